What follows belongs to an exercise in optimizing a design on an open flow for small area; a production flow would make more cautious choices.
RTL that was checked went through simulation tests only; none was proved equivalent to the original.
The runs stand in the order in which they began. Some may have run side by side, so a run need not build on the results above it, and the first need not be the original design.
Not every run is shown, and edits may drop behaviour that the tests do not exercise.
No functional check of the RTL was part of runs 1 and 2.
Power is estimated from default activity; no workload was simulated. The flow treats the clock pin as an ideal source, which a real chip does not have.

File: design/flow/config.mk
export PLATFORM = sky130hd
export DESIGN_NAME = apb_mem_top
export DESIGN_NICKNAME = apb_mem_top
export VERILOG_FILES = /design/flow/design.v
export SDC_FILE = /design/flow/constraint.sdc
export NUM_CORES = 4
export LEC_CHECK = 0
export CAP_MARGIN = 20
export CORE_MARGIN = 2
export CORE_UTILIZATION = 50
export SLEW_MARGIN = 20
export SYNTH_HIERARCHICAL = 1
export SYNTH_MEMORY_MAX_BITS = 8192
File: design/flow/constraint.sdc
create_clock -name core_clock -period 10.0 [get_ports {i_PCLK}]
set_input_delay 2.0000 -clock core_clock [delete_from_list [all_inputs] [get_ports {i_PCLK}]]
set_output_delay 2.0000 -clock core_clock [all_outputs]
set_load 0.01 [all_outputs]
File: design/flow/design.v
`default_nettype none
module apb_slave_mem #(
    parameter int DATA_WIDTH  = 16,
    parameter int ADDR_WIDTH  = 16,
    parameter int DEPTH       = 256,
    parameter int BASE_ADDR   = 0,
    parameter int WAIT_CYCLES = 2
) (
    input  logic                  i_PCLK,
    input  logic                  i_PRESETn,
    input  logic [ADDR_WIDTH-1:0] i_PADDR,
    input  logic                  i_PSEL,
    input  logic                  i_PENABLE,
    input  logic                  i_PWRITE,
    input  logic [DATA_WIDTH-1:0] i_PWDATA,
    output logic                  o_PREADY,
    output logic [DATA_WIDTH-1:0] o_PRDATA,
    output logic                  o_PSLVERR
);
    localparam int c_IDX_W = (DEPTH > 1) ? $clog2(DEPTH) : 1;
    localparam int c_LO_W  = c_IDX_W / 2;
    localparam int c_HI_W  = c_IDX_W - c_LO_W;
    localparam logic [ADDR_WIDTH:0] c_BASE_EXT  = (ADDR_WIDTH+1)'(BASE_ADDR);
    localparam logic [ADDR_WIDTH:0] c_DEPTH_EXT = (ADDR_WIDTH+1)'(DEPTH);
    logic                    w_setup;
    logic [ADDR_WIDTH:0]     w_diff;
    logic                    w_err_new;
    logic [c_IDX_W-1:0]      w_idx_new;
    assign w_setup   = i_PSEL && !i_PENABLE;
    assign w_diff    = {1'b0, i_PADDR} - c_BASE_EXT;
    assign w_err_new = ({1'b0, i_PADDR} < c_BASE_EXT) || (w_diff >= c_DEPTH_EXT);
    assign w_idx_new = w_diff[c_IDX_W-1:0];
    logic r_pready_q, r_pslverr_q, r_rd_q, r_we_q;
    always_ff @(posedge i_PCLK or negedge i_PRESETn) begin
        if (!i_PRESETn) begin
            r_pready_q  <= 1'b0;
            r_pslverr_q <= 1'b0;
            r_rd_q      <= 1'b0;
            r_we_q      <= 1'b0;
        end else begin
            r_pready_q  <= w_setup;
            r_pslverr_q <= w_setup && w_err_new;
            r_rd_q      <= w_setup && !w_err_new && !i_PWRITE;
            r_we_q      <= w_setup && !w_err_new && i_PWRITE;
        end
    end
    logic [c_IDX_W-1:0]    r_idx_q;
    logic [DATA_WIDTH-1:0] r_wdata_q;
    always_ff @(posedge i_PCLK) begin
        r_idx_q   <= w_idx_new;
        r_wdata_q <= i_PWDATA;
    end
    localparam int c_NLO = 1 << c_LO_W;
    localparam int c_NHI = 1 << c_HI_W;
    logic [c_NLO-1:0] w_wlo_n, w_rlo_n;
    logic [c_NHI-1:0] w_hi_n;
    apb_mem_predec #(.N(c_LO_W)) u_wlo (
        .i_en (r_we_q && i_PSEL),
        .i_idx(r_idx_q[c_LO_W-1:0]),
        .o_sel_n(w_wlo_n)
    );
    apb_mem_predec #(.N(c_LO_W)) u_rlo (
        .i_en (r_rd_q),
        .i_idx(r_idx_q[c_LO_W-1:0]),
        .o_sel_n(w_rlo_n)
    );
    apb_mem_predec #(.N(c_HI_W)) u_hi (
        .i_en (1'b1),
        .i_idx(r_idx_q[c_IDX_W-1:c_LO_W]),
        .o_sel_n(w_hi_n)
    );
    logic [DEPTH*DATA_WIDTH-1:0] r_mem_q, w_mem_d;
    logic [DEPTH-1:0]            w_load, w_keep, w_rsel;
    for (genvar i = 0; i < DEPTH; i++) begin : g_word
        apb_mem_wdec u_wdec (
            .i_lo_n(w_wlo_n[i % c_NLO]),
            .i_hi_n(w_hi_n[i / c_NLO]),
            .o_load(w_load[i]),
            .o_keep(w_keep[i])
        );
        apb_mem_nor2 u_rdec (
            .a(w_rlo_n[i % c_NLO]),
            .b(w_hi_n[i / c_NLO]),
            .y(w_rsel[i])
        );
        for (genvar b = 0; b < DATA_WIDTH; b++) begin : g_bit
            apb_mem_hold u_hold (
                .q   (r_mem_q[i*DATA_WIDTH+b]),
                .keep(w_keep[i]),
                .d   (r_wdata_q[b]),
                .load(w_load[i]),
                .y   (w_mem_d[i*DATA_WIDTH+b])
            );
        end
    end
    always_ff @(posedge i_PCLK) begin
        r_mem_q <= w_mem_d;
    end
    logic [DATA_WIDTH-1:0] w_rd;
    for (genvar b = 0; b < DATA_WIDTH; b++) begin : g_bit
        logic [DEPTH-1:0] w_col;
        for (genvar i = 0; i < DEPTH; i++) begin : g_col
            assign w_col[i] = r_mem_q[i*DATA_WIDTH+b];
        end
        apb_mem_ormux #(.DEPTH(DEPTH)) u_mux (
            .i_d  (w_col),
            .i_sel(w_rsel),
            .o_q  (w_rd[b])
        );
    end
    assign o_PREADY  = r_pready_q;
    assign o_PRDATA  = w_rd;
    assign o_PSLVERR = r_pslverr_q;
endmodule
module apb_mem_predec #(
    parameter int N = 4
) (
    input  logic              i_en,
    input  logic [N-1:0]      i_idx,
    output logic [(1<<N)-1:0] o_sel_n
);
    always_comb begin
        for (int i = 0; i < (1 << N); i++) begin
            o_sel_n[i] = !(i_en && (i_idx == N'(i)));
        end
    end
endmodule
module apb_mem_wdec (
    input  logic i_lo_n,
    input  logic i_hi_n,
    output logic o_load,
    output logic o_keep
);
    assign o_load = ~(i_lo_n | i_hi_n);
    assign o_keep = ~o_load;
endmodule
module apb_mem_nor2 (
    input  logic a,
    input  logic b,
    output logic y
);
    assign y = ~(a | b);
endmodule
module apb_mem_hold (
    input  logic q,
    input  logic keep,
    input  logic d,
    input  logic load,
    output logic y
);
    assign y = (q & keep) | (d & load);
endmodule
module apb_mem_ormux #(
    parameter int DEPTH = 256
) (
    input  logic [DEPTH-1:0] i_d,
    input  logic [DEPTH-1:0] i_sel,
    output logic             o_q
);
    localparam int c_G3 = DEPTH / 3;
    localparam int c_R  = DEPTH - 3 * c_G3;
    localparam int c_G  = c_G3 + (c_R != 0 ? 1 : 0);
    logic [c_G-1:0] w_n;
    for (genvar g = 0; g < c_G3; g++) begin : g_aoi
        apb_mem_aoi222 u_aoi (
            .a0(i_d[3*g]),   .s0(i_sel[3*g]),
            .a1(i_d[3*g+1]), .s1(i_sel[3*g+1]),
            .a2(i_d[3*g+2]), .s2(i_sel[3*g+2]),
            .y (w_n[g])
        );
    end
    if (c_R == 1) begin : g_r1
        assign w_n[c_G3] = ~(i_d[DEPTH-1] & i_sel[DEPTH-1]);
    end else if (c_R == 2) begin : g_r2
        assign w_n[c_G3] = ~((i_d[DEPTH-2] & i_sel[DEPTH-2]) |
                             (i_d[DEPTH-1] & i_sel[DEPTH-1]));
    end
    assign o_q = ~&w_n;
endmodule
module apb_mem_aoi222 (
    input  logic a0, s0, a1, s1, a2, s2,
    output logic y
);
    assign y = ~((a0 & s0) | (a1 & s1) | (a2 & s2));
endmodule
`default_nettype wire
`default_nettype none
module apb_mem_top (
    input  logic        i_PCLK,
    input  logic        i_PRESETn,
    input  logic [15:0] i_PADDR,
    input  logic        i_PSEL,
    input  logic        i_PENABLE,
    input  logic        i_PWRITE,
    input  logic [15:0] i_PWDATA,
    output logic        o_PREADY,
    output logic [15:0] o_PRDATA,
    output logic        o_PSLVERR
);
    apb_slave_mem #(
        .DATA_WIDTH (16),
        .ADDR_WIDTH (16),
        .DEPTH      (256),
        .BASE_ADDR  (16'h0100),
        .WAIT_CYCLES(2)
    ) u_mem (
        .i_PCLK   (i_PCLK),
        .i_PRESETn(i_PRESETn),
        .i_PADDR  (i_PADDR),
        .i_PSEL   (i_PSEL),
        .i_PENABLE(i_PENABLE),
        .i_PWRITE (i_PWRITE),
        .i_PWDATA (i_PWDATA),
        .o_PREADY (o_PREADY),
        .o_PRDATA (o_PRDATA),
        .o_PSLVERR(o_PSLVERR)
    );
endmodule
`default_nettype wire
File: design/flow/run.sh
#!/bin/bash
# synth_recipe.tcl (not shown) runs the flow's synth.tcl, then flattens the netlist and writes it again
# the make line also repeats each setting of config.mk as NAME=value (left out here)
make -C /OpenROAD-flow-scripts/flow DESIGN_CONFIG=/design/flow/config.mk WORK_HOME=/design/flow/orfs CLKGATE_MAP_FILE= SYNTH_SCRIPT=/design/flow/synth_recipe.tcl finish
==> results of run 1 <==
per-stage QoR:
| stage | setup slack, ns | instances | total power [mW] | util, % |
|---|---|---|---|---|
| after global routing | 0.810 | 15800 | 34.0 | 58.8 |
| after floorplan | 4.78 | 10900 | 17.0 | - |
| final | 0.502 | 15800 | 33.3 | 58.8 |
| after global placement | 1.58 | 15100 | 17.3 | 53.4 |
| after detailed placement | 1.76 | 15100 | 17.3 | 53.5 |
| after CTS | 0.735 | 15800 | 33.3 | 58.7 |
registers in the layout, summed over array words and instances, names as in the netlist:
register / cells
u_mem.r_rd_q: 1
u_mem.r_we_q: 1
u_mem.r_pready_q: 1
u_mem.r_mem_q: 4096
u_mem.r_wdata_q: 16
u_mem.r_pslverr_q: 1
u_mem.r_idx_q: 8
cell type report:
type,count,area (sq um)
multi-input combinational,6779,57400
inverter,2,7.51
antenna,11,27.5
clock buffer,609,12400
timing repair buffer,464,3760
fill,22500,114000
sequential,4124,82600
clock inverter,148,1890
tap,3705,4640
layer usage:
layer  track usage [%]  vias to the layer above  wire, um
li1                  -                    49800         -
met4              18.2                       12     28000
met1              51.6                    60300    228000
met3              7.86                     1119     59600
met2              54.1                     7800    241000
met5                 0                        -        81
cells in the final DEF, fill, tap and decap left out, types with 40 or more instances in the layout:
master / netlist / final
nor2_1: 517 / 324
nor2_2: 0 / 192
clkbuf_1: 0 / 78
bufinv_16: 0 / 40
clkinv_2: 0 / 77
buf_4: 0 / 397
clkdlybuf4s50_1: 0 / 54
clkbuf_8: 0 / 101
nand4_1: 336 / 336
a22o_1: 4096 / 4096
clkbuf_16: 0 / 430
or2_1: 256 / 256
a222oi_1: 1360 / 1360
dfxtp_1: 4120 / 4104
power by group through the flow:
stage          sequential [mW]  clock [mW]  combinational, mW
4_1_cts                   16.5        16.4              0.414
3_5_place_dp              16.9           0              0.414
6_report                  16.5        16.3              0.432
5_1_grt                   16.5        17.1              0.433
3_3_place_gp              16.9           0              0.406
2_1_floorplan             17.0           0             0.0150
Yosys stat by module (local to each module, per instance), a selection:
module | cells inside | area, sq um | copies in the design | flops+latches
apb_mem_aoi222 | 1 | 10.0 | 1360 | 0
apb_mem_hold | 1 | 8.76 | 4096 | 0
apb_mem_nor2 | 1 | 3.75 | 256 | 0
apb_mem_wdec | 2 | 10.0 | 256 | 0
cells by family (layout without fill, tap and decap cells):
kind of cell,Yosys count,count (layout),synth area share [%]
simple gates,1298,1298,4.90
buf+inv,2,1223,0.00540
flops,4124,4124,59.3
other cells,1,15,0.00269
compound gates,5473,5473,35.7
xor+xnor,2,2,0.0126
fa+ha+maj,2,2,0.0180
worst reg2reg max path: cells and delay by family (launching register included):
kind,cells,cell delay [ns]
AND/OR/NAND/NOR,3,1.84
buffers and inverters,1,0.67
AO/OA/AOI/OAI,1,0.27
flip-flops,1,0.77
how the worst max path moves through the flow:
stage                               to  slack (ns)  cells past startpoint
after floorplan            o_PRDATA[0]        4.78                      8
after global placement    o_PRDATA[13]        1.58                      9
after detailed placement   o_PRDATA[1]        1.76                     10
after CTS                  o_PRDATA[1]        0.73                     10
after global routing       o_PRDATA[1]        0.81                      9
final                      o_PRDATA[1]        0.50                      9
==> flow_summary.yaml, run 1 <==
timing:
  max_slew.worst_pin.slew_ns: 1.28
  skew_ns: 0.0335
  finalHoldViolations: 0
  maxSlewHeadroom_pct: 14.1
  fin_crit_ns: 9.50
  rsz0062_at_grt: "no"
  setup_violations: 0
  fin_hold_ws_ns: 0.484
  fmax_mhz: 105
  min_period_over_period_pct: 95.0
  setup_tns_ns: 0
  final_max_slew_viol_count: 0
global_route:
  antenna_found_initial: 26
  grt_pass1_vias: 111000
  grt-ovfl-total: 0
  grt_pass1_wl_um: 795000
  grt.total_usage_pct: 37.0
  grt_max_degree: 132
clock_tree:
  cts_buffer_depth: 4
  cts_tree: "built"
  postCtsHoldBufs: 0
  insertion_delay_ns: 0.98
  postCtsSetupBuffers: 0
  cts.clk_slew.worst_paths_ns: 0.06
  ctsResizeCount: 0
  cts_inserted_buffers: 416
  htree_levels: 5
  clock-root-buffer: "clkbuf_16"
  cts.sinks: 4124
power:
  pwr-share-seq_pct: 49.6
  p_sw_share_pct: 21.5
  clkPwrFrac_pct: 49.1
  cellInternalPower_mw: 26.1
  power_switching_mw: 7.16
  power.share.combinational_pct: 1.3
  leakage_nw: 60.1
  irDropWorstVdd_mv: 0.151
  p_per_area_nw_per_um2: 204
worst_setup_path:
  r2r-start: "u_mem.r_idx_q[1]"
  crit_path_top_delay_cell: "a2111oi_2"
  r2r_end: "u_mem.r_mem_q[3802]"
  crit_required_ns: 8.00
  path_cells: "nor2_1, nand2_2, nor2_1, a222oi_1, nand4_1, or4_1, a2111oi_2, nand4_1, clkdlybuf4s50_1"
  rrSetupSlack_ns: 6.40
  end_kind: "primary output"
  cp_top_family: "simple AND/OR/NAND/NOR gates"
  critPathBufInv: 1
  crit_start: "u_mem.r_idx_q[3]"
  cpPeakStageDelay_ns: 1.14
  critPathMaxFanout: 16
  reg2reg_depth: 5
  crit_path_start_kind: "flop"
  cp_data_arrival_time_ns: 7.50
  critical_path_class: "reg2out"
routing:
  vias: 119000
  ant_nets: 0
  wl_per_cell_um: 35.2
  drt-total-wl_um: 557000
  drc: 0
  via_per_inst: 7.52
  drtIter0Drc: 22600
  dr.pass1.iters: 20
placed_design:
  port_buffers: 54
  place_congestion: 0.950
  dp_hpwl_um: 341000
  place_area_sq_um: 148000
yosys:
  yosys_register_bits: 4124
  synth_flop_cell: "dfxtp_1"
  synthArstFlopShare_pct: 0.0970
  yosys-top-cells-area: "dfxtp_1 59%, a22o_1 26%, a222oi_1 9.8%"
  synth_common_cells: "4120 x dfxtp_1, 4096 x a22o_1, 1360 x a222oi_1"
  syn_area_sq_um: 139000
  netlist_instances: 10900
  yosysMostFrequentCell: "dfxtp_1"
  syn_area_per_cell_sq_um: 12.8
  ys_seq_area_share_pct: 59.3
  yosys_warnings: 8
  yosysTopAreaCell: "dfxtp_1"
  synth_edf_count: 0
  synth_top_cell_area_share_pct: 59.3
  yosysUniqueCellTypes: 29
final_layout:
  areaGrowthSynthToFinish_pct: 17.0
  num-nets-final: 11800
  drive_gt1_share_pct: 11.4
  final_area_sq_um: 163000
min_path:
  min_from: "u_mem.r_mem_q[1028]"
  min_path_type: "reg2reg"
  holdPathStages: 1
  min_to: "u_mem.r_mem_q[1028]"
die:
  initial_utilization_pct: 50.3
  row_count: 193
  die-area_sq_um: 283000
  dieHeight_um: 532
  core_area_sq_um: 277000
  pin_count: 55
  die_x_um: 532
status:
  status: "finished clean"
run:
  maxCapViolations: 0
==> run 2: changes to the inputs <==
--- a/design/flow/config.mk
+++ b/design/flow/config.mk
@@ -7,7 +7,9 @@
 export LEC_CHECK = 0
 export CAP_MARGIN = 20
 export CORE_MARGIN = 2
-export CORE_UTILIZATION = 50
+export CORE_UTILIZATION = 70
+export CTS_CLUSTER_DIAMETER = 100
+export CTS_CLUSTER_SIZE = 30
 export SLEW_MARGIN = 20
 export SYNTH_HIERARCHICAL = 1
 export SYNTH_MEMORY_MAX_BITS = 8192
==> run 2 against run 1 <==
Sequential cell count is the same; sequential power is essentially flat; total power fell by 25%; global-route usage is 10 points higher; largest power group unchanged.
==> flow_summary.yaml, run 2 <==
final_layout:
  layout_commonest_cell: "dfxtp_1"
  areaGrowthSynthToFinish_pct: 8.42
  drive_gt1_share_pct: 7.21
  largest_register_ff_count: 4096
  mostFrequentLayoutCells: "4104 x dfxtp_1, 4096 x a22o_1, 1360 x a222oi_1"
  top_regs: "u_mem.r_mem_q (4096), u_mem.r_wdata_q (16), u_mem.r_idx_q (8)"
  top_register: "u_mem.r_mem_q"
  fin_util_pct: 76.4
  final_area_sq_um: 151000
  num-nets-final: 11500
min_path:
  min_path_type: "reg2reg"
die:
  pin_count: 55
  die_x_um: 450
  core_area_sq_um: 197000
  row_count: 163
  die-area_sq_um: 202000
  initial_utilization_pct: 70.5
  dieHeight_um: 450
routing:
  ant_nets: 0
  dr.pass1.iters: 22
  drt-total-wl_um: 507000
  wl_per_cell_um: 35.8
  drc: 0
  drtIter0Drc: 28000
  via_per_inst: 8.53
  vias: 121000
global_route:
  grt.total_usage_pct: 47.2
  grt_pass1_vias: 111000
  antenna_found_initial: 38
  grt-ovfl-total: 0
  grt_pass1_wl_um: 738000
  grt_max_degree: 137
worst_setup_path:
  critical_path_class: "reg2out"
  cpPeakStageDelay_ns: 0.94
  cp_data_arrival_time_ns: 7.14
  critPathMaxFanout: 48
  cp_top_family: "simple AND/OR/NAND/NOR gates"
  path_cells: "nor2_1, nand2_2, nor2_1, a222oi_1, nand4_1, or4_1, a2111oi_2, nand4_1, clkdlybuf4s50_1"
  crit_path_start_kind: "flop"
  crit_path_top_delay_cell: "a2111oi_2"
  end_kind: "primary output"
  critPathBufInv: 1
  crit_required_ns: 8.00
power:
  irDropWorstVdd_mv: 0.222
  p_per_area_nw_per_um2: 165
  leakage_nw: 54.8
  power_mw: 24.9
yosys:
  synth_common_cells: "4120 x dfxtp_1, 4096 x a22o_1, 1360 x a222oi_1"
  synthArstFlopShare_pct: 0.0970
  ys_seq_area_share_pct: 59.3
  synth_top_cell_area_share_pct: 59.3
  syn_area_sq_um: 139000
  yosys-top-cells-area: "dfxtp_1 59%, a22o_1 26%, a222oi_1 9.8%"
  yosysMostFrequentCell: "dfxtp_1"
  yosysTopAreaCell: "dfxtp_1"
  synth_edf_count: 0
  synth_flop_cell: "dfxtp_1"
  yosys_warnings: 8
  netlist_instances: 10900
  yosys_register_bits: 4124
  yosysUniqueCellTypes: 29
  syn_area_per_cell_sq_um: 12.8
clock_tree:
  postCtsHoldBufs: 0
  cts.sinks: 4124
  ctsResizeCount: 0
  cts_inserted_buffers: 155
  postCtsSetupBuffers: 0
  htree_levels: 4
  cts_tree: "built"
  cts_buffer_depth: 3
  insertion_delay_ns: 0.91
  cts.clk_slew.worst_paths_ns: 0.11
  clock-root-buffer: "clkbuf_16"
placed_design:
  dp_hpwl_um: 316000
  port_buffers: 54
  place_area_sq_um: 146000
  place_congestion: 1.01
timing:
  min_period_over_period_pct: 91.4
  max_slew.worst_pin.slew_ns: 1.30
  final_max_slew_viol_count: 0
  maxSlewHeadroom_pct: 13.3
  rsz0062_at_grt: "no"
  skew_ns: 0.0463
  setup_tns_ns: 0
  fmax_mhz: 109
  setup_violations: 0
  fin_crit_ns: 9.14
  finalHoldViolations: 0
run:
  maxCapViolations: 0
status:
  status: "finished clean"
run 2: cell counts after synthesis:
Identical to the previous run, type by type.
run 2: modules after synthesis, one instance, submodules excluded, excerpt:
module | flip-flops and latches | times used
apb_mem_nor2 | 0 | 256
apb_mem_wdec | 0 | 256
apb_mem_hold | 0 | 4096
apb_mem_aoi222 | 0 | 1360
run 2: power by group:
| group | internal (mW) | leakage (nW) | switching [mW] | total (mW) |
|---|---|---|---|---|
| Clock | 3.03 | 2.09 | 4.93 | 7.96 |
| Sequential | 16.4 | 33.2 | 0.0697 | 16.5 |
| Combinational | 0.0354 | 19.4 | 0.371 | 0.407 |
run 2: stage by stage:
stage          hold WS, ns  std cells  worst slack (ns)
3_5_place_dp         0.470      14000              2.00
2_1_floorplan        0.455      10900              4.78
5_1_grt              0.503      14100             0.928
4_1_cts              0.497      14100              1.05
6_report             0.495      14200             0.856
3_3_place_gp         0.465      13900              2.07
run 2: worst paths after layout:
kind,from,endpoint,slack (ns),depth (start not counted)
min,u_mem.r_mem_q[426],u_mem.r_mem_q[426],0.49,1
max reg2reg,u_mem.r_idx_q[3],u_mem.r_mem_q[962],6.54,5
max,u_mem.r_idx_q[7],o_PRDATA[11],0.86,9
max in group asynchronous,i_PRESETn,u_mem.r_we_q,8.41,1
min in group asynchronous,i_PRESETn,u_mem.r_rd_q,1.35,1
min reg2reg,u_mem.r_mem_q[426],u_mem.r_mem_q[426],0.49,1
run 2: layout make-up:
class	count	area [sq um]
antenna	17	42.5
multi-input combinational	6779	57300
fill	13000	46500
sequential	4124	82600
clock inverter	7	96.3
clock buffer	174	4160
tap	2640	3300
inverter	2	7.51
timing repair buffer	414	3310
run 2: cell families (layout without fill, tap and decap cells):
logic type      Yosys count  after routing  synth area share [%]
buf+inv                   2            597               0.00540
fa+ha+maj                 2              2                0.0180
flops                  4124           4124                  59.3
simple gates           1298           1298                  4.90
compound gates         5473           5473                  35.7
xor+xnor                  2              2                0.0126
other cells               1             21               0.00269
run 2: layer usage:
layer | vias to the layer above | global-route usage [%] | part of all wire [%] | wire (um)
li1 | 48900 | - | - | -
met1 | 59300 | 62.9 | 36 | 181000
met2 | 10700 | 67.3 | 42 | 213000
met3 | 1839 | 14.5 | 15 | 76400
met4 | 36 | 28.7 | 7.2 | 36500
met5 | - | 0 | 0.070 | 357
==> run 3: changes to the inputs <==
==> design/flow/design.v (replaced) <==
`default_nettype none
module apb_slave_mem #(
    parameter int DATA_WIDTH  = 16,
    parameter int ADDR_WIDTH  = 16,
    parameter int DEPTH       = 256,
    parameter int BASE_ADDR   = 0,
    parameter int WAIT_CYCLES = 2
) (
    input  logic                  i_PCLK,
    input  logic                  i_PRESETn,
    input  logic [ADDR_WIDTH-1:0] i_PADDR,
    input  logic                  i_PSEL,
    input  logic                  i_PENABLE,
    input  logic                  i_PWRITE,
    input  logic [DATA_WIDTH-1:0] i_PWDATA,
    output logic                  o_PREADY,
    output logic [DATA_WIDTH-1:0] o_PRDATA,
    output logic                  o_PSLVERR
);
    localparam int c_IDX_W = (DEPTH > 1) ? $clog2(DEPTH) : 1;
    localparam int c_LO_W  = c_IDX_W / 2;
    localparam int c_HI_W  = c_IDX_W - c_LO_W;
    localparam logic [ADDR_WIDTH:0] c_BASE_EXT  = (ADDR_WIDTH+1)'(BASE_ADDR);
    localparam logic [ADDR_WIDTH:0] c_DEPTH_EXT = (ADDR_WIDTH+1)'(DEPTH);
    logic                    w_setup;
    logic [ADDR_WIDTH:0]     w_diff;
    logic                    w_err_new;
    logic [c_IDX_W-1:0]      w_idx_new;
    assign w_setup   = i_PSEL && !i_PENABLE;
    assign w_diff    = {1'b0, i_PADDR} - c_BASE_EXT;
    assign w_err_new = ({1'b0, i_PADDR} < c_BASE_EXT) || (w_diff >= c_DEPTH_EXT);
    assign w_idx_new = w_diff[c_IDX_W-1:0];
    logic r_pready_q, r_pslverr_q, r_rd_q, r_we_q;
    always_ff @(posedge i_PCLK or negedge i_PRESETn) begin
        if (!i_PRESETn) begin
            r_pready_q  <= 1'b0;
            r_pslverr_q <= 1'b0;
            r_rd_q      <= 1'b0;
            r_we_q      <= 1'b0;
        end else begin
            r_pready_q  <= w_setup;
            r_pslverr_q <= w_setup && w_err_new;
            r_rd_q      <= w_setup && !w_err_new && !i_PWRITE;
            r_we_q      <= w_setup && !w_err_new && i_PWRITE;
        end
    end
    logic [c_IDX_W-1:0]    r_idx_q;
    logic [DATA_WIDTH-1:0] r_wdata_q;
    always_ff @(posedge i_PCLK) begin
        r_idx_q   <= w_idx_new;
        r_wdata_q <= i_PWDATA;
    end
    localparam int c_NLO = 1 << c_LO_W;
    localparam int c_NHI = 1 << c_HI_W;
    logic [c_NLO-1:0] w_lo;
    logic [c_NHI-1:0] w_hi;
    apb_mem_predec #(.N(c_LO_W)) u_lo (
        .i_en (r_rd_q || (r_we_q && i_PSEL)),
        .i_idx(r_idx_q[c_LO_W-1:0]),
        .o_sel(w_lo)
    );
    apb_mem_predec #(.N(c_HI_W)) u_hi (
        .i_en (1'b1),
        .i_idx(r_idx_q[c_IDX_W-1:c_LO_W]),
        .o_sel(w_hi)
    );
    logic [DEPTH-1:0][DATA_WIDTH-1:0] r_mem_q, w_mem_d;
    logic [DEPTH-1:0]      w_load, w_sel_n;
    logic [DATA_WIDTH-1:0] w_cdata;
    for (genvar i = 0; i < DEPTH; i++) begin : g_word
        apb_mem_nand2 u_dec (
            .a(w_lo[i % c_NLO]),
            .b(w_hi[i / c_NLO]),
            .y(w_sel_n[i])
        );
        apb_mem_inv u_load (
            .a(w_sel_n[i]),
            .y(w_load[i])
        );
        apb_mem_hold #(.W(DATA_WIDTH)) u_hold (
            .i_q   (r_mem_q[i]),
            .i_keep({DATA_WIDTH{w_sel_n[i]}}),
            .i_d   (w_cdata),
            .i_load({DATA_WIDTH{w_load[i]}}),
            .o_y   (w_mem_d[i])
        );
    end
    always_ff @(posedge i_PCLK) begin
        r_mem_q <= w_mem_d;
    end
    localparam int c_NP = DEPTH / 2;
    localparam int c_NG = c_NP / 16;
    logic [c_NP*DATA_WIDTH-1:0] w_z;
    logic [c_NG*DATA_WIDTH-1:0] w_g;
    logic [DATA_WIDTH-1:0] w_rd;
    for (genvar p = 0; p < c_NP; p++) begin : g_pair
        apb_mem_oai22 #(.W(DATA_WIDTH)) u_oai (
            .i_a0(r_mem_q[2*p]),   .i_s0({DATA_WIDTH{w_sel_n[2*p]}}),
            .i_a1(r_mem_q[2*p+1]), .i_s1({DATA_WIDTH{w_sel_n[2*p+1]}}),
            .o_y (w_z[p*DATA_WIDTH +: DATA_WIDTH])
        );
    end
    for (genvar g = 0; g < c_NG; g++) begin : g_grp
        apb_mem_or16 #(.W(DATA_WIDTH)) u_or (
            .i_z(w_z[16*g*DATA_WIDTH +: 16*DATA_WIDTH]),
            .o_y(w_g[g*DATA_WIDTH +: DATA_WIDTH])
        );
    end
    apb_mem_rdout #(.W(DATA_WIDTH), .N(c_NG)) u_out (
        .i_en({DATA_WIDTH{r_rd_q}}),
        .i_g (w_g),
        .o_q (w_rd)
    );
    assign w_cdata = r_rd_q ? w_rd : r_wdata_q;
    assign o_PREADY  = r_pready_q;
    assign o_PRDATA  = w_rd;
    assign o_PSLVERR = r_pslverr_q;
endmodule
module apb_mem_predec #(
    parameter int N = 4
) (
    input  logic              i_en,
    input  logic [N-1:0]      i_idx,
    output logic [(1<<N)-1:0] o_sel
);
    always_comb begin
        for (int i = 0; i < (1 << N); i++) begin
            o_sel[i] = i_en && (i_idx == N'(i));
        end
    end
endmodule
module apb_mem_nand2 (
    input  logic a,
    input  logic b,
    output logic y
);
    assign y = ~(a & b);
endmodule
module apb_mem_inv (
    input  logic a,
    output logic y
);
    assign y = ~a;
endmodule
module apb_mem_hold #(
    parameter int W = 16
) (
    input  logic [W-1:0] i_q,
    input  logic [W-1:0] i_keep,
    input  logic [W-1:0] i_d,
    input  logic [W-1:0] i_load,
    output logic [W-1:0] o_y
);
    assign o_y = (i_q & i_keep) | (i_d & i_load);
endmodule
module apb_mem_oai22 #(
    parameter int W = 16
) (
    input  logic [W-1:0] i_a0,
    input  logic [W-1:0] i_s0,
    input  logic [W-1:0] i_a1,
    input  logic [W-1:0] i_s1,
    output logic [W-1:0] o_y
);
    assign o_y = ~((i_a0 | i_s0) & (i_a1 | i_s1));
endmodule
module apb_mem_or16 #(
    parameter int W = 16
) (
    input  logic [16*W-1:0] i_z,
    output logic [W-1:0] o_y
);
    always_comb begin
        o_y = '0;
        for (int k = 0; k < 16; k++) begin
            o_y = o_y | i_z[k*W +: W];
        end
    end
endmodule
module apb_mem_rdout #(
    parameter int W = 16,
    parameter int N = 8
) (
    input  logic [W-1:0]   i_en,
    input  logic [N*W-1:0] i_g,
    output logic [W-1:0] o_q
);
    logic [W-1:0] w_or;
    always_comb begin
        w_or = '0;
        for (int k = 0; k < N; k++) begin
            w_or = w_or | i_g[k*W +: W];
        end
    end
    assign o_q = ~w_or & i_en;
endmodule
`default_nettype wire
`default_nettype none
module apb_mem_top (
    input  logic        i_PCLK,
    input  logic        i_PRESETn,
    input  logic [15:0] i_PADDR,
    input  logic        i_PSEL,
    input  logic        i_PENABLE,
    input  logic        i_PWRITE,
    input  logic [15:0] i_PWDATA,
    output logic        o_PREADY,
    output logic [15:0] o_PRDATA,
    output logic        o_PSLVERR
);
    apb_slave_mem #(
        .DATA_WIDTH (16),
        .ADDR_WIDTH (16),
        .DEPTH      (256),
        .BASE_ADDR  (16'h0100),
        .WAIT_CYCLES(2)
    ) u_mem (
        .i_PCLK   (i_PCLK),
        .i_PRESETn(i_PRESETn),
        .i_PADDR  (i_PADDR),
        .i_PSEL   (i_PSEL),
        .i_PENABLE(i_PENABLE),
        .i_PWRITE (i_PWRITE),
        .i_PWDATA (i_PWDATA),
        .o_PREADY (o_PREADY),
        .o_PRDATA (o_PRDATA),
        .o_PSLVERR(o_PSLVERR)
    );
endmodule
`default_nettype wire
--- a/design/flow/config.mk
+++ b/design/flow/config.mk
@@ -8,7 +8,7 @@
 export CAP_MARGIN = 20
 export CORE_MARGIN = 2
 export CORE_UTILIZATION = 70
-export CTS_CLUSTER_DIAMETER = 100
+export CTS_CLUSTER_DIAMETER = 80
 export CTS_CLUSTER_SIZE = 30
 export SLEW_MARGIN = 20
 export SYNTH_HIERARCHICAL = 1
==> run 3 against run 2 <==
Now fails the layout checks on negative setup slack; clock skew decreased by 0.0082 ns; synthesized cell count rose by 6.0%; wire length shrank 9.5%; critical path type is now in2out; largest power group unchanged.
==> flow_summary.yaml, run 3 <==
die:
  row_count: 163
  die-area_sq_um: 201000
  die_x_um: 448
  core_area_sq_um: 197000
  initial_utilization_pct: 70.2
  dieHeight_um: 448
  pin_count: 55
final_layout:
  seq_area_sq_um: 82600
  fillers: 12900
  largest_register_ff_count: 4096
  areaGrowthSynthToFinish_pct: 9.84
  fin_util_pct: 77.1
  top_regs: "u_mem.r_mem_q (4096), u_mem.r_wdata_q (16), u_mem.r_idx_q (8)"
  layout_commonest_cell: "dfxtp_1"
  top_register: "u_mem.r_mem_q"
  num-nets-final: 12400
  drive_gt1_share_pct: 6.51
  mostFrequentLayoutCells: "4120 x dfxtp_1, 4096 x a22o_1, 2048 x o22ai_1"
  multiInputGateArea_sq_um: 55100
  final_cell_count_no_fill: 15000
  final_area_sq_um: 152000
min_path:
  min_to: "u_mem.r_mem_q[304]"
  min_path_type: "reg2reg"
  holdPathStages: 1
  min_from: "u_mem.r_mem_q[304]"
worst_setup_path:
  crit_required_ns: 8.00
  critPathMaxFanout: 20
  reg2reg_depth: 13
  cp_data_arrival_time_ns: 8.16
  r2r_end: "u_mem.r_mem_q[941]"
  critical_path_class: "in2out"
  end_kind: "primary output"
  r2r-start: "u_mem.r_idx_q[1]"
  crit_path_start_kind: "primary input"
  rrSetupSlack_ns: 2.69
clock_tree:
  clock-root-buffer: "clkbuf_16"
  ctsResizeCount: 0
  postCtsHoldBufs: 0
  htree_levels: 4
  cts_tree: "built"
  cts_inserted_buffers: 157
  cts.sinks: 4124
  postCtsSetupBuffers: 0
  insertion_delay_ns: 0.88
  cts.clk_slew.worst_paths_ns: 0.10
  cts_buffer_depth: 3
yosys:
  synth-simple-area-share_pct: 4.10
  synth_fa_ha_area_share_pct: 0.0181
  synth_xor_area_share_pct: 0.00634
  yosys_warnings: 10
  yosys_register_bits: 4124
  netlist_instances: 11600
  synthArstFlopShare_pct: 0.0970
  syn_area_per_cell_sq_um: 11.9
  yosys-top-cells-area: "dfxtp_1 60%, a22o_1 26%, o22ai_1 9.3%"
  synthMuxAreaShare_pct: 0.130
  ys_seq_area_share_pct: 59.8
  yosysUniqueCellTypes: 35
  synth_flop_cell: "dfxtp_1"
  synth_comb_area_leader: "compound AO/OA/AOI/OAI gates"
  syn_area_sq_um: 138000
  synth_compound_area_share_pct: 35.3
  yosysMostFrequentCell: "dfxtp_1"
  synth_common_cells: "4120 x dfxtp_1, 4096 x a22o_1, 2048 x o22ai_1"
  yosysTopAreaCell: "dfxtp_1"
  synth_top_cell_area_share_pct: 59.7
  synth_edf_count: 0
placed_design:
  place_area_sq_um: 147000
  port_buffers: 54
  dpl.cell_count: 14800
  dp_hpwl_um: 297000
  place_congestion: 0.964
timing:
  timing.final.ws_setup_ns: -0.163
  fmax_mhz: 98.4
  finalHoldViolations: 0
  fin_crit_ns: 10.16
  rsz0062_at_grt: "no"
  max_slew.worst_pin.slew_ns: 1.28
  min_period_over_period_pct: 102
  maxSlewHeadroom_pct: 13.9
  skew_ns: 0.0381
  fin_hold_ws_ns: 0.495
  setup_violations: 6
  final_max_slew_viol_count: 0
run:
  maxCapViolations: 0
power:
  clkPwrFrac_pct: 32.0
  p_sw_share_pct: 21.5
  irDropWorstVdd_mv: 0.212
  power_switching_mw: 5.36
  power_mw: 24.9
  p_per_area_nw_per_um2: 164
  leakage_nw: 63.2
  power.share.combinational_pct: 2.0
  pwr-share-seq_pct: 66.0
  cellInternalPower_mw: 19.5
routing:
  dr.pass1.iters: 8
  drt-total-wl_um: 459000
  vias: 117000
  ant_nets: 0
  wl_per_cell_um: 30.5
  drtIter0Drc: 17400
  drc: 0
  via_per_inst: 7.81
global_route:
  grt_pass1_vias: 107000
  grt_pass1_wl_um: 675000
  grt-ovfl-total: 0
  antenna_found_initial: 19
  grt_max_degree: 79
  grt.total_usage_pct: 43.3
status:
  status: "complete, but fails checks"
  violations: "negative setup slack"
[run 3: cell count changes after synthesis, sizes merged, moves of 207 or more]
cell / delta
nor2: -491
o22ai: +2048
a222oi: -1360
nand2: +207
inv: +256
nand4: -207
nor4: +479
or2: -256
[run 3: cell type report]
cell class | instances | share of cell area [%]
Inverter | 258 | 0.638
Clock inverter | 18 | 0.135
Clock buffer | 172 | 2.71
Sequential cell | 4124 | 54.4
Multi-Input combinational cell | 7180 | 36.3
Tap cell | 2640 | 2.18
Antenna cell | 12 | 0.0198
Timing Repair Buffer | 612 | 3.58
[run 3: power groups by stage]
stage | Combinational [mW] | Clock, mW | Sequential [mW]
floorplan | 0.179 | 0 | 16.8
global placement | 0.459 | 0 | 16.8
detailed placement | 0.473 | 0 | 16.8
CTS | 0.474 | 7.94 | 16.4
global route | 0.493 | 8.50 | 16.4
finish | 0.491 | 7.97 | 16.4
[run 3: per-module statistics from Yosys (local to each module, per instance), a selection]
module         cells inside  area [sq um]  times used  flip-flops and latches
apb_mem_inv               1          3.75         256                       0
apb_mem_nand2             1          3.75         256                       0
[run 3: critical path: stages]
cell and delay (ns):
clkdlybuf4s50_1 0.43, a21o_1 0.32, nand3b_1 0.38, nor3_2 0.17, buf_4 0.26, buf_4 0.30, nand2_1 0.64, buf_4 0.27
o22ai_1 0.10, nor4_1 0.56, buf_4 0.22, nand4_1 0.21, nor3_1 1.01, buf_4 0.27, and4b_1 0.29, buf_4 0.16
clkdlybuf4s50_1 0.53
[run 3: how the worst max path moves through the flow]
stage	from	endpoint	slack [ns]	depth (start not counted)
after detailed placement	i_PSEL	o_PRDATA[1]	0.14	16
after global routing	i_PSEL	o_PRDATA[0]	0.02	14
final	i_PSEL	o_PRDATA[8]	-0.16	17
after global placement	i_PSEL	o_PRDATA[5]	-0.30	13
after CTS	i_PSEL	o_PRDATA[1]	0.11	16
after floorplan	i_PSEL	u_mem.r_mem_q[1014]	2.55	11
[run 3: cells by family (layout without fill, tap and decap cells)]
| logic type | after synthesis | in the layout |
|---|---|---|
| AO/OA/AOI/OAI | 6148 | 6148 |
| buffers and inverters | 260 | 1060 |
| other | 1 | 16 |
| multiplexers | 16 | 16 |
| flip-flops | 4124 | 4124 |
| AND/OR/NAND/NOR | 1009 | 1009 |
| XOR/XNOR | 1 | 1 |
| adder cells (fa/ha/maj) | 2 | 2 |
[run 3: per-stage QoR]
step,setup slack [ns],setup TNS [ns]
finish,-0.163,-0.661
global route,0.0201,0
CTS,0.112,0
detailed placement,0.141,0
global placement,-0.298,-0.493
floorplan,2.55,0
[run 3: routing by layer]
| layer | part of all wire, % | GRT usage [%] |
|---|---|---|
| met5 | 0.016 | 0 |
| met4 | 6.4 | 23.5 |
| met3 | 12 | 9.60 |
| met2 | 43 | 63.8 |
| met1 | 39 | 59.3 |
==> run 4: changes to the inputs <==
==> design/flow/flow/run.sh (new file) <==
#!/bin/bash
# The standard layout (standard.sh, unchanged synthesis and steps) with two
# settings ORFS reads from the environment:
#  - the port buffers are the smallest buffer cell.
# The whole ORFS run's output goes to standard.log in this folder; ORFS's
# per-step logs stay under orfs/logs/.
set -euo pipefail
export CTS_ARGS="-sink_clustering_enable -repair_clock_nets -dont_use_dummy_load -sink_clustering_size 30 -sink_clustering_max_diameter 80"
export BUFFER_PORTS_ARGS="-buffer_cell sky130_fd_sc_hd__buf_1"
bash standard.sh > standard.log 2>&1
==> design/flow/standard.sh (new file) <==
#!/bin/bash
# synth_recipe.tcl (not shown) runs the flow's synth.tcl, then flattens the netlist and writes it again
# the make line also repeats each setting of config.mk as NAME=value (left out here)
make -C /OpenROAD-flow-scripts/flow DESIGN_CONFIG=/design/flow/config.mk WORK_HOME=/design/flow/orfs CLKGATE_MAP_FILE= SYNTH_SCRIPT=/design/flow/synth_recipe.tcl "${@:-finish}"
removed: design/flow/run.sh
==> run 4 against run 3 <==
Now clean on timing, DRC and antenna; synthesized cell count unchanged; sequential share of layout area up 0.52 points; design area down 0.95%; global-route usage up 0.20 points; combinational power down 4.1%; die area unchanged; total power down 1.3%; via count down 0.69%; critical path type unchanged; sequential power about the same; utilization down 0.73 points; clock power down 3.6%.
==> flow_summary.yaml, run 4 <==
yosys:
  synth_top_cell_area_share_pct: 59.7
  yosys_warnings: 10
  yosysTopAreaCell: "dfxtp_1"
  synthMuxAreaShare_pct: 0.130
  syn_area_sq_um: 138000
  synth_compound_area_share_pct: 35.3
  synth_fa_ha_area_share_pct: 0.0181
  synth_flop_cell: "dfxtp_1"
  synth-simple-area-share_pct: 4.10
  synth_common_cells: "4120 x dfxtp_1, 4096 x a22o_1, 2048 x o22ai_1"
  syn_area_per_cell_sq_um: 11.9
  ys_seq_area_share_pct: 59.8
  yosysUniqueCellTypes: 35
  synthArstFlopShare_pct: 0.0970
  yosys_register_bits: 4124
  synth_comb_area_leader: "compound AO/OA/AOI/OAI gates"
  synth_edf_count: 0
  netlist_instances: 11600
  synth_xor_area_share_pct: 0.00634
  yosys-top-cells-area: "dfxtp_1 60%, a22o_1 26%, o22ai_1 9.3%"
  yosysMostFrequentCell: "dfxtp_1"
timing:
  finalHoldViolations: 0
  min_period_over_period_pct: 96.7
  fmax_mhz: 103
  setup_violations: 0
  final_max_slew_viol_count: 0
  skew_ns: 0.0451
  maxSlewHeadroom_pct: 11.8
  max_slew.worst_pin.slew_ns: 1.31
  setup_tns_ns: 0
  fin_crit_ns: 9.67
  rsz0062_at_grt: "no"
global_route:
  grt_pass1_wl_um: 675000
  antenna_found_initial: 20
  grt_pass1_vias: 108000
  grt_max_degree: 106
  grt.total_usage_pct: 43.5
  grt-ovfl-total: 0
routing:
  wl_per_cell_um: 30.9
  vias: 116000
  ant_nets: 0
  drc: 0
  via_per_inst: 7.81
  dr.pass1.iters: 9
  drtIter0Drc: 16900
  drt-total-wl_um: 460000
final_layout:
  fillers: 13200
  final_cell_count_no_fill: 14900
  num-nets-final: 12300
  layout_commonest_cell: "dfxtp_1"
  top_regs: "u_mem.r_mem_q (4096), u_mem.r_wdata_q (16), u_mem.r_idx_q (8)"
  largest_register_ff_count: 4096
  mostFrequentLayoutCells: "4120 x dfxtp_1, 4096 x a22o_1, 2048 x o22ai_1"
  top_register: "u_mem.r_mem_q"
  areaGrowthSynthToFinish_pct: 8.79
  drive_gt1_share_pct: 5.71
clock_tree:
  clock-root-buffer: "clkbuf_16"
  cts.sinks: 4124
  postCtsSetupBuffers: 0
  htree_levels: 4
  cts_buffer_depth: 3
  cts_inserted_buffers: 156
  insertion_delay_ns: 0.88
  ctsResizeCount: 0
  cts_tree: "built"
  cts.clk_slew.worst_paths_ns: 0.10
  postCtsHoldBufs: 0
die:
  die_x_um: 448
  die-area_sq_um: 201000
  row_count: 163
  pin_count: 55
  initial_utilization_pct: 70.2
  dieHeight_um: 448
  core_area_sq_um: 197000
worst_setup_path:
  cp_data_arrival_time_ns: 7.67
  crit_top_cell: "buf_4"
  crit_required_ns: 8.00
  path_cells: "buf_1, a21o_1, nand3b_1, nor2_4, buf_4, nand2_1, buf_4, o22ai_1, nor4_1, nand4_1, nor4_2, buf_4, and4b_1, buf_1"
  crit_path_start_kind: "primary input"
  end_kind: "primary output"
  critPathMaxFanout: 18
  cpPeakStageDelay_ns: 1.09
  critical_path_class: "in2out"
  crit_path_top_delay_cell: "nor4_2"
run:
  maxCapViolations: 0
power:
  leakage_nw: 62.5
  power_mw: 24.6
  p_per_area_nw_per_um2: 164
  irDropWorstVdd_mv: 0.217
placed_design:
  dpl.cell_count: 14700
  place_congestion: 0.960
  port_buffers: 54
  dp_hpwl_um: 292000
min_path:
  min_path_type: "reg2reg"
status:
  status: "finished clean"
==> run 4: cell counts after synthesis <==
Identical to the previous run, type by type.
==> run 4: critical path: cells and delay by family <==
family | cells | cell delay [ns]
AO/OA/AOI/OAI | 2 | 0.46
buffers and inverters | 5 | 1.20
AND/OR/NAND/NOR | 7 | 3.96
==> run 4: per-module statistics from Yosys, one instance, submodules excluded, a selection <==
module         area, sq um  copies in the design  cells inside  flip-flops and latches
apb_mem_inv           3.75                   256             1                       0
apb_mem_nand2         3.75                   256             1                       0
==> run 4: final cells by class <==
class                      count  area (sq um)  share of cell area (%)
timing repair buffer         532          4390                    2.92
sequential                  4124         82600                    54.9
multi-input combinational   7180         55100                    36.7
clock buffer                 156          3900                    2.60
tap                         2640          3300                    2.20
antenna                        9          22.5                  0.0150
inverter                     258           968                   0.644
==> run 4: report_power, final <==
| part | leakage, nW | total (mW) | internal (mW) | switching [mW] |
|---|---|---|---|---|
| sequential | 33.2 | 16.4 | 16.4 | 0.00918 |
| combinational | 27.3 | 0.471 | 0.0647 | 0.406 |
| clock | 1.92 | 7.68 | 2.83 | 4.85 |
| total | 62.5 | 24.6 | 19.3 | 5.27 |
==> run 4: cells by family (layout without fill, tap and decap cells) <==
kind of cell | after synthesis | in the layout
AND/OR/NAND/NOR | 1009 | 1009
other | 1 | 13
adder cells (fa/ha/maj) | 2 | 2
multiplexers | 16 | 16
AO/OA/AOI/OAI | 6148 | 6148
XOR/XNOR | 1 | 1
buffers and inverters | 260 | 946
flip-flops | 4124 | 4124
==> run 4: metal layers <==
| layer | vias up | wire, um | global-route usage [%] |
|---|---|---|---|
| li1 | 50000 | - | - |
| met5 | - | 114 | 0 |
| met2 | 7262 | 199000 | 64.2 |
| met3 | 1444 | 48200 | 9.35 |
| met4 | 18 | 35800 | 30.0 |
| met1 | 57700 | 177000 | 57.2 |
==> run 4: worst paths after layout <==
kind,from,to,slack [ns],depth (start not counted)
worst max-delay path,i_PSEL,o_PRDATA[0],0.33,14
worst min-delay path,u_mem.r_mem_q[1636],u_mem.r_mem_q[1636],0.50,1
worst max register to register,u_mem.r_idx_q[5],u_mem.r_mem_q[1614],2.52,13
worst min register to register,u_mem.r_mem_q[1636],u_mem.r_mem_q[1636],0.50,1
max in group asynchronous,i_PRESETn,u_mem.r_rd_q,8.87,1
min in group asynchronous,i_PRESETn,u_mem.r_pslverr_q,0.93,1
==> run 4: stage by stage <==
step	setup slack (ns)	hold slack, ns	cell area (sq um)	util [%]
after global placement	0.356	0.466	146000	74.3
after global routing	0.453	0.504	150000	76.4
final	0.329	0.496	150000	76.4
after floorplan	2.55	0.456	138000	-
after detailed placement	0.644	0.471	146000	74.3
after CTS	0.641	0.496	150000	76.3
==> run 5: changes to the inputs <==
--- a/design/flow/design.v
+++ b/design/flow/design.v
@@ -52,12 +52,17 @@
     end
     localparam int c_NLO = 1 << c_LO_W;
     localparam int c_NHI = 1 << c_HI_W;
-    logic [c_NLO-1:0] w_lo;
+    logic [c_NLO-1:0] w_wlo, w_rlo;
     logic [c_NHI-1:0] w_hi;
-    apb_mem_predec #(.N(c_LO_W)) u_lo (
-        .i_en (r_rd_q || (r_we_q && i_PSEL)),
+    apb_mem_predec #(.N(c_LO_W)) u_wlo (
+        .i_en (r_we_q && i_PSEL),
         .i_idx(r_idx_q[c_LO_W-1:0]),
-        .o_sel(w_lo)
+        .o_sel(w_wlo)
+    );
+    apb_mem_predec #(.N(c_LO_W)) u_rlo (
+        .i_en (r_rd_q),
+        .i_idx(r_idx_q[c_LO_W-1:0]),
+        .o_sel(w_rlo)
     );
     apb_mem_predec #(.N(c_HI_W)) u_hi (
         .i_en (1'b1),
@@ -65,22 +70,26 @@
         .o_sel(w_hi)
     );
     logic [DEPTH-1:0][DATA_WIDTH-1:0] r_mem_q, w_mem_d;
-    logic [DEPTH-1:0]      w_load, w_sel_n;
-    logic [DATA_WIDTH-1:0] w_cdata;
+    logic [DEPTH-1:0]                 w_load, w_keep, w_sel_n;
     for (genvar i = 0; i < DEPTH; i++) begin : g_word
-        apb_mem_nand2 u_dec (
-            .a(w_lo[i % c_NLO]),
+        apb_mem_nand2 u_wdec (
+            .a(w_wlo[i % c_NLO]),
+            .b(w_hi[i / c_NLO]),
+            .y(w_keep[i])
+        );
+        apb_mem_inv u_load (
+            .a(w_keep[i]),
+            .y(w_load[i])
+        );
+        apb_mem_nand2 u_rdec (
+            .a(w_rlo[i % c_NLO]),
             .b(w_hi[i / c_NLO]),
             .y(w_sel_n[i])
         );
-        apb_mem_inv u_load (
-            .a(w_sel_n[i]),
-            .y(w_load[i])
-        );
         apb_mem_hold #(.W(DATA_WIDTH)) u_hold (
             .i_q   (r_mem_q[i]),
-            .i_keep({DATA_WIDTH{w_sel_n[i]}}),
-            .i_d   (w_cdata),
+            .i_keep({DATA_WIDTH{w_keep[i]}}),
+            .i_d   (r_wdata_q),
             .i_load({DATA_WIDTH{w_load[i]}}),
             .o_y   (w_mem_d[i])
         );
@@ -111,7 +120,6 @@
         .i_g (w_g),
         .o_q (w_rd)
     );
-    assign w_cdata = r_rd_q ? w_rd : r_wdata_q;
     assign o_PREADY  = r_pready_q;
     assign o_PRDATA  = w_rd;
     assign o_PSLVERR = r_pslverr_q;
==> design/flow/run.sh (new file) <==
#!/bin/bash
# synth_recipe.tcl (not shown) runs the flow's synth.tcl, then flattens the netlist and writes it again
# the make line also repeats each setting of config.mk as NAME=value (left out here)
make -C /OpenROAD-flow-scripts/flow DESIGN_CONFIG=/design/flow/config.mk WORK_HOME=/design/flow/orfs CLKGATE_MAP_FILE= SYNTH_SCRIPT=/design/flow/synth_recipe.tcl finish
removed: design/flow/flow/run.sh
removed: design/flow/standard.sh
==> run 5 against run 4 <==
Total power up 1.5%; die area up 0.61%; largest cell class unchanged; sequential share of layout area up 0.55 points; highest routed layer unchanged; critical path depth down 4; global-route usage up 3.9 points.
==> flow_summary.yaml, run 5 <==
routing:
  wl_per_cell_um: 34.2
  drt-total-wl_um: 509000
  drc: 0
  ant_nets: 0
  dr.pass1.iters: 9
  via_per_inst: 8.23
  drtIter0Drc: 22100
  vias: 122000
global_route:
  antenna_found_initial: 38
  grt_pass1_vias: 112000
  grt.total_usage_pct: 47.3
  grt_max_degree: 141
  grt-ovfl-total: 0
  grt_pass1_wl_um: 736000
power:
  irDropWorstVdd_mv: 0.205
  p_per_area_nw_per_um2: 167
  leakage_nw: 61.2
final_layout:
  drive_gt1_share_pct: 3.34
  num-nets-final: 12200
  fin_util_pct: 75.4
  top_register: "u_mem.r_mem_q"
  areaGrowthSynthToFinish_pct: 7.14
  top_regs: "u_mem.r_mem_q (4096), u_mem.r_wdata_q (16), u_mem.r_idx_q (8)"
  seq_area_sq_um: 82600
  fillers: 13300
  layout_commonest_cell: "dfxtp_1"
  largest_register_ff_count: 4096
  mostFrequentLayoutCells: "4104 x dfxtp_1, 4096 x a22o_1, 2048 x o22ai_1"
  multiInputGateArea_sq_um: 55900
timing:
  setup_tns_ns: 0
  fmax_mhz: 110
  setup_violations: 0
  min_period_over_period_pct: 90.6
  rsz0062_at_grt: "no"
  skew_ns: 0.0349
  fin_crit_ns: 9.06
  final_max_slew_viol_count: 0
  max_slew.worst_pin.slew_ns: 1.30
  maxSlewHeadroom_pct: 12.8
  finalHoldViolations: 0
worst_setup_path:
  cp_data_arrival_time_ns: 7.06
  end_kind: "primary output"
  critical_path_class: "reg2out"
  crit_required_ns: 8.00
  critPathMaxFanout: 16
  crit_path_start_kind: "flop"
clock_tree:
  ctsResizeCount: 0
  cts.sinks: 4124
  postCtsSetupBuffers: 0
  insertion_delay_ns: 0.90
  cts_buffer_depth: 3
  cts_tree: "built"
  cts_inserted_buffers: 157
  clock-root-buffer: "clkbuf_16"
  htree_levels: 4
  cts.clk_slew.worst_paths_ns: 0.11
  postCtsHoldBufs: 0
yosys:
  netlist_instances: 11800
  yosys_register_bits: 4124
  synth_flop_cell: "dfxtp_1"
  synthArstFlopShare_pct: 0.0970
  syn_area_sq_um: 139000
  synth_common_cells: "4120 x dfxtp_1, 4096 x a22o_1, 2048 x o22ai_1"
  yosys-top-cells-area: "dfxtp_1 59%, a22o_1 26%, o22ai_1 9.2%"
  synth_top_cell_area_share_pct: 59.3
  ys_seq_area_share_pct: 59.4
  syn_area_per_cell_sq_um: 11.8
  yosys_warnings: 10
  synth_edf_count: 0
  yosysTopAreaCell: "dfxtp_1"
  yosysUniqueCellTypes: 29
  yosysMostFrequentCell: "dfxtp_1"
die:
  die_x_um: 450
  die-area_sq_um: 202000
  row_count: 163
  core_area_sq_um: 197000
  pin_count: 55
  dieHeight_um: 450
  initial_utilization_pct: 70.4
placed_design:
  port_buffers: 54
  place_congestion: 1.05
  dp_hpwl_um: 320000
status:
  status: "finished clean"
min_path:
  min_path_type: "reg2reg"
run:
  maxCapViolations: 0
-- run 5: changes by cell type in the layout (fill, tap and decap cells not counted), sizes merged, moves of 3 or more --
cell / previous run / this run
buf: 532 / 143
nand2: 260 / 516
clkdlybuf4s50: 0 / 54
clkbuf: 156 / 177
diode: 9 / 27
mux2: 16 / 0
nor2: 26 / 38
inv: 258 / 267
clkinv: 0 / 4
clkinvlp: 0 / 3
nand2b: 4 / 7
-- run 5: cells by family (layout without fill, tap and decap cells) --
kind of cell | after synthesis | count (layout) | share of synthesized area [%]
other | 1 | 31 | 0.00270
buffers and inverters | 258 | 649 | 0.697
flip-flops | 4124 | 4124 | 59.4
XOR/XNOR | 2 | 2 | 0.0126
AND/OR/NAND/NOR | 1282 | 1282 | 4.83
AO/OA/AOI/OAI | 6145 | 6145 | 35.0
adder cells (fa/ha/maj) | 2 | 2 | 0.0180
-- run 5: where the power goes --
group / switching [mW] / total (mW) / internal (mW)
clock: 4.98 / 8.04 / 3.06
sequential: 0.0698 / 16.5 / 16.4
combinational: 0.376 / 0.413 / 0.0369
-- run 5: path summary, 6_finish.rpt --
kind                                     start                   to  slack (ns)  cells past startpoint
setup / recovery              u_mem.r_idx_q[0]          o_PRDATA[1]        0.94                     10
hold / removal             u_mem.r_mem_q[2674]  u_mem.r_mem_q[2674]        0.49                      1
max in group asynchronous            i_PRESETn    u_mem.r_pslverr_q        8.44                      1
hold reg to reg            u_mem.r_mem_q[2674]  u_mem.r_mem_q[2674]        0.49                      1
setup reg to reg              u_mem.r_idx_q[0]  u_mem.r_mem_q[2010]        5.78                      6
min in group asynchronous            i_PRESETn         u_mem.r_rd_q        1.34                      1
-- run 5: critical path, cell delays in order (launching register included) --
cell	delay (ns)
dfxtp_1	0.82
nand2b_1	0.49
nor2_4	0.07
buf_4	0.40
nand2_1	0.60
o22ai_1	0.30
nor4_1	0.97
nand4_1	0.52
nor4_4	0.92
and4b_1	0.48
clkdlybuf4s50_1	0.59
-- run 5: cell type report --
type	instances	share of cell area [%]
well taps	2640	2.22
repair buffers	197	1.15
clock buffers	177	2.82
clock inverters	17	0.112
flip-flops and latches	4124	55.5
diodes	27	0.0454
inverters	258	0.650
multi-input cells	7435	37.5
-- run 5: layer usage --
| layer | vias to the layer above | GRT usage [%] | share of wire, % | wire length [um] |
|---|---|---|---|---|
| met5 | - | 0 | 0.076 | 389 |
| met4 | 58 | 29.2 | 7.6 | 38500 |
| met3 | 2081 | 14.0 | 14 | 71300 |
| met2 | 10100 | 67.6 | 42 | 212000 |
| met1 | 60000 | 63.2 | 37 | 187000 |
| li1 | 50200 | - | - | - |
-- run 5: metrics by stage --
stage	setup slack, ns	power (mW)	cells	cell area, sq um	hold WS (ns)
2_1_floorplan	4.47	17.0	11800	139000	0.456
3_3_place_gp	2.20	17.2	14600	144000	0.466
3_5_place_dp	2.23	17.3	14600	144000	0.471
4_1_cts	1.25	24.8	14800	149000	0.497
5_1_grt	1.26	25.4	14900	149000	0.505
6_report	0.942	24.9	14900	149000	0.494
-- run 5: per-module statistics from Yosys (local to each module, per instance), excerpt --
module         cells inside  area (sq um)  copies in the design
apb_mem_nand2             1          3.75                   512
apb_mem_inv               1          3.75                   256
==> run 6: changes to the inputs <==
==> design/flow/flow/run.sh (new file) <==
#!/bin/bash
# The standard layout (standard.sh, unchanged synthesis and steps) with two
# settings ORFS reads from the environment:
#  - the port buffers are the smallest buffer cell.
# The whole ORFS run's output goes to standard.log in this folder; ORFS's
# per-step logs stay under orfs/logs/.
set -euo pipefail
export CTS_ARGS="-sink_clustering_enable -repair_clock_nets -dont_use_dummy_load -sink_clustering_size 30 -sink_clustering_max_diameter 80"
export BUFFER_PORTS_ARGS="-buffer_cell sky130_fd_sc_hd__buf_1"
bash standard.sh > standard.log 2>&1
==> design/flow/standard.sh (new file) <==
#!/bin/bash
# synth_recipe.tcl (not shown) runs the flow's synth.tcl, then flattens the netlist and writes it again
# the make line also repeats each setting of config.mk as NAME=value (left out here)
make -C /OpenROAD-flow-scripts/flow DESIGN_CONFIG=/design/flow/config.mk WORK_HOME=/design/flow/orfs CLKGATE_MAP_FILE= SYNTH_SCRIPT=/design/flow/synth_recipe.tcl "${@:-finish}"
removed: design/flow/run.sh
==> run 6 against run 5 <==
Fmax grew 2.6%; clock power shrank 3.6%; setup slack gained 0.23 ns; hold slack lost 0.0018 ns.
==> flow_summary.yaml, run 6 <==
clock_tree:
  postCtsHoldBufs: 0
  cts.clk_slew.worst_paths_ns: 0.11
  htree_levels: 4
  cts.sinks: 4124
  cts_buffer_depth: 3
  cts_tree: "built"
  cts_inserted_buffers: 157
  clock-root-buffer: "clkbuf_16"
  insertion_delay_ns: 0.88
  ctsResizeCount: 0
  postCtsSetupBuffers: 0
timing:
  final_max_slew_viol_count: 0
  min_period_over_period_pct: 88.3
  finalHoldViolations: 0
  fin_crit_ns: 8.83
  fmax_mhz: 113
  skew_ns: 0.0605
  max_slew.worst_pin.slew_ns: 1.35
  maxSlewHeadroom_pct: 9.18
  fin_hold_ws_ns: 0.493
  setup_tns_ns: 0
  rsz0062_at_grt: "no"
  setup_violations: 0
yosys:
  synth_common_cells: "4120 x dfxtp_1, 4096 x a22o_1, 2048 x o22ai_1"
  synthArstFlopShare_pct: 0.0970
  yosysTopAreaCell: "dfxtp_1"
  yosys_warnings: 10
  yosys_register_bits: 4124
  synth_edf_count: 0
  yosysMostFrequentCell: "dfxtp_1"
  syn_area_sq_um: 139000
  synth_flop_cell: "dfxtp_1"
  synth_top_cell_area_share_pct: 59.3
  netlist_instances: 11800
  syn_area_per_cell_sq_um: 11.8
  yosys-top-cells-area: "dfxtp_1 59%, a22o_1 26%, o22ai_1 9.2%"
  yosysUniqueCellTypes: 29
  ys_seq_area_share_pct: 59.4
routing:
  wl_per_cell_um: 33.9
  drc: 0
  ant_nets: 0
  dr.pass1.iters: 9
  vias: 122000
  via_per_inst: 8.21
  drt-total-wl_um: 503000
  drtIter0Drc: 20700
die:
  core_area_sq_um: 197000
  dieHeight_um: 450
  initial_utilization_pct: 70.4
  die-area_sq_um: 202000
  pin_count: 55
  row_count: 163
  die_x_um: 450
power:
  p_sw_share_pct: 21.7
  power_mw: 24.6
  power.share.combinational_pct: 1.7
  p_per_area_nw_per_um2: 166
  leakage_nw: 60.8
  pwr-share-seq_pct: 66.9
  cellInternalPower_mw: 19.3
  irDropWorstVdd_mv: 0.192
  power_switching_mw: 5.35
  clkPwrFrac_pct: 31.4
final_layout:
  layout_commonest_cell: "dfxtp_1"
  top_regs: "u_mem.r_mem_q (4096), u_mem.r_wdata_q (16), u_mem.r_idx_q (8)"
  top_register: "u_mem.r_mem_q"
  num-nets-final: 12200
  fin_util_pct: 75.0
  largest_register_ff_count: 4096
  mostFrequentLayoutCells: "4104 x dfxtp_1, 4096 x a22o_1, 2048 x o22ai_1"
  areaGrowthSynthToFinish_pct: 6.58
  drive_gt1_share_pct: 3.09
placed_design:
  port_buffers: 54
  dp_hpwl_um: 315000
  place_congestion: 1.00
status:
  status: "finished clean"
worst_setup_path:
  crit_path_top_delay_cell: "nor4_2"
  cp_data_arrival_time_ns: 6.83
  critical_path_class: "reg2out"
  crit_path_start_kind: "flop"
  critPathMaxFanout: 16
  crit_required_ns: 8.00
  path_cells: "nand2b_1, nor2_4, buf_4, nand2_1, o22ai_1, nor4_1, nand4_1, nor4_2, and4b_1, buf_1"
  end_kind: "primary output"
  cpPeakStageDelay_ns: 1.18
global_route:
  grt_pass1_wl_um: 731000
  busiest_layer: "met2"
  grt-ovfl-total: 0
  gr-usage-met1_pct: 63.4
  grt.met2_usage_pct: 66.1
  grtUsageMet3_pct: 14.1
  grt_max_degree: 153
  grt_pass1_vias: 111000
  antenna_found_initial: 46
  grt.total_usage_pct: 47.0
min_path:
  min_path_type: "reg2reg"
run:
  maxCapViolations: 0
## run 6: cell counts after synthesis
Identical to the previous run, type by type.
## run 6: worst paths after layout
check	slack, ns	endpoint	startpoint	cells past startpoint
max	1.17	o_PRDATA[2]	u_mem.r_idx_q[1]	10
max in group asynchronous	8.86	u_mem.r_pready_q	i_PRESETn	1
min reg2reg	0.49	u_mem.r_mem_q[2968]	u_mem.r_mem_q[2968]	1
min	0.49	u_mem.r_mem_q[2968]	u_mem.r_mem_q[2968]	1
max reg2reg	5.64	u_mem.r_mem_q[3456]	u_mem.r_we_q	7
min in group asynchronous	0.94	u_mem.r_we_q	i_PRESETn	1
## run 6: power by group through the flow
| stage | Clock [mW] | Sequential [mW] | Combinational (mW) |
|---|---|---|---|
| finish | 7.75 | 16.5 | 0.408 |
| global route | 8.22 | 16.5 | 0.401 |
| CTS | 7.65 | 16.5 | 0.385 |
| detailed placement | 0 | 16.9 | 0.384 |
| global placement | 0 | 16.9 | 0.373 |
| floorplan | 0 | 17.0 | 0.0133 |
## run 6: through the flow
stage	cells	setup slack, ns	area (sq um)
global placement	14600	2.48	144000
detailed placement	14600	2.62	144000
floorplan	11800	4.47	139000
CTS	14800	1.66	148000
global route	14800	1.42	148000
finish	14800	1.17	148000
## run 6: logic make-up after synthesis
| family | share of synthesized area (%) |
|---|---|
| flops | 59.4 |
| buf+inv | 0.697 |
| other cells | 0.00270 |
| xor+xnor | 0.0126 |
| fa+ha+maj | 0.0180 |
| compound gates | 35.0 |
| simple gates | 4.83 |
## run 6: cell type report
class	instances	area, sq um
Antenna cell	51	128
Clock buffer	157	3930
Fill cell	13400	49300
Inverter	258	968
Multi-Input combinational cell	7435	55900
Sequential cell	4124	82600
Tap cell	2640	3300
Timing Repair Buffer	183	1280
## run 6: per-module statistics from Yosys (local to each module, per instance), excerpt
module / flip-flops and latches / times used
apb_mem_inv: 0 / 256
apb_mem_nand2: 0 / 512
## run 6: per-layer routing
layer / routed length [um] / vias up / share of wire [%]
li1: - / 50100 / -
met1: 188000 / 60000 / 37
met2: 208000 / 9843 / 41
met3: 69800 / 1897 / 14
met4: 37200 / 40 / 7.4
met5: 466 / - / 0.093
## run 6: critical path: cells and delay by family (launching register included)
| kind | cells | cell delay, ns |
|---|---|---|
| AO/OA/AOI/OAI | 1 | 0.21 |
| flip-flops | 1 | 0.82 |
| AND/OR/NAND/NOR | 7 | 4.33 |
| buffers and inverters | 2 | 0.54 |
==> run 7: changes to the inputs <==
--- a/design/flow/config.mk
+++ b/design/flow/config.mk
@@ -7,7 +7,7 @@
 export LEC_CHECK = 0
 export CAP_MARGIN = 20
 export CORE_MARGIN = 2
-export CORE_UTILIZATION = 70
+export CORE_UTILIZATION = 80
 export CTS_CLUSTER_DIAMETER = 80
 export CTS_CLUSTER_SIZE = 30
 export SLEW_MARGIN = 20
==> run 7 against run 6 <==
Setup slack got worse by 0.68 ns; global-route usage increased by 7.5 points; largest power group unchanged; clock power decreased by 0.8%; total power decreased by 0.25%; first-iteration DRC count increased by 29%; register-to-register slack got worse by 0.10 ns; sequential share of layout area increased by 0.16 points; sequential cell count unchanged; clock skew decreased by 0.010 ns; area after synthesis unchanged; fmax decreased by 7.2%; critical path depth increased by 1; critical path type unchanged.
==> flow_summary.yaml, run 7 <==
worst_setup_path:
  cp_top_family: "simple AND/OR/NAND/NOR gates"
  crit_required_ns: 8.00
  end_kind: "primary output"
  crit_path_top_delay_cell: "nor4_1"
  path_cells: "nand3b_1, nor2_4, buf_4, nand2_1, o22ai_1, nor4_1, nand4_1, nor4_1, buf_4, and4b_1, buf_1"
  critPathBufInv: 3
  cpPeakStageDelay_ns: 1.18
  crit_path_start_kind: "flop"
  cp_data_arrival_time_ns: 7.51
  critPathMaxFanout: 20
  critical_path_class: "reg2out"
placed_design:
  dp_hpwl_um: 319000
  port_buffers: 54
  place_congestion: 1.09
  place_area_sq_um: 144000
routing:
  vias: 127000
  drc: 0
  ant_nets: 0
  dr.pass1.iters: 12
  drt-total-wl_um: 509000
  wl_per_cell_um: 35.0
  via_per_inst: 8.76
  drtIter0Drc: 26700
global_route:
  antenna_found_initial: 56
  grt_pass1_vias: 115000
  grt_max_degree: 156
  grt_pass1_wl_um: 737000
  grt.total_usage_pct: 54.5
  grt-ovfl-total: 0
yosys:
  yosys_warnings: 10
  synth_flop_cell: "dfxtp_1"
  syn_area_sq_um: 139000
  syn_area_per_cell_sq_um: 11.8
  synthArstFlopShare_pct: 0.0970
  yosysTopAreaCell: "dfxtp_1"
  netlist_instances: 11800
  ys_seq_area_share_pct: 59.4
  yosys-top-cells-area: "dfxtp_1 59%, a22o_1 26%, o22ai_1 9.2%"
  yosysMostFrequentCell: "dfxtp_1"
  synth_edf_count: 0
  synth_common_cells: "4120 x dfxtp_1, 4096 x a22o_1, 2048 x o22ai_1"
  synth_top_cell_area_share_pct: 59.3
  yosysUniqueCellTypes: 29
  yosys_register_bits: 4124
power:
  p_per_area_nw_per_um2: 166
  irDropWorstVdd_mv: 0.200
  power_switching_mw: 5.31
  cellInternalPower_mw: 19.3
  power.share.combinational_pct: 1.6
  power_mw: 24.6
  pwr-share-seq_pct: 67.1
  p_sw_share_pct: 21.6
  leakage_nw: 60.8
  clkPwrFrac_pct: 31.3
clock_tree:
  cts.clk_slew.worst_paths_ns: 0.11
  cts_inserted_buffers: 156
  postCtsSetupBuffers: 0
  cts_buffer_depth: 3
  ctsResizeCount: 0
  insertion_delay_ns: 0.92
  clock-root-buffer: "clkbuf_16"
  htree_levels: 4
  postCtsHoldBufs: 0
  cts.sinks: 4124
  cts_tree: "built"
die:
  core_area_sq_um: 172000
  die_x_um: 421
  dieHeight_um: 421
  row_count: 152
  initial_utilization_pct: 80.8
  pin_count: 55
  die-area_sq_um: 177000
timing:
  setup_violations: 0
  rsz0062_at_grt: "no"
  setup_tns_ns: 0
  max_slew.worst_pin.slew_ns: 1.39
  final_max_slew_viol_count: 0
  min_period_over_period_pct: 95.1
  fmax_mhz: 105
  skew_ns: 0.0502
  maxSlewHeadroom_pct: 6.30
  fin_crit_ns: 9.51
  finalHoldViolations: 0
final_layout:
  layout_commonest_cell: "dfxtp_1"
  top_regs: "u_mem.r_mem_q (4096), u_mem.r_wdata_q (16), u_mem.r_idx_q (8)"
  top_register: "u_mem.r_mem_q"
  seq_area_sq_um: 82600
  fillers: 8929
  areaGrowthSynthToFinish_pct: 6.28
  mostFrequentLayoutCells: "4104 x dfxtp_1, 4096 x a22o_1, 2048 x o22ai_1"
  largest_register_ff_count: 4096
  num-nets-final: 12200
  drive_gt1_share_pct: 3.13
  multiInputGateArea_sq_um: 55900
  final_area_sq_um: 148000
status:
  status: "finished clean"
min_path:
  min_path_type: "reg2reg"
run:
  maxCapViolations: 0
[run 7: cell counts after synthesis]
Identical to the previous run, type by type.
[run 7: logic make-up after synthesis]
family	share of synthesized area [%]
compound gates	35.0
xor+xnor	0.0126
fa+ha+maj	0.0180
buf+inv	0.697
flops	59.4
other cells	0.00270
simple gates	4.83
[run 7: power groups by stage]
stage / Combinational (mW) / Clock, mW / Sequential (mW)
2_1_floorplan: 0.0133 / 0 / 17.0
3_3_place_gp: 0.358 / 0 / 16.9
3_5_place_dp: 0.371 / 0 / 16.9
4_1_cts: 0.372 / 7.53 / 16.5
5_1_grt: 0.391 / 8.11 / 16.5
6_report: 0.405 / 7.69 / 16.5
[run 7: final timing paths]
kind | cells after the start | to | slack, ns | startpoint
worst min-delay path | 1 | u_mem.r_mem_q[3489] | 0.49 | u_mem.r_mem_q[3489]
worst max-delay path | 11 | o_PRDATA[4] | 0.49 | u_mem.r_rd_q
worst max register to register | 7 | u_mem.r_mem_q[1796] | 5.54 | u_mem.r_we_q
worst min register to register | 1 | u_mem.r_mem_q[3489] | 0.49 | u_mem.r_mem_q[3489]
min in group asynchronous | 1 | u_mem.r_rd_q | 0.97 | i_PRESETn
max in group asynchronous | 1 | u_mem.r_pslverr_q | 8.77 | i_PRESETn
[run 7: modules after synthesis, one instance, submodules excluded, a selection]
module	times used	flip-flops and latches	area, sq um	cells inside
apb_mem_inv	256	0	3.75	1
apb_mem_nand2	512	0	3.75	1
[run 7: cell type report]
| cell class | instances | area share [%] |
|---|---|---|
| clock buffer | 156 | 2.64 |
| sequential | 4124 | 55.9 |
| antenna | 50 | 0.0847 |
| timing repair buffer | 193 | 0.902 |
| inverter | 258 | 0.656 |
| multi-input combinational | 7435 | 37.8 |
| tap | 2310 | 1.96 |
[run 7: routing by layer]
layer  global-route usage, %  wire, um  vias up
met5                   0.711       512        -
met4                    41.7     51600       56
met3                    22.0     84200     3492
met2                    75.4    203000    13100
met1                    67.7    170000    60400
li1                        -         -    50100
[run 7: stage by stage]
stage	std cells	util [%]	hold slack (ns)	setup WS, ns
4_1_cts	14500	85.7	0.493	1.38
3_3_place_gp	14300	83.4	0.466	2.40
5_1_grt	14500	85.8	0.501	1.10
3_5_place_dp	14300	83.4	0.471	2.32
6_report	14500	85.8	0.494	0.489
2_1_floorplan	11800	-	0.456	4.47
==> run 8: changes to the inputs <==
--- a/design/flow/config.mk
+++ b/design/flow/config.mk
@@ -5,11 +5,11 @@
 export SDC_FILE = /design/flow/constraint.sdc
 export NUM_CORES = 4
 export LEC_CHECK = 0
-export CAP_MARGIN = 20
+export CAP_MARGIN = 5
 export CORE_MARGIN = 2
 export CORE_UTILIZATION = 80
 export CTS_CLUSTER_DIAMETER = 80
 export CTS_CLUSTER_SIZE = 30
-export SLEW_MARGIN = 20
+export SLEW_MARGIN = 5
 export SYNTH_HIERARCHICAL = 1
 export SYNTH_MEMORY_MAX_BITS = 8192
==> run 8 against run 7 <==
Now fails the layout checks on max-capacitance violations, max-slew violations; final cell count about the same; critical path depth decreased by 1; via count decreased by 0.46%; utilization decreased by 0.070 points; synthesized cell count unchanged; non-clock buffer count decreased by 3; critical path type unchanged; largest cell class unchanged.
==> flow_summary.yaml, run 8 <==
routing:
  drt-total-wl_um: 508000
  ant_nets: 0
  drc: 0
  vias: 127000
  dr.pass1.iters: 13
  wl_per_cell_um: 35.0
  via_per_inst: 8.72
  drtIter0Drc: 25900
clock_tree:
  ctsResizeCount: 0
  cts.clk_slew.worst_paths_ns: 0.12
  cts_inserted_buffers: 156
  cts_tree: "built"
  cts_buffer_depth: 3
  htree_levels: 4
  postCtsSetupBuffers: 0
  insertion_delay_ns: 0.91
  clock-root-buffer: "clkbuf_16"
  cts.sinks: 4124
  postCtsHoldBufs: 0
final_layout:
  drive_gt1_share_pct: 3.02
  largest_register_ff_count: 4096
  layout_commonest_cell: "dfxtp_1"
  multiInputGateArea_sq_um: 55800
  top_regs: "u_mem.r_mem_q (4096), u_mem.r_wdata_q (16), u_mem.r_idx_q (8)"
  mostFrequentLayoutCells: "4104 x dfxtp_1, 4096 x a22o_1, 2048 x o22ai_1"
  fillers: 8942
  areaGrowthSynthToFinish_pct: 6.19
  num-nets-final: 12200
  seq_area_sq_um: 82600
  top_register: "u_mem.r_mem_q"
placed_design:
  place_congestion: 1.09
  port_buffers: 54
  dp_hpwl_um: 319000
min_path:
  min_from: "u_mem.r_mem_q[1182]"
  min_to: "u_mem.r_mem_q[1182]"
  holdPathStages: 1
  min_path_type: "reg2reg"
timing:
  finalHoldViolations: 0
  rsz0062_at_grt: "no"
  fin_crit_ns: 9.71
  min_period_over_period_pct: 97.1
  final_max_slew_viol_count: 4
  fin_hold_ws_ns: 0.496
  max_slew.worst_pin.slew_ns: 1.59
  skew_ns: 0.0602
  maxSlewHeadroom_pct: -6.89
  setup_violations: 0
  fmax_mhz: 103
  setup_tns_ns: 0
worst_setup_path:
  r2r-start: "u_mem.r_we_q"
  crit_top_cell: "nor4_1"
  end_kind: "primary output"
  r2r_end: "u_mem.r_mem_q[527]"
  reg2reg_depth: 7
  crit_path_top_delay_cell: "nor4_1"
  path_cells: "nand3b_1, nor2_4, buf_4, nand2_1, o22ai_1, nor4_1, nand4_1, nor4_1, and4b_1, buf_1"
  cpPeakStageDelay_ns: 1.29
  critPathMaxFanout: 22
  crit_path_start_kind: "flop"
  rrSetupSlack_ns: 5.58
  cp_data_arrival_time_ns: 7.71
  crit_required_ns: 8.00
  critical_path_class: "reg2out"
global_route:
  grt.total_usage_pct: 54.4
  antenna_found_initial: 56
  grt_pass1_vias: 114000
  grt_pass1_wl_um: 737000
  grt_max_degree: 156
  grt-ovfl-total: 0
yosys:
  synth_xor_area_share_pct: 0.0126
  ys_seq_area_share_pct: 59.4
  synthArstFlopShare_pct: 0.0970
  synth_flop_cell: "dfxtp_1"
  yosysMostFrequentCell: "dfxtp_1"
  synth_common_cells: "4120 x dfxtp_1, 4096 x a22o_1, 2048 x o22ai_1"
  synthMuxAreaShare_pct: 0
  synth_fa_ha_area_share_pct: 0.0180
  syn_area_per_cell_sq_um: 11.8
  netlist_instances: 11800
  synth-simple-area-share_pct: 4.83
  yosysUniqueCellTypes: 29
  synth_top_cell_area_share_pct: 59.3
  synth_comb_area_leader: "compound AO/OA/AOI/OAI gates"
  yosys_warnings: 10
  yosys_register_bits: 4124
  synth_compound_area_share_pct: 35.0
  synth_edf_count: 0
  yosys-top-cells-area: "dfxtp_1 59%, a22o_1 26%, o22ai_1 9.2%"
  yosysTopAreaCell: "dfxtp_1"
  syn_area_sq_um: 139000
status:
  status: "complete, but fails checks"
  violations: "max-capacitance violations, max-slew violations"
power:
  power_mw: 24.6
  p_per_area_nw_per_um2: 167
  irDropWorstVdd_mv: 0.243
  leakage_nw: 60.8
die:
  die-area_sq_um: 177000
  dieHeight_um: 421
  core_area_sq_um: 172000
  row_count: 152
  pin_count: 55
  die_x_um: 421
  initial_utilization_pct: 80.8
run:
  maxCapViolations: 3
[run 8: cell counts after synthesis]
Identical to the previous run, type by type.
[run 8: power by group]
part           internal, mW  switching [mW]  leakage [nW]
sequential             16.4          0.0697          33.2
clock                  2.83            4.86          1.92
combinational        0.0261           0.378          25.6
[run 8: cell families after synthesis]
group                      Yosys count
AOI/OAI and AO/OA                 6145
DFF                               4124
and+or+nand+nor                   1282
buffers and inverters              258
xor gates and xnor gates             2
adders and majority gates            2
other                                1
[run 8: area by class of cell]
| class | instances | share of cell area (%) |
|---|---|---|
| Clock buffer | 156 | 2.64 |
| Multi-Input combinational cell | 7435 | 37.8 |
| Tap cell | 2310 | 1.96 |
| Antenna cell | 45 | 0.0763 |
| Inverter | 258 | 0.656 |
| Sequential cell | 4124 | 56.0 |
| Timing Repair Buffer | 190 | 0.888 |
[run 8: worst max path at each step]
stage,startpoint,end,slack [ns],cells after the start
2_1_floorplan,u_mem.r_idx_q[7],o_PRDATA[0],4.47,8
3_3_place_gp,u_mem.r_rd_q,o_PRDATA[12],2.40,10
3_5_place_dp,u_mem.r_rd_q,o_PRDATA[0],2.38,10
4_1_cts,u_mem.r_rd_q,o_PRDATA[0],1.46,10
5_1_grt,u_mem.r_rd_q,o_PRDATA[8],0.85,10
6_report,u_mem.r_rd_q,o_PRDATA[8],0.29,10
[run 8: Yosys stat by module, one instance, submodules excluded, a selection]
module         area, sq um  copies in the design  cells  flip-flops and latches
apb_mem_inv           3.75                   256      1                       0
apb_mem_nand2         3.75                   512      1                       0
[run 8: critical path, delay by kind of cell (launching register included)]
family / cells / cell delay, ns
buffers and inverters: 2 / 0.47
and+or+nand+nor: 7 / 5.17
DFF: 1 / 0.89
AOI/OAI and AO/OA: 1 / 0.23
[run 8: stage by stage]
| stage | utilization (%) | std cells | cell area (sq um) | setup slack, ns |
|---|---|---|---|---|
| after floorplan | - | 11800 | 139000 | 4.47 |
| after global placement | 83.4 | 14300 | 144000 | 2.40 |
| after detailed placement | 83.4 | 14300 | 144000 | 2.38 |
| after CTS | 85.7 | 14500 | 147000 | 1.46 |
| after global routing | 85.7 | 14500 | 147000 | 0.847 |
| final | 85.8 | 14500 | 148000 | 0.287 |
[run 8: routing by layer]
| layer | share of wire, % | global-route usage [%] | vias to the layer above |
|---|---|---|---|
| met5 | 0.089 | 0.0273 | - |
| met4 | 10 | 41.0 | 58 |
| met3 | 17 | 21.3 | 3377 |
| met2 | 40 | 75.5 | 13000 |
| met1 | 33 | 68.3 | 60100 |
| li1 | - | - | 50100 |
==> run 9: changes to the inputs <==
--- a/design/flow/design.v
+++ b/design/flow/design.v
@@ -52,17 +52,12 @@
     end
     localparam int c_NLO = 1 << c_LO_W;
     localparam int c_NHI = 1 << c_HI_W;
-    logic [c_NLO-1:0] w_wlo, w_rlo;
+    logic [c_NLO-1:0] w_lo;
     logic [c_NHI-1:0] w_hi;
-    apb_mem_predec #(.N(c_LO_W)) u_wlo (
-        .i_en (r_we_q && i_PSEL),
+    apb_mem_predec #(.N(c_LO_W)) u_lo (
+        .i_en (r_rd_q || r_we_q),
         .i_idx(r_idx_q[c_LO_W-1:0]),
-        .o_sel(w_wlo)
-    );
-    apb_mem_predec #(.N(c_LO_W)) u_rlo (
-        .i_en (r_rd_q),
-        .i_idx(r_idx_q[c_LO_W-1:0]),
-        .o_sel(w_rlo)
+        .o_sel(w_lo)
     );
     apb_mem_predec #(.N(c_HI_W)) u_hi (
         .i_en (1'b1),
@@ -70,26 +65,22 @@
         .o_sel(w_hi)
     );
     logic [DEPTH-1:0][DATA_WIDTH-1:0] r_mem_q, w_mem_d;
-    logic [DEPTH-1:0]                 w_load, w_keep, w_sel_n;
+    logic [DEPTH-1:0]      w_load, w_sel_n;
+    logic [DATA_WIDTH-1:0] w_cdata;
     for (genvar i = 0; i < DEPTH; i++) begin : g_word
-        apb_mem_nand2 u_wdec (
-            .a(w_wlo[i % c_NLO]),
-            .b(w_hi[i / c_NLO]),
-            .y(w_keep[i])
-        );
-        apb_mem_inv u_load (
-            .a(w_keep[i]),
-            .y(w_load[i])
-        );
-        apb_mem_nand2 u_rdec (
-            .a(w_rlo[i % c_NLO]),
+        apb_mem_nand2 u_dec (
+            .a(w_lo[i % c_NLO]),
             .b(w_hi[i / c_NLO]),
             .y(w_sel_n[i])
         );
+        apb_mem_inv u_load (
+            .a(w_sel_n[i]),
+            .y(w_load[i])
+        );
         apb_mem_hold #(.W(DATA_WIDTH)) u_hold (
             .i_q   (r_mem_q[i]),
-            .i_keep({DATA_WIDTH{w_keep[i]}}),
-            .i_d   (r_wdata_q),
+            .i_keep({DATA_WIDTH{w_sel_n[i]}}),
+            .i_d   (w_cdata),
             .i_load({DATA_WIDTH{w_load[i]}}),
             .o_y   (w_mem_d[i])
         );
@@ -97,29 +88,39 @@
     always_ff @(posedge i_PCLK) begin
         r_mem_q <= w_mem_d;
     end
-    localparam int c_NP = DEPTH / 2;
-    localparam int c_NG = c_NP / 16;
-    logic [c_NP*DATA_WIDTH-1:0] w_z;
-    logic [c_NG*DATA_WIDTH-1:0] w_g;
-    logic [DATA_WIDTH-1:0] w_rd;
-    for (genvar p = 0; p < c_NP; p++) begin : g_pair
-        apb_mem_oai22 #(.W(DATA_WIDTH)) u_oai (
-            .i_a0(r_mem_q[2*p]),   .i_s0({DATA_WIDTH{w_sel_n[2*p]}}),
-            .i_a1(r_mem_q[2*p+1]), .i_s1({DATA_WIDTH{w_sel_n[2*p+1]}}),
-            .o_y (w_z[p*DATA_WIDTH +: DATA_WIDTH])
-        );
-    end
-    for (genvar g = 0; g < c_NG; g++) begin : g_grp
-        apb_mem_or16 #(.W(DATA_WIDTH)) u_or (
-            .i_z(w_z[16*g*DATA_WIDTH +: 16*DATA_WIDTH]),
-            .o_y(w_g[g*DATA_WIDTH +: DATA_WIDTH])
-        );
-    end
-    apb_mem_rdout #(.W(DATA_WIDTH), .N(c_NG)) u_out (
-        .i_en({DATA_WIDTH{r_rd_q}}),
-        .i_g (w_g),
-        .o_q (w_rd)
-    );
+    localparam int c_NT = DEPTH / 3;
+    localparam int c_NR = DEPTH - 3 * c_NT;
+    localparam int c_NY = c_NT + (c_NR != 0 ? 1 : 0);
+    logic [c_NY*DATA_WIDTH-1:0] w_y;
+    logic [DATA_WIDTH-1:0]      w_rd;
+    for (genvar t = 0; t < c_NT; t++) begin : g_tri
+        apb_mem_aoi222 #(.W(DATA_WIDTH)) u_aoi (
+            .i_a0(r_mem_q[3*t]),   .i_s0({DATA_WIDTH{w_load[3*t]}}),
+            .i_a1(r_mem_q[3*t+1]), .i_s1({DATA_WIDTH{w_load[3*t+1]}}),
+            .i_a2(r_mem_q[3*t+2]), .i_s2({DATA_WIDTH{w_load[3*t+2]}}),
+            .o_y (w_y[t*DATA_WIDTH +: DATA_WIDTH])
+        );
+    end
+    if (c_NR == 1) begin : g_r1
+        apb_mem_nand2w #(.W(DATA_WIDTH)) u_nand (
+            .i_a(r_mem_q[DEPTH-1]),
+            .i_b({DATA_WIDTH{w_load[DEPTH-1]}}),
+            .o_y(w_y[c_NT*DATA_WIDTH +: DATA_WIDTH])
+        );
+    end else if (c_NR == 2) begin : g_r2
+        apb_mem_aoi22 #(.W(DATA_WIDTH)) u_aoi (
+            .i_a0(r_mem_q[DEPTH-2]), .i_s0({DATA_WIDTH{w_load[DEPTH-2]}}),
+            .i_a1(r_mem_q[DEPTH-1]), .i_s1({DATA_WIDTH{w_load[DEPTH-1]}}),
+            .o_y (w_y[c_NT*DATA_WIDTH +: DATA_WIDTH])
+        );
+    end
+    logic [DATA_WIDTH-1:0] w_word;
+    apb_mem_nandtree #(.W(DATA_WIDTH), .N(c_NY)) u_out (
+        .i_y(w_y),
+        .o_q(w_word)
+    );
+    assign w_rd = w_word & {DATA_WIDTH{r_rd_q}};
+    assign w_cdata = (r_we_q && i_PSEL) ? r_wdata_q : w_word;
     assign o_PREADY  = r_pready_q;
     assign o_PRDATA  = w_rd;
     assign o_PSLVERR = r_pslverr_q;
@@ -161,46 +162,54 @@
 );
     assign o_y = (i_q & i_keep) | (i_d & i_load);
 endmodule
-module apb_mem_oai22 #(
+module apb_mem_aoi222 #(
     parameter int W = 16
 ) (
     input  logic [W-1:0] i_a0,
     input  logic [W-1:0] i_s0,
     input  logic [W-1:0] i_a1,
     input  logic [W-1:0] i_s1,
-    output logic [W-1:0] o_y
-);
-    assign o_y = ~((i_a0 | i_s0) & (i_a1 | i_s1));
-endmodule
-module apb_mem_or16 #(
-    parameter int W = 16
-) (
-    input  logic [16*W-1:0] i_z,
-    output logic [W-1:0] o_y
-);
+    input  logic [W-1:0] i_a2,
+    input  logic [W-1:0] i_s2,
+    output logic [W-1:0] o_y
+);
+    assign o_y = ~((i_a0 & i_s0) | (i_a1 & i_s1) | (i_a2 & i_s2));
+endmodule
+module apb_mem_aoi22 #(
+    parameter int W = 16
+) (
+    input  logic [W-1:0] i_a0,
+    input  logic [W-1:0] i_s0,
+    input  logic [W-1:0] i_a1,
+    input  logic [W-1:0] i_s1,
+    output logic [W-1:0] o_y
+);
+    assign o_y = ~((i_a0 & i_s0) | (i_a1 & i_s1));
+endmodule
+module apb_mem_nand2w #(
+    parameter int W = 16
+) (
+    input  logic [W-1:0] i_a,
+    input  logic [W-1:0] i_b,
+    output logic [W-1:0] o_y
+);
+    assign o_y = ~(i_a & i_b);
+endmodule
+module apb_mem_nandtree #(
+    parameter int W = 16,
+    parameter int N = 86
+) (
+    input  logic [N*W-1:0] i_y,
+    output logic [W-1:0]   o_q
+);
+    logic [W-1:0] w_and;
     always_comb begin
-        o_y = '0;
-        for (int k = 0; k < 16; k++) begin
-            o_y = o_y | i_z[k*W +: W];
+        w_and = '1;
+        for (int k = 0; k < N; k++) begin
+            w_and = w_and & i_y[k*W +: W];
         end
     end
-endmodule
-module apb_mem_rdout #(
-    parameter int W = 16,
-    parameter int N = 8
-) (
-    input  logic [W-1:0]   i_en,
-    input  logic [N*W-1:0] i_g,
-    output logic [W-1:0] o_q
-);
-    logic [W-1:0] w_or;
-    always_comb begin
-        w_or = '0;
-        for (int k = 0; k < N; k++) begin
-            w_or = w_or | i_g[k*W +: W];
-        end
-    end
-    assign o_q = ~w_or & i_en;
+    assign o_q = ~w_and;
 endmodule
 `default_nettype wire
 `default_nettype none
==> design/flow/config.mk (replaced) <==
export PLATFORM = sky130hd
export DESIGN_NAME = apb_mem_top
export DESIGN_NICKNAME = apb_mem_top
export VERILOG_FILES = /design/flow/design.v
export SDC_FILE = /design/flow/constraint.sdc
export NUM_CORES = 4
export LEC_CHECK = 0
export CAP_MARGIN = 20
export CORE_MARGIN = 2
export CORE_UTILIZATION = 70
export CTS_CLUSTER_DIAMETER = 80
export CTS_CLUSTER_SIZE = 30
export SLEW_MARGIN = 20
export SYNTH_HIERARCHICAL = 1
export SYNTH_MEMORY_MAX_BITS = 8192
==> run 9 against run 8 <==
The layout fails its checks (negative setup slack); area after synthesis decreased by 1.0%; highest routed layer unchanged; via count down 11%; die area is 13% higher; setup slack got worse by 0.40 ns; first-iteration DRC count fell by 8.2%; clock skew is 0.0070 ns lower; global-route usage down 12 points; utilization shrank 10 points; synthesized cell count is 9.7% lower; sequential cell count is the same; largest cell class unchanged; hold slack worse by 0.0027 ns.
==> flow_summary.yaml, run 9 <==
worst_setup_path:
  path_cells: "or2_2, nand3b_1, nor2_4, nand2_1, inv_1, a222oi_1, nand4_1, nor4_2, nand4_1, or4_1, and2_1, buf_1"
  end_kind: "primary output"
  crit_start: "u_mem.r_rd_q"
  reg2reg_depth: 13
  r2r_end: "u_mem.r_mem_q[3011]"
  crit_required_ns: 8.00
  cp_data_arrival_time_ns: 8.11
  cp-endpoint: "o_PRDATA[2]"
  critical_path_class: "reg2out"
  crit_top_cell: "nand4_1"
  cpPeakStageDelay_ns: 0.98
  rrSetupSlack_ns: 1.17
  critPathMaxFanout: 32
  r2r-start: "u_mem.r_rd_q"
  crit_path_top_delay_cell: "nor4_2"
  crit_path_start_kind: "flop"
yosys:
  yosys_warnings: 9
  synthMuxAreaShare_pct: 0.131
  synth_comb_area_leader: "compound AO/OA/AOI/OAI gates"
  ys_seq_area_share_pct: 60.0
  yosysMostFrequentCell: "dfxtp_1"
  yosysUniqueCellTypes: 28
  synth_fa_ha_area_share_pct: 0.0182
  synth_edf_count: 0
  synth-simple-area-share_pct: 3.15
  synth_compound_area_share_pct: 36.0
  syn_area_per_cell_sq_um: 12.9
  yosys-top-cells-area: "dfxtp_1 60%, a22o_1 26%, a222oi_1 9.9%"
  yosys_register_bits: 4124
  synth_flop_cell: "dfxtp_1"
  synth_top_cell_area_share_pct: 59.9
  yosysTopAreaCell: "dfxtp_1"
  syn_area_sq_um: 138000
  synthArstFlopShare_pct: 0.0970
  synth_xor_area_share_pct: 0.00636
  netlist_instances: 10700
  synth_common_cells: "4120 x dfxtp_1, 4096 x a22o_1, 1360 x a222oi_1"
clock_tree:
  clock-root-buffer: "clkbuf_16"
  ctsResizeCount: 0
  cts_buffer_depth: 3
  cts_inserted_buffers: 156
  postCtsHoldBufs: 0
  htree_levels: 4
  insertion_delay_ns: 0.88
  postCtsSetupBuffers: 0
  cts.clk_slew.worst_paths_ns: 0.11
  cts.sinks: 4124
  cts_tree: "built"
final_layout:
  largest_register_ff_count: 4096
  fillers: 12900
  top_regs: "u_mem.r_mem_q (4096), u_mem.r_wdata_q (16), u_mem.r_idx_q (8)"
  seq_area_sq_um: 82600
  num-nets-final: 11200
  final_cell_count_no_fill: 13800
  areaGrowthSynthToFinish_pct: 7.24
  mostFrequentLayoutCells: "4120 x dfxtp_1, 4096 x a22o_1, 1360 x a222oi_1"
  top_register: "u_mem.r_mem_q"
  layout_commonest_cell: "dfxtp_1"
  multiInputGateArea_sq_um: 54600
  drive_gt1_share_pct: 4.18
run:
  maxCapViolations: 0
routing:
  drtIter0Drc: 23800
  wl_per_cell_um: 32.6
  ant_nets: 0
  drt-total-wl_um: 448000
  drc: 0
  via_per_inst: 8.19
  vias: 113000
  dr.pass1.iters: 17
min_path:
  min_path_type: "reg2reg"
status:
  status: "complete, but fails checks"
  violations: "negative setup slack"
global_route:
  grt.total_usage_pct: 42.3
  grt_max_degree: 163
  antenna_found_initial: 23
  grt_pass1_wl_um: 657000
  grt-ovfl-total: 0
  grt_pass1_vias: 102000
die:
  initial_utilization_pct: 70.5
  die_x_um: 447
  die-area_sq_um: 200000
  row_count: 162
  pin_count: 55
  core_area_sq_um: 195000
  dieHeight_um: 447
timing:
  skew_ns: 0.0532
  setup_violations: 4
  maxSlewHeadroom_pct: 12.0
  fmax_mhz: 98.9
  rsz0062_at_grt: "no"
  setup_tns_ns: -0.282
  fin_crit_ns: 10.11
  min_period_over_period_pct: 101
  fin_hold_ws_ns: 0.493
  timing.final.ws_setup_ns: -0.111
  final_max_slew_viol_count: 0
  finalHoldViolations: 0
  max_slew.worst_pin.slew_ns: 1.32
placed_design:
  dpl.cell_count: 13600
  dp_hpwl_um: 276000
  port_buffers: 54
  place_congestion: 0.956
[run 9: cell count changes after synthesis, sizes merged, moves of 16 or more]
| cell | previous run | this run |
|---|---|---|
| o22ai | 2048 | 0 |
| a222oi | 0 | 1360 |
| nor4 | 531 | 67 |
| nand2 | 516 | 292 |
| nand4 | 128 | 352 |
| or4 | 0 | 33 |
| nor3 | 28 | 8 |
| mux2 | 0 | 16 |
[run 9: critical path: cells and delay by family, from the launching register on]
kind,cells,cell delay [ns]
flops,1,0.74
buf+inv,2,0.87
simple gates,9,4.69
compound gates,1,0.91
[run 9: layout make-up]
type / count / share of cell area (%)
inverter: 258 / 0.656
timing repair buffer: 292 / 1.48
multi-input combinational: 6292 / 37.0
sequential: 4124 / 56.0
tap: 2624 / 2.22
clock buffer: 156 / 2.65
antenna: 8 / 0.0136
[run 9: modules after synthesis, one instance, submodules excluded, a selection]
module,cell area (sq um),flip-flops and latches
apb_mem_inv,3.75,0
apb_mem_nand2,3.75,0
[run 9: how the worst min path moves through the flow]
| stage | from | endpoint | slack [ns] | depth (start not counted) |
|---|---|---|---|---|
| after global placement | u_mem.r_mem_q[3229] | u_mem.r_mem_q[3229] | 0.46 | 1 |
| after CTS | u_mem.r_mem_q[3019] | u_mem.r_mem_q[3019] | 0.50 | 1 |
| after global routing | u_mem.r_mem_q[590] | u_mem.r_mem_q[590] | 0.50 | 1 |
| after detailed placement | u_mem.r_mem_q[2988] | u_mem.r_mem_q[2988] | 0.47 | 1 |
| final | u_mem.r_mem_q[3019] | u_mem.r_mem_q[3019] | 0.49 | 1 |
| after floorplan | u_mem.r_mem_q[0] | u_mem.r_mem_q[0] | 0.46 | 1 |
[run 9: logic make-up (layout without fill, tap and decap cells)]
| family | after synthesis | in the layout |
|---|---|---|
| xor+xnor | 1 | 1 |
| simple gates | 812 | 812 |
| compound gates | 5457 | 5457 |
| flops | 4124 | 4124 |
| other cells | 1 | 12 |
| fa+ha+maj | 2 | 2 |
| buf+inv | 260 | 706 |
| mux | 16 | 16 |
[run 9: per-stage QoR]
stage | worst slack [ns] | util, % | cell area, sq um
global route | 0.0481 | 75.6 | 148000
CTS | 0.250 | 75.6 | 148000
finish | -0.111 | 75.6 | 148000
global placement | 0.788 | 73.5 | 144000
floorplan | 4.05 | - | 138000
detailed placement | 1.19 | 73.6 | 144000
[run 9: metal layers]
metal  track usage, %  vias to the layer above  wire [um]
met5                0                        -        199
met2             61.4                     7581     191000
li1                 -                    47600          -
met1             58.9                    56300     173000
met3             9.31                     1258      55200
met4             23.3                       32      28700
Power of run 9 is not shown: the default activity estimate is doubtful for this run.
==> run 10: changes to the inputs <==
--- a/design/flow/config.mk
+++ b/design/flow/config.mk
@@ -10,6 +10,7 @@
 export CORE_UTILIZATION = 70
 export CTS_CLUSTER_DIAMETER = 80
 export CTS_CLUSTER_SIZE = 30
+export SETUP_SLACK_MARGIN = 0.6
 export SLEW_MARGIN = 20
 export SYNTH_HIERARCHICAL = 1
 export SYNTH_MEMORY_MAX_BITS = 8192
==> run 10 against run 9 <==
Now clean on timing, DRC and antenna; register-to-register slack better by 0.59 ns; non-clock buffer count unchanged; clock-buffer cell count did not move; critical path depth rose by 2; design area grew 0.25%; hold slack better by 0.0011 ns; critical path type unchanged; highest routed layer unchanged.
==> flow_summary.yaml, run 10 <==
routing:
  drtIter0Drc: 23700
  dr.pass1.iters: 14
  wl_per_cell_um: 32.7
  via_per_inst: 8.22
  ant_nets: 0
  vias: 113000
  drc: 0
  drt-total-wl_um: 451000
global_route:
  grt.total_usage_pct: 42.3
  grt_pass1_vias: 102000
  grt-ovfl-total: 0
  grt_max_degree: 163
  busiest_layer: "met2"
  grtUsageMet3_pct: 9.57
  grt.met2_usage_pct: 61.4
  gr-usage-met1_pct: 58.8
  antenna_found_initial: 26
  grt_pass1_wl_um: 657000
timing:
  setup_tns_ns: 0
  fmax_mhz: 105
  max_slew.worst_pin.slew_ns: 1.34
  maxSlewHeadroom_pct: 10.8
  final_max_slew_viol_count: 0
  finalHoldViolations: 0
  skew_ns: 0.0451
  min_period_over_period_pct: 95.4
  fin_crit_ns: 9.54
  setup_violations: 0
  rsz0062_at_grt: "yes"
run:
  maxCapViolations: 0
yosys:
  netlist_instances: 10700
  synth_top_cell_area_share_pct: 59.9
  yosysMostFrequentCell: "dfxtp_1"
  synthArstFlopShare_pct: 0.0970
  synth_xor_area_share_pct: 0.00636
  synth_fa_ha_area_share_pct: 0.0182
  synth_edf_count: 0
  synth-simple-area-share_pct: 3.15
  synth_comb_area_leader: "compound AO/OA/AOI/OAI gates"
  yosys_register_bits: 4124
  synth_flop_cell: "dfxtp_1"
  yosys-top-cells-area: "dfxtp_1 60%, a22o_1 26%, a222oi_1 9.9%"
  syn_area_sq_um: 138000
  ys_seq_area_share_pct: 60.0
  yosysUniqueCellTypes: 28
  yosys_warnings: 9
  synth_compound_area_share_pct: 36.0
  synthMuxAreaShare_pct: 0.131
  yosysTopAreaCell: "dfxtp_1"
  syn_area_per_cell_sq_um: 12.9
  synth_common_cells: "4120 x dfxtp_1, 4096 x a22o_1, 1360 x a222oi_1"
worst_setup_path:
  cpPeakStageDelay_ns: 0.86
  end_kind: "primary output"
  crit_path_top_delay_cell: "nor4_1"
  r2r_end: "u_mem.r_mem_q[3830]"
  r2r-start: "u_mem.r_rd_q"
  critical_path_class: "reg2out"
  cp_data_arrival_time_ns: 7.54
  reg2reg_depth: 15
  crit_required_ns: 8.00
  crit_path_start_kind: "flop"
  path_cells: "or2_2, or3b_4, nor3_4, buf_4, nand2_1, clkinvlp_4, a222oi_1, nand4_1, nor4_1, buf_4, nand4_1, or4_1, and2_1, buf_1"
  rrSetupSlack_ns: 1.76
  critPathMaxFanout: 18
clock_tree:
  clock-root-buffer: "clkbuf_16"
  cts.sinks: 4124
  cts_inserted_buffers: 156
  cts.clk_slew.worst_paths_ns: 0.11
  cts_buffer_depth: 3
  cts_tree: "built"
  htree_levels: 4
  postCtsHoldBufs: 0
  insertion_delay_ns: 0.88
die:
  initial_utilization_pct: 70.5
  die_x_um: 447
  row_count: 162
  core_area_sq_um: 195000
  dieHeight_um: 447
  pin_count: 55
  die-area_sq_um: 200000
final_layout:
  mostFrequentLayoutCells: "4120 x dfxtp_1, 4096 x a22o_1, 1360 x a222oi_1"
  top_register: "u_mem.r_mem_q"
  top_regs: "u_mem.r_mem_q (4096), u_mem.r_wdata_q (16), u_mem.r_idx_q (8)"
  layout_commonest_cell: "dfxtp_1"
  drive_gt1_share_pct: 4.71
  num-nets-final: 11200
  areaGrowthSynthToFinish_pct: 7.51
  fillers: 12900
  largest_register_ff_count: 4096
placed_design:
  dp_hpwl_um: 276000
  place_congestion: 0.956
  port_buffers: 54
min_path:
  min_path_type: "reg2reg"
  holdPathStages: 1
  min_to: "u_mem.r_mem_q[864]"
  min_from: "u_mem.r_mem_q[864]"
status:
  status: "finished clean"
## run 10: changes by cell type in the layout (fill, tap and decap cells not counted), sizes merged
cell      delta
clkinvlp    +44
diode        +3
inv         -22
## run 10: final cells by class
cell class                 count  area [sq um]  area share [%]
multi-input combinational   6292         54800            37.0
timing repair buffer         292          2190            1.48
inverter                     258          1050           0.710
antenna                       11          27.5          0.0186
tap                         2624          3280            2.22
clock buffer                 156          3900            2.64
timing repair inverter        22           110          0.0744
sequential                  4124         82600            55.8
## run 10: how the worst max path moves through the flow
stage                             from             endpoint  cells after the start
after floorplan           u_mem.r_rd_q  u_mem.r_mem_q[1004]                     12
after global placement    u_mem.r_rd_q          o_PRDATA[1]                     13
after detailed placement  u_mem.r_rd_q         o_PRDATA[13]                     13
after CTS                 u_mem.r_rd_q          o_PRDATA[6]                     13
after global routing      u_mem.r_rd_q          o_PRDATA[6]                     14
final                     u_mem.r_rd_q          o_PRDATA[7]                     14
## run 10: cells by family (layout without fill, tap and decap cells)
family,after synthesis,in the layout
AO/OA/AOI/OAI,5457,5457
flip-flops,4124,4124
XOR/XNOR,1,1
adder cells (fa/ha/maj),2,2
AND/OR/NAND/NOR,812,812
other,1,15
buffers and inverters,260,728
multiplexers,16,16
## run 10: timing repair
| item | in CTS | in global routing |
|---|---|---|
| endpoints found under the setup margin | 14 | 16 |
| pin swaps | 0 | 2 |
| gates cloned | 0 | 22 |
| endpoints found under the hold margin | 0 | 0 |
| gates resized for setup | 13 | 40 |
| setup buffers | 0 | 0 |
## run 10: Yosys stat by module, one instance, submodules excluded, excerpt
module	copies in the design	flip-flops and latches
apb_mem_inv	256	0
apb_mem_nand2	256	0
## run 10: critical path: cells and delay by family (launching register included)
kind	cells	cell delay (ns)
buffers and inverters	4	1.25
DFF	1	0.73
and+or+nand+nor	9	3.98
AOI/OAI and AO/OA	1	0.68
## run 10: metal layers
layer / wire length [um] / share of wire [%] / up-vias
met5: 237 / 0.053 / -
met4: 29400 / 6.5 / 34
met3: 56000 / 12 / 1292
met2: 192000 / 43 / 7510
met1: 173000 / 38 / 56800
li1: - / - / 47600
## run 10: metrics by stage
stage          instance area [sq um]  hold slack (ns)  util [%]  std cells  setup slack, ns
2_1_floorplan                 138000            0.455         -      10700             4.05
3_3_place_gp                  144000            0.465      73.5      13600            0.788
3_5_place_dp                  144000            0.470      73.6      13600             1.19
4_1_cts                       148000            0.495      75.6      13700            0.617
5_1_grt                       148000            0.503      75.8      13800            0.525
6_report                      148000            0.494      75.8      13800            0.458
Power of run 10 is not shown: the default activity estimate is doubtful for this run.

-- what the ideal ports hide --
In the flow no input, the clock included, has a driving cell. The finished layouts below were timed again as built, in two steps.
Step 1 assumes that a clkbuf_16 drives the clock port and a buf_2 every other input.
Step 2 adds t to the input delays and takes it off the output delays; t is the mean of the earliest and latest rising clock arrival at the registers after step 1. Input paths then give back, and output paths get back, about the clock's delay inside the block.
a / b / c = ideal ports / drivers / drivers and shift; a / b = the first two.
run	t (ns)	slack for setup (ns)	worst setup path after step 2	worst data-port slew with drivers (ns)
run 1	1.067	0.502 / 0.393 / 1.460	register to output	0.05
run 2	0.976	0.856 / 0.761 / 1.737	register to output	0.04
run 3	0.962	-0.163 / -0.194 / -0.194	input to output	0.05
run 4	0.953	0.329 / 0.302 / 0.302	input to output	0.12
run 5	0.981	0.942 / 0.841 / 1.822	register to output	0.05
run 6	0.956	1.173 / 1.074 / 2.030	register to output	0.04
run 7	0.997	0.489 / 0.389 / 1.386	register to output	0.04
run 8	0.984	0.287 / 0.187 / 1.172	register to output	0.04
run 9	0.953	-0.111 / -0.205 / 0.748	register to output	0.04
run 10	0.953	0.458 / 0.363 / 1.315	register to output	0.05
For run 3, which loses most, drivers alone change the setup slack by -0.031 ns; drivers and shift together by -0.031 ns.
